What follows belongs to an exercise in optimizing a design on an open flow for small area; a production flow would make more cautious choices.
Where RTL was checked, it was by simulation tests only, not by an equivalence proof against the original.
Runs are listed by start time; runs that overlapped did not see each other's results, and the first one shown may already differ from the original design.
The series may have gaps, and a smaller design here may also do less where the tests do not look.
Function not checked in runs 3, 4, 7 and 8: the RTL went through the layout flow alone.
The clock port is modelled as an ideal driver; clocking choices that lean on that would not hold on a real chip.
Power is estimated from default activity; no workload was simulated.

==> design.v <==
package lcf_pkg;
  localparam int CFG_IDX_W = 4;
  localparam logic [CFG_IDX_W-1:0] REG_CONNECT_TIMEOUT    = 4'd0;
  localparam logic [CFG_IDX_W-1:0] REG_DISCONNECT_TIMEOUT = 4'd1;
  localparam logic [CFG_IDX_W-1:0] REG_HEARTBEAT_TIMEOUT  = 4'd2;
  localparam logic [CFG_IDX_W-1:0] REG_MAX_RETRIES        = 4'd3;
  localparam logic [3:0] FUNC_TICK       = 4'd0;
  localparam logic [3:0] FUNC_CONNECT    = 4'd1;
  localparam logic [3:0] FUNC_ACCEPT     = 4'd2;
  localparam logic [3:0] FUNC_DISCONNECT = 4'd3;
  localparam logic [3:0] FUNC_DISC_ACK   = 4'd4;
  localparam logic [3:0] FUNC_REMOTE     = 4'd5;
  localparam logic [3:0] FUNC_FORCE      = 4'd6;
  localparam logic [3:0] FUNC_ACTIVITY   = 4'd7;
  localparam logic [3:0] FUNC_RESET      = 4'd8;
  localparam logic [1:0] LS_DISCONNECTED  = 2'd0;
  localparam logic [1:0] LS_CONNECTING    = 2'd1;
  localparam logic [1:0] LS_CONNECTED     = 2'd2;
  localparam logic [1:0] LS_DISCONNECTING = 2'd3;
  localparam logic [1:0] ACT_NONE      = 2'd0;
  localparam logic [1:0] ACT_RETRY     = 2'd1;
  localparam logic [1:0] ACT_TIMED_OUT = 2'd2;
  localparam logic [1:0] ACT_COMPLETE  = 2'd3;
  localparam logic [2:0] RSN_NONE        = 3'd0;
  localparam logic [2:0] RSN_LOCAL       = 3'd1;
  localparam logic [2:0] RSN_REMOTE      = 3'd2;
  localparam logic [2:0] RSN_TIMEOUT     = 3'd3;
  localparam logic [2:0] RSN_MAX_RETRIES = 3'd4;
  localparam logic STATUS_OK      = 1'b0;
  localparam logic STATUS_INVALID = 1'b1;
  typedef struct packed {
    logic [3:0]  func;
    logic [31:0] peer_user_id;
    logic [2:0]  force_reason;
  } in_item_t;
  typedef struct packed {
    logic        status;
    logic [1:0]  tick_action;
    logic [1:0]  link_state;
    logic [31:0] user_id_out;
    logic        user_id_valid;
    logic [2:0]  last_reason;
    logic        connected_event;
    logic        disconnected_event;
    logic        connect_failed_event;
    logic        state_changed;
  } out_item_t;
  typedef struct packed {
    logic [31:0] connect_timeout;
    logic [31:0] disconnect_timeout;
    logic [31:0] heartbeat_timeout;
    logic [7:0]  max_connect_retries;
  } cfg_regs_t;
endpackage
module lcf_cfg (
  input  logic                          clk,
  input  logic                          rst,
  input  logic                          cfg_valid,
  output logic                          cfg_ready,
  input  logic [lcf_pkg::CFG_IDX_W-1:0] cfg_index,
  input  logic [31:0]                   cfg_data,
  output lcf_pkg::cfg_regs_t            regs
);
  assign cfg_ready = 1'b1;
  always_ff @(posedge clk) begin
    if (rst) begin
      regs.connect_timeout     <= 32'd100;
      regs.disconnect_timeout  <= 32'd100;
      regs.heartbeat_timeout   <= 32'd1000;
      regs.max_connect_retries <= 8'd3;
    end else if (cfg_valid) begin
      case (cfg_index)
        lcf_pkg::REG_CONNECT_TIMEOUT:    regs.connect_timeout     <= cfg_data;
        lcf_pkg::REG_DISCONNECT_TIMEOUT: regs.disconnect_timeout  <= cfg_data;
        lcf_pkg::REG_HEARTBEAT_TIMEOUT:  regs.heartbeat_timeout   <= cfg_data;
        lcf_pkg::REG_MAX_RETRIES:        regs.max_connect_retries <= cfg_data[7:0];
        default: ;
      endcase
    end
  end
endmodule
module lcf_in_stage (
  input  logic              clk,
  input  logic              rst,
  input  logic              in_valid,
  output logic              in_stall,
  input  lcf_pkg::in_item_t in_data,
  input  logic              take,       
  output logic              held_valid,
  output lcf_pkg::in_item_t held_item
);
  assign in_stall = held_valid && !take;
  always_ff @(posedge clk) begin
    if (rst) begin
      held_valid <= 1'b0;
    end else if (!in_stall) begin
      held_valid <= in_valid;
    end
    if (!in_stall && in_valid) begin
      held_item <= in_data;
    end
  end
endmodule
module lcf_core #(
  parameter int TIMER_BITS = 32
) (
  input  logic               clk,
  input  logic               rst,
  input  lcf_pkg::cfg_regs_t regs,
  input  logic               item_valid,
  input  lcf_pkg::in_item_t  item,
  output logic               take,
  output logic               out_valid,
  input  logic               out_stall,
  output lcf_pkg::out_item_t out_data
);
  localparam int CMP_W = (TIMER_BITS > 32) ? TIMER_BITS : 32;
  typedef enum logic [1:0] {
    ST_DISC     = 2'd0,
    ST_CONNING  = 2'd1,
    ST_CONN     = 2'd2,
    ST_DISCING  = 2'd3
  } state_t;
  state_t                 st, st_next;
  logic [TIMER_BITS-1:0]  state_ticks, state_ticks_next;
  logic [TIMER_BITS-1:0]  idle_ticks, idle_ticks_next;
  logic [TIMER_BITS-1:0]  st_inc, idl_inc;
  logic [7:0]             retry_count, retry_count_next;
  logic [31:0]            held_user_id, held_user_id_next;
  logic                   held_user_valid, held_user_valid_next;
  logic [2:0]             reason, reason_next;
  lcf_pkg::out_item_t     res;
  function automatic logic [TIMER_BITS-1:0] sat_inc(input logic [TIMER_BITS-1:0] v);
    sat_inc = v;
    if (!(&v)) sat_inc = v + 1'b1;
  endfunction
  function automatic logic reached(input logic [TIMER_BITS-1:0] t, input logic [31:0] lim);
    logic [CMP_W-1:0] tw, lw;
    tw = t;
    lw = lim;
    reached = (tw >= lw);
  endfunction
  assign take = item_valid && (!out_valid || !out_stall);
  always_comb begin
    st_next              = st;
    state_ticks_next     = state_ticks;
    idle_ticks_next      = idle_ticks;
    retry_count_next     = retry_count;
    held_user_id_next    = held_user_id;
    held_user_valid_next = held_user_valid;
    reason_next          = reason;
    st_inc               = sat_inc(state_ticks);
    idl_inc              = sat_inc(idle_ticks);
    res                  = '0;
    res.status           = lcf_pkg::STATUS_OK;
    res.tick_action      = lcf_pkg::ACT_NONE;
    case (item.func)
      lcf_pkg::FUNC_TICK: begin
        state_ticks_next = st_inc;
        idle_ticks_next  = idl_inc;
        case (st)
          ST_CONNING: begin
            if (reached(st_inc, regs.connect_timeout)) begin
              if (retry_count >= regs.max_connect_retries) begin
                reason_next              = lcf_pkg::RSN_MAX_RETRIES;
                st_next                  = ST_DISC;
                res.connect_failed_event = 1'b1;
                res.disconnected_event   = 1'b1;
                res.tick_action          = lcf_pkg::ACT_TIMED_OUT;
              end else begin
                retry_count_next = retry_count + 8'd1;
                state_ticks_next = '0;
                res.tick_action  = lcf_pkg::ACT_RETRY;
              end
            end
          end
          ST_CONN: begin
            if (reached(idl_inc, regs.heartbeat_timeout)) begin
              reason_next            = lcf_pkg::RSN_TIMEOUT;
              st_next                = ST_DISC;
              res.disconnected_event = 1'b1;
              res.tick_action        = lcf_pkg::ACT_TIMED_OUT;
            end
          end
          ST_DISCING: begin
            if (reached(st_inc, regs.disconnect_timeout)) begin
              reason_next            = lcf_pkg::RSN_LOCAL;
              st_next                = ST_DISC;
              res.disconnected_event = 1'b1;
              res.tick_action        = lcf_pkg::ACT_COMPLETE;
            end
          end
          default: ;
        endcase
      end
      lcf_pkg::FUNC_CONNECT: begin
        if (st != ST_DISC) begin
          res.status = lcf_pkg::STATUS_INVALID;
        end else begin
          retry_count_next     = '0;
          held_user_valid_next = 1'b0;
          reason_next          = lcf_pkg::RSN_NONE;
          st_next              = ST_CONNING;
        end
      end
      lcf_pkg::FUNC_ACCEPT: begin
        if (st != ST_CONNING) begin
          res.status = lcf_pkg::STATUS_INVALID;
        end else begin
          held_user_id_next    = item.peer_user_id;
          held_user_valid_next = 1'b1;
          st_next              = ST_CONN;
          res.connected_event  = 1'b1;
        end
      end
      lcf_pkg::FUNC_DISCONNECT: begin
        if (st != ST_CONN) begin
          res.status = lcf_pkg::STATUS_INVALID;
        end else begin
          st_next = ST_DISCING;
        end
      end
      lcf_pkg::FUNC_DISC_ACK: begin
        if (st != ST_DISCING) begin
          res.status = lcf_pkg::STATUS_INVALID;
        end else begin
          reason_next            = lcf_pkg::RSN_LOCAL;
          st_next                = ST_DISC;
          res.disconnected_event = 1'b1;
        end
      end
      lcf_pkg::FUNC_REMOTE: begin
        if (st == ST_DISC) begin
          res.status = lcf_pkg::STATUS_INVALID;
        end else begin
          reason_next            = lcf_pkg::RSN_REMOTE;
          st_next                = ST_DISC;
          res.disconnected_event = 1'b1;
        end
      end
      lcf_pkg::FUNC_FORCE: begin
        if (st != ST_DISC) begin
          reason_next            = item.force_reason;
          st_next                = ST_DISC;
          res.disconnected_event = 1'b1;
        end
      end
      lcf_pkg::FUNC_ACTIVITY: begin
        idle_ticks_next = '0;
      end
      lcf_pkg::FUNC_RESET: begin
        st_next              = ST_DISC;
        state_ticks_next     = '0;
        idle_ticks_next      = '0;
        retry_count_next     = '0;
        held_user_id_next    = '0;
        held_user_valid_next = 1'b0;
        reason_next          = lcf_pkg::RSN_NONE;
      end
      default: begin
        res.status = lcf_pkg::STATUS_INVALID;
      end
    endcase
    if (st_next != st) begin
      state_ticks_next = '0;
      idle_ticks_next  = '0;
      if (st_next == ST_DISC) begin
        held_user_valid_next = 1'b0;
      end
    end
    res.link_state    = 2'(st_next);
    res.user_id_out   = held_user_valid_next ? held_user_id_next : 32'd0;
    res.user_id_valid = held_user_valid_next;
    res.last_reason   = reason_next;
    res.state_changed = (st_next != st);
  end
  always_ff @(posedge clk) begin
    if (rst) begin
      st              <= ST_DISC;
      state_ticks     <= '0;
      idle_ticks      <= '0;
      retry_count     <= '0;
      held_user_id    <= '0;
      held_user_valid <= 1'b0;
      reason          <= lcf_pkg::RSN_NONE;
      out_valid       <= 1'b0;
    end else if (take) begin
      st              <= st_next;
      state_ticks     <= state_ticks_next;
      idle_ticks      <= idle_ticks_next;
      retry_count     <= retry_count_next;
      held_user_id    <= held_user_id_next;
      held_user_valid <= held_user_valid_next;
      reason          <= reason_next;
      out_valid       <= 1'b1;
    end else if (!out_stall) begin
      out_valid       <= 1'b0;
    end
    if (take) begin
      out_data <= res;
    end
  end
endmodule
module link_connection_fsm_top #(
  parameter int TIMER_BITS = 16     
) (
  input  logic                          clk,
  input  logic                          rst,
  input  logic                          in_valid,
  output logic                          in_stall,
  input  logic [38:0]                   in_data,    
  output logic                          out_valid,
  input  logic                          out_stall,
  output logic [44:0]                   out_data,   
  input  logic                          cfg_valid,
  output logic                          cfg_ready,
  input  logic [lcf_pkg::CFG_IDX_W-1:0] cfg_index,
  input  logic [31:0]                   cfg_data
);
  lcf_pkg::cfg_regs_t regs;
  lcf_pkg::in_item_t  held_item;
  logic               held_valid;
  logic               take;
  lcf_pkg::in_item_t  in_item;
  lcf_pkg::out_item_t out_item;
  assign in_item  = in_data;
  assign out_data = out_item;
  lcf_cfg u_cfg (
    .clk       (clk),
    .rst       (rst),
    .cfg_valid (cfg_valid),
    .cfg_ready (cfg_ready),
    .cfg_index (cfg_index),
    .cfg_data  (cfg_data),
    .regs      (regs)
  );
  lcf_in_stage u_in (
    .clk        (clk),
    .rst        (rst),
    .in_valid   (in_valid),
    .in_stall   (in_stall),
    .in_data    (in_item),
    .take       (take),
    .held_valid (held_valid),
    .held_item  (held_item)
  );
  lcf_core #(
    .TIMER_BITS (TIMER_BITS)
  ) u_core (
    .clk        (clk),
    .rst        (rst),
    .regs       (regs),
    .item_valid (held_valid),
    .item       (held_item),
    .take       (take),
    .out_valid  (out_valid),
    .out_stall  (out_stall),
    .out_data   (out_item)
  );
endmodule
==> run.sh <==
#!/bin/bash
# synth_recipe.tcl (not shown) runs the flow's synth.tcl, then flattens the netlist and writes it again
# the make line also repeats each setting of config.mk as NAME=value (left out here)
make -C /OpenROAD-flow-scripts/flow DESIGN_CONFIG=/design/flow/config.mk WORK_HOME=/design/flow/orfs CLKGATE_MAP_FILE= SYNTH_SCRIPT=/design/flow/synth_recipe.tcl finish
==> config.mk <==
export PLATFORM = sky130hd
export DESIGN_NAME = link_connection_fsm_top
export DESIGN_NICKNAME = link_connection_fsm_top
export VERILOG_FILES = /design/flow/design.v
export SDC_FILE = /design/flow/constraint.sdc
export NUM_CORES = 4
export LEC_CHECK = 0
export CAP_MARGIN = 20
export CORE_MARGIN = 2
export CORE_UTILIZATION = 40
export SLEW_MARGIN = 20
==> constraint.sdc <==
create_clock -name core_clock -period 6.0 [get_ports {clk}]
set_input_delay 1.2000 -clock core_clock [delete_from_list [all_inputs] [get_ports {clk}]]
set_output_delay 1.2000 -clock core_clock [all_outputs]
set_load 0.01 [all_outputs]
==> results.json, run 1 <==
{
  "grt_max_degree": 70,
  "fillCellCount": 2858,
  "power_frac_seq": 0.467,
  "slew_headroom": 0.303,
  "p_leak_nw": 5.49,
  "cp_slowest_cell": "a221oi_1",
  "hp-class": "flip-flop to flip-flop",
  "area_growth_pct": 20.8,
  "clock_sinks": 268,
  "grt_antenna_before_repair": 1,
  "setup_viol": 0,
  "ioPinCount": 128,
  "top_usage_layer": "met2",
  "via_count": 10100,
  "synth_compound_area_frac": 0.183,
  "clockBufferDepth": 3,
  "hold_viol_final": 0,
  "cts_tree": "done",
  "required_ps": 6420,
  "gr-usage-all-layers": 0.193,
  "pwr-share-clk": 0.469,
  "min_period_ps": 5080,
  "ff2ff_path_depth": 16,
  "path_cells": "ha_1 > nand4_1 > nor3_1 > nor2_1 > and4_1 > xor2_1 > ha_1 > a21oi_1 > o21ai_0 > a221oi_1 > nand2_1 > a32oi_1 > a31oi_2 > a21oi_4 > buf_4 > a22o_1",
  "dr.pass1.iters": 5,
  "cts_buffers": 28,
  "cp_num_buf_inv": 1,
  "post-route-util": 0.491,
  "hold_ws_ps": 454,
  "ys_types": 84,
  "switchingPower_mw": 0.922,
  "post_cts_resized": 0,
  "fin_nets": 1557,
  "synth-edff-count": 84,
  "worstHoldPathCells": 2,
  "die-height_um": 180,
  "synthCells": 1325,
  "holdBufCountCts": 0,
  "synth-simple-area-share": 0.181,
  "yosysSeqAreaShare": 0.499,
  "synth_seq_cells": 268,
  "port_buffers": 126,
  "clock_skew_ps": 17.7,
  "cp_max_fo": 32,
  "worst_pin_slew_ps": 1050,
  "use_met1": 0.265,
  "clock.fmax_ghz": 0.197,
  "grtUsageMet3": 0.0344,
  "ir_drop_mv": 0.181,
  "syn_area_um2": 12400,
  "hold_end": "u_cfg.regs[83]",
  "start_util": 0.407,
  "timing.final.ws_setup_ps": 925,
  "overflow": 0,
  "postSynth.asyncResetShare": 0,
  "crit_path_start_kind": "flip-flop",
  "use_met2": 0.316,
  "comb_power_share": 0.064,
  "synth.yosys.warnings": 3,
  "end_kind": "flip-flop",
  "crit_top_cell": "ha_1",
  "cpLargestDelayFamily": "compound AO/OA/AOI/OAI gates",
  "post-cts-setup-buffer-count": 0,
  "worstReg2RegStart": "u_core.state_ticks[0]",
  "worstSetupPathType": "flip-flop to flip-flop",
  "rsz0062_at_grt": "false",
  "synth_flop_cell": "dfxtp_1",
  "cp_slowest_stage_delay_ps": 640,
  "avgViaCountPerCell": 5.49,
  "root_buffer": "clkbuf_16",
  "synthAdderAreaFrac": 0.0601,
  "drt_wl_total_mm": 32.2,
  "status": "complete, no violations",
  "grt_first_pass_wirelength_mm": 51.8,
  "antennaDiodeCount": 0,
  "remaining_drc_errors": 0,
  "rows": 64,
  "place.gp.congestion": 0.884,
  "post_drt_wl_per_cell_um": 17.5,
  "die-area_um2": 32500,
  "rrSetupSlack_ps": 920,
  "maxCapViolCount": 0,
  "swShare": 0.222,
  "r2r-end": "u_core.out_data[34]",
  "core_region_area_um2": 30600,
  "grt_pass1_vias": 9697,
  "clk_latency_ps": 560,
  "drt_iter0_drc": 788,
  "muxShareOfSynthArea": 0.0117,
  "final_max_slew_viol_count": 0,
  "p_per_area_nw_per_um2": 277,
  "synth_xor_area_frac": 0.0169,
  "htree_num_levels": 1,
  "worstHoldStart": "u_cfg.regs[83]",
  "drtAntennaViolNets": 0,
  "pre_cts_ws_ps": 1010,
  "die_x_um": 180,
  "drive_above_1_share": 0.0639,
  "syn_avg_cell_area_um2": 9.39,
  "tns_ps": 0,
  "clk_pin_slew_ps": 60,
  "power.internal_mw": 3.23,
  "arrival_ps": 5490,
  "hpwl_mm": 21.4,
  "finalCritPeriodShare": 0.846,
  "synth_comb_area_leader": "compound AO/OA/AOI/OAI gates"
}
-- Yosys cell counts, types with 20 or more instances --
cell      count  area share
nand3_1      31       0.012
a22o_1       56       0.039
nand2_1     246       0.074
clkbuf_1     58       0.017
nor3_1       20      0.0080
a22oi_1      34       0.021
inv_1        64       0.019
a21oi_1     126       0.051
nand4_1      23       0.012
dfxtp_1     184        0.30
xnor2_1      21       0.015
o21ai_0      21      0.0084
edfxtp_1     84        0.20
nor2_1       81       0.024
ha_1         59       0.059
-- final cells by class --
cell class | count | area [µm²] | share of cell area
Clock buffer | 35 | 767 | 0.0510
Multi-Input combinational cell | 915 | 5670 | 0.377
Sequential cell | 268 | 6210 | 0.413
Tap cell | 396 | 495 | 0.0330
Clock inverter | 16 | 275 | 0.0183
Inverter | 67 | 251 | 0.0167
Timing Repair Buffer | 138 | 1360 | 0.0906
-- cell families after synthesis --
group,Yosys count
buffers and inverters,142
AO/OA/AOI/OAI,328
adder cells (fa/ha/maj),60
flip-flops,268
AND/OR/NAND/NOR,488
XOR/XNOR,24
other,1
multiplexers,14
-- how the worst max path moves through the flow --
stage,from,cells after the start,end,slack [ps]
6_report,u_core.state_ticks[0],16,u_core.out_data[34],920
5_1_grt,u_core.state_ticks[0],16,u_core.out_data[20],480
2_1_floorplan,u_core.idle_ticks[0],17,u_core.out_data[32],1870
3_5_place_dp,u_core.state_ticks[0],16,u_core.out_data[34],1010
3_3_place_gp,u_core.state_ticks[5],16,u_core.out_data[26],1200
4_1_cts,u_core.state_ticks[0],16,u_core.out_data[34],980
-- worst reg2reg max path, cell delays in order, from the launching register on --
cell and delay [ps]:
dfxtp_1 410, ha_1 310, nand4_1 240, nor3_1 540
nor2_1 210, and4_1 260, xor2_1 250, ha_1 310
a21oi_1 150, o21ai_0 110, a221oi_1 640, nand2_1 250
a32oi_1 290, a31oi_2 210, a21oi_4 160, buf_4 380
a22o_1 210
-- power by group through the flow --
stage                     sequential [mW]  clock [mW]  combinational, mW
after floorplan                      1.98           0              0.128
final                                1.94        1.95              0.266
after detailed placement             1.98           0              0.266
after global placement               1.98           0              0.262
after CTS                            1.94        1.98              0.267
after global routing                 1.95        2.06              0.289
-- through the flow --
stage          cell area (µm²)  power (mW)  instances
2_1_floorplan            12400        2.10       1325
3_3_place_gp             14000        2.24       1783
3_5_place_dp             14000        2.25       1784
4_1_cts                  15000        4.19       1835
5_1_grt                  15000        4.30       1835
6_report                 15000        4.16       1835
-- metal layers --
layer / up-vias / share of wire / wire [µm]
li1: 4940 / - / -
met5: - / 0.00040 / 13
met3: 59 / 0.051 / 1630
met2: 253 / 0.46 / 14900
met1: 4811 / 0.46 / 14900
met4: 2 / 0.021 / 669
-- state kept, by name, summed over array words and instances, names as in the netlist --
register	flops
u_core.out_data	45
u_core.out_valid	1
u_core.st	2
u_cfg.regs	104
u_in.held_item	39
u_core.held_user_id	32
u_in.held_valid	1
u_core.retry_count	8
u_core.idle_ticks	16
u_core.state_ticks	16
u_core.reason	3
u_core.held_user_valid	1
-- placed cells by master (no fill, tap or decap), drive strengths merged, types with 10 or more instances in the layout --
master         synthesis  routed
mux2i                 10      10
nand2                246     246
nand4                 24      24
o21ai                 26      26
inv                   66      67
xnor2                 21      21
edfxtp                84      84
a22o                  56      56
nor3                  21      21
dfxtp                184     184
a22oi                 34      34
o211ai                17      17
nand3                 31      31
and3                  10      10
nor4                  17      17
and2                  11      11
clkdlybuf4s50          0     125
nor2                  85      85
buf                   17      13
a21oi                127     127
clkbuf                58      35
ha                    59      59
==> inputs of run 2 (changes only) <==
==> design.v (replaced) <==
package lcf_pkg;
  localparam logic [3:0] FUNC_TICK       = 4'd0;
  localparam logic [3:0] FUNC_CONNECT    = 4'd1;
  localparam logic [3:0] FUNC_ACCEPT     = 4'd2;
  localparam logic [3:0] FUNC_DISCONNECT = 4'd3;
  localparam logic [3:0] FUNC_DISC_ACK   = 4'd4;
  localparam logic [3:0] FUNC_REMOTE     = 4'd5;
  localparam logic [3:0] FUNC_FORCE      = 4'd6;
  localparam logic [3:0] FUNC_ACTIVITY   = 4'd7;
  localparam logic [3:0] FUNC_RESET      = 4'd8;
endpackage
module link_connection_fsm_top (
  input  logic        clk,
  input  logic        rst,
  input  logic        in_valid,
  output logic        in_stall,
  input  logic [38:0] in_data,
  output logic        out_valid,
  input  logic        out_stall,
  output logic [44:0] out_data,
  input  logic        cfg_valid,
  output logic        cfg_ready,
  input  logic [3:0]  cfg_index,
  input  logic [31:0] cfg_data
);
  localparam logic [1:0] ST_DISC = 2'd0, ST_CONNING = 2'd1, ST_CONN = 2'd2, ST_DISCING = 2'd3;
  logic [15:0] ct_lo, dt_lo, ht_lo;
  logic        ct_hi, dt_hi, ht_hi;
  logic [7:0]  maxr;
  assign cfg_ready = 1'b1;
  wire        wr_hi = |cfg_data[31:16];
  always_ff @(posedge clk) begin
    if (rst) begin
      ct_lo <= 16'd100;  ct_hi <= 1'b0;
      dt_lo <= 16'd100;  dt_hi <= 1'b0;
      ht_lo <= 16'd1000; ht_hi <= 1'b0;
      maxr  <= 8'd3;
    end else if (cfg_valid) begin
      case (cfg_index)
        4'd0: begin ct_lo <= cfg_data[15:0]; ct_hi <= wr_hi; end
        4'd1: begin dt_lo <= cfg_data[15:0]; dt_hi <= wr_hi; end
        4'd2: begin ht_lo <= cfg_data[15:0]; ht_hi <= wr_hi; end
        4'd3: maxr <= cfg_data[7:0];
        default: ;
      endcase
    end
  end
  logic       held_valid;
  logic [3:0] h_func;
  logic [2:0] h_rsn;
  logic       take;
  assign in_stall = held_valid && !take;
  always_ff @(posedge clk) begin
    if (rst) held_valid <= 1'b0;
    else if (!in_stall) held_valid <= in_valid;
    if (!in_stall) begin
      h_func <= in_data[38:35];
      h_rsn  <= in_data[2:0];
    end
  end
  logic [1:0]  st;
  logic [15:0] tmr;
  logic [7:0]  retry;
  logic [2:0]  reason;
  logic [31:0] uid;
  logic        r_status, r_sc, r_d;
  logic [1:0]  r_ta;
  assign take = held_valid && (!out_valid || !out_stall);
  wire h_acc = held_valid && (h_func == lcf_pkg::FUNC_ACCEPT);
  always_ff @(posedge clk) begin
    if (!in_stall && !st[1] && !h_acc) uid <= in_data[34:3];
  end
  logic [1:0]  st_n;
  logic [15:0] tmr_n;
  logic [7:0]  retry_n;
  logic [2:0]  reason_n;
  logic        status_n, d_n;
  logic [1:0]  ta_n;
  logic        sc_n;
  logic [15:0] lim_lo;
  logic        lim_hi;
  logic [15:0] tmr_inc;
  logic        hit;
  always_comb begin
    case (st)
      ST_CONNING: begin lim_lo = ct_lo; lim_hi = ct_hi; end
      ST_CONN:    begin lim_lo = ht_lo; lim_hi = ht_hi; end
      default:    begin lim_lo = dt_lo; lim_hi = dt_hi; end
    endcase
    tmr_inc = (&tmr) ? tmr : tmr + 16'd1;
    hit = !lim_hi && (tmr_inc >= lim_lo);
  end
  always_comb begin
    st_n     = st;
    tmr_n    = tmr;
    retry_n  = retry;
    reason_n = reason;
    status_n = 1'b0;
    d_n      = 1'b0;
    ta_n     = 2'd0;
    case (h_func)
      lcf_pkg::FUNC_TICK: begin
        tmr_n = tmr_inc;
        case (st)
          ST_CONNING: if (hit) begin
            if (retry >= maxr) begin
              reason_n = 3'd4;
              st_n     = ST_DISC;
              d_n      = 1'b1;
              ta_n     = 2'd2;
            end else begin
              retry_n = retry + 8'd1;
              tmr_n   = '0;
              ta_n    = 2'd1;
            end
          end
          ST_CONN: if (hit) begin
            reason_n = 3'd3;
            st_n     = ST_DISC;
            d_n      = 1'b1;
            ta_n     = 2'd2;
          end
          ST_DISCING: if (hit) begin
            reason_n = 3'd1;
            st_n     = ST_DISC;
            d_n      = 1'b1;
            ta_n     = 2'd3;
          end
          default: ;
        endcase
      end
      lcf_pkg::FUNC_CONNECT: begin
        if (st != ST_DISC) status_n = 1'b1;
        else begin
          reason_n = 3'd0;
          st_n     = ST_CONNING;
        end
      end
      lcf_pkg::FUNC_ACCEPT: begin
        if (st != ST_CONNING) status_n = 1'b1;
        else st_n = ST_CONN;
      end
      lcf_pkg::FUNC_DISCONNECT: begin
        if (st != ST_CONN) status_n = 1'b1;
        else st_n = ST_DISCING;
      end
      lcf_pkg::FUNC_DISC_ACK: begin
        if (st != ST_DISCING) status_n = 1'b1;
        else begin
          reason_n = 3'd1;
          st_n     = ST_DISC;
          d_n      = 1'b1;
        end
      end
      lcf_pkg::FUNC_REMOTE: begin
        if (st == ST_DISC) status_n = 1'b1;
        else begin
          reason_n = 3'd2;
          st_n     = ST_DISC;
          d_n      = 1'b1;
        end
      end
      lcf_pkg::FUNC_FORCE: begin
        if (st != ST_DISC) begin
          reason_n = h_rsn;
          st_n     = ST_DISC;
          d_n      = 1'b1;
        end
      end
      lcf_pkg::FUNC_ACTIVITY: begin
        if (st == ST_CONN) tmr_n = '0;
      end
      lcf_pkg::FUNC_RESET: begin
        st_n     = ST_DISC;
        reason_n = 3'd0;
      end
      default: status_n = 1'b1;
    endcase
    sc_n = (st_n != st);
    if (sc_n) tmr_n = '0;
    if (st == ST_DISC) retry_n = '0;
  end
  always_ff @(posedge clk) begin
    if (rst) begin
      st        <= ST_DISC;
      reason    <= 3'd0;
      out_valid <= 1'b0;
    end else if (take) begin
      st        <= st_n;
      reason    <= reason_n;
      out_valid <= 1'b1;
    end else if (!out_stall) begin
      out_valid <= 1'b0;
    end
    if (take) begin
      tmr      <= tmr_n;
      retry    <= retry_n;
      r_status <= status_n;
      r_ta     <= ta_n;
      r_sc     <= sc_n;
      r_d      <= d_n;
    end
  end
  assign out_data[44]    = r_status;
  assign out_data[43:42] = r_ta;
  assign out_data[41:40] = st;
  assign out_data[39:8]  = uid & {32{st[1]}};
  assign out_data[7]     = st[1];
  assign out_data[6:4]   = reason;
  assign out_data[3]     = r_sc && (st == ST_CONN);
  assign out_data[2]     = r_d;
  assign out_data[1]     = r_ta[1] && !r_ta[0] && reason[2];
  assign out_data[0]     = r_sc;
endmodule
==> results.json, run 2 <==
{
  "status": "complete, no violations",
  "avgViaCountPerCell": 5.23,
  "fillCellCount": 1540,
  "hpwl_mm": 12.3,
  "power.internal_mw": 1.70,
  "clock_skew_ps": 7.44,
  "root_buffer": "clkbuf_16",
  "power_frac_seq": 0.458,
  "yosysSeqAreaShare": 0.494,
  "slew_headroom": 0.420,
  "clockBufferDepth": 2,
  "post_cts_resized": 0,
  "synth_seq_cells": 134,
  "synth_common_cells": "nand2_1, edfxtp_1, a21oi_1, dfxtp_1, nor2_1",
  "clk_latency_ps": 430,
  "ir_drop_mv": 0.210,
  "holdBufCountCts": 0,
  "cts_tree": "done",
  "arrival_ps": 4580,
  "rows": 47,
  "synth-edff-count": 68,
  "yosysTopAreaCellShare": 0.300,
  "min_period_ps": 4490,
  "cp_max_fo": 32,
  "rrSetupSlack_ps": 1510,
  "final_max_slew_viol_count": 0,
  "r2r-end": "tmr[5]",
  "regArea_um2": 3360,
  "worstHoldPathCells": 2,
  "multi_input_area_um2": 3190,
  "die-area_um2": 18100,
  "gr-usage-all-layers": 0.198,
  "timing.final.ws_setup_ps": 1510,
  "yosysMostFrequentCell": "nand2_1",
  "postSynth.asyncResetShare": 0,
  "antennaDiodeCount": 0,
  "maxCapViolCount": 0,
  "clk_pin_slew_ps": 60,
  "swShare": 0.239,
  "synthCells": 746,
  "comb_power_share": 0.089,
  "drt_iter0_drc": 355,
  "syn_avg_cell_area_um2": 9.13,
  "synth_flop_cell": "edfxtp_1",
  "p_per_area_nw_per_um2": 253,
  "finalCritPeriodShare": 0.749,
  "worstSetupPathType": "flip-flop to flip-flop",
  "worstHoldStart": "dt_lo[1]",
  "synth.yosys.warnings": 1,
  "setup_viol": 0,
  "pre_cts_ws_ps": 1490,
  "remaining_drc_errors": 0,
  "crit_path_start_kind": "flip-flop",
  "rsz0062_at_grt": "false",
  "layout_commonest_cell": "nand2_1",
  "synth_top_area_cell": "edfxtp_1",
  "tns_ps": 0,
  "synth_area_leaders": "edfxtp_1, dfxtp_1, nand2_1",
  "via_count": 5680,
  "clock_sinks": 134,
  "core_region_area_um2": 16600,
  "ff2ff_path_depth": 12,
  "worst_pin_slew_ps": 870,
  "pwr-share-clk": 0.453,
  "grt_pass1_vias": 5774,
  "drive_above_1_share": 0.0600,
  "area_growth_pct": 29.1,
  "fin_nets": 965,
  "hp-class": "flip-flop to flip-flop",
  "drt_wl_total_mm": 17.3,
  "regMostFlops": "uid",
  "ys_types": 56,
  "drtAntennaViolNets": 0,
  "hold_viol_final": 0,
  "end_kind": "flip-flop",
  "port_buffers": 126,
  "required_ps": 6080,
  "start_util": 0.411,
  "ioPinCount": 128,
  "post-cts-setup-buffer-count": 0,
  "overflow": 0,
  "worstReg2RegStart": "st[0]",
  "die_x_um": 134,
  "htree_num_levels": 4,
  "place.gp.congestion": 0.881,
  "die-height_um": 134,
  "grt_first_pass_wirelength_mm": 28.6,
  "syn_area_um2": 6810,
  "mostFrequentLayoutCells": "nand2_1, clkdlybuf4s50_1, edfxtp_1",
  "dr.pass1.iters": 6,
  "grt_antenna_before_repair": 0,
  "clock.fmax_ghz": 0.223,
  "largest_register_ffs": 32,
  "cts_buffers": 17,
  "switchingPower_mw": 0.533,
  "hold_end": "dt_lo[1]",
  "p_leak_nw": 3.27,
  "post_drt_wl_per_cell_um": 16.0,
  "grt_max_degree": 67
}
run 2: cell type report:
| type | instances | area share |
|---|---|---|
| Timing Repair Buffer | 133 | 0.149 |
| Clock buffer | 19 | 0.0518 |
| Tap cell | 220 | 0.0313 |
| Inverter | 21 | 0.00897 |
| Clock inverter | 13 | 0.0130 |
| Sequential cell | 134 | 0.383 |
| Multi-Input combinational cell | 546 | 0.363 |
run 2: layer usage:
metal	global-route usage	wire [µm]	vias to the layer above
met4	0.0719	306	0
met2	0.330	8580	159
met1	0.245	7390	2663
met3	0.0597	1080	30
met5	0	0	-
li1	-	-	2828
run 2: kinds of logic (layout without fill, tap and decap cells):
family	Yosys count	count (layout)	synth area share
AOI/OAI and AO/OA	151	151	0.137
xor gates and xnor gates	18	18	0.0232
adders and majority gates	32	32	0.0588
buffers and inverters	66	186	0.0414
DFF	134	134	0.494
muxes	11	11	0.0169
other	1	1	0.000551
and+or+nand+nor	333	333	0.228
run 2: per-stage QoR:
| step | hold WS, ps | std cells | area [µm²] | power (mW) | util |
|---|---|---|---|---|---|
| 2_1_floorplan | 433 | 746 | 6810 | 1.14 | - |
| 3_3_place_gp | 442 | 1054 | 8210 | 1.23 | 0.495 |
| 3_5_place_dp | 444 | 1054 | 8220 | 1.24 | 0.496 |
| 4_1_cts | 452 | 1086 | 8790 | 2.25 | 0.530 |
| 5_1_grt | 467 | 1086 | 8790 | 2.32 | 0.530 |
| 6_report | 451 | 1086 | 8790 | 2.23 | 0.530 |
run 2: power by group through the flow:
stage	Combinational (mW)	Sequential [mW]	Clock, mW
after floorplan	0.112	1.03	0
after global placement	0.193	1.04	0
after detailed placement	0.198	1.04	0
after CTS	0.199	1.02	1.03
after global routing	0.221	1.02	1.07
final	0.199	1.02	1.01
run 2: worst max path at each step:
| stage | startpoint | end | slack [ps] | cells after the start |
|---|---|---|---|---|
| finish | st[0] | tmr[5] | 1510 | 12 |
| global route | st[0] | tmr[13] | 1030 | 12 |
| CTS | st[0] | tmr[10] | 1490 | 12 |
| detailed placement | st[0] | tmr[13] | 1490 | 12 |
| global placement | st[0] | tmr[13] | 1660 | 12 |
| floorplan | out_stall | uid[0] | 1380 | 3 |
run 2: worst max-delay path, cell delays in order (launching register included):
cell,delay [ps]
dfxtp_1,500
inv_1,160
ha_1,870
o21ai_0,170
ha_1,320
a21oi_1,140
o21ai_0,110
nor4_1,460
o211ai_1,200
a32oi_1,290
o31ai_4,80
buf_4,210
o311a_1,610
==> inputs of run 3 (changes only) <==
==> design.v (replaced) <==
package lcf_pkg;
  localparam logic [3:0] FUNC_TICK       = 4'd0;
  localparam logic [3:0] FUNC_CONNECT    = 4'd1;
  localparam logic [3:0] FUNC_ACCEPT     = 4'd2;
  localparam logic [3:0] FUNC_DISCONNECT = 4'd3;
  localparam logic [3:0] FUNC_DISC_ACK   = 4'd4;
  localparam logic [3:0] FUNC_REMOTE     = 4'd5;
  localparam logic [3:0] FUNC_FORCE      = 4'd6;
  localparam logic [3:0] FUNC_ACTIVITY   = 4'd7;
  localparam logic [3:0] FUNC_RESET      = 4'd8;
endpackage
module link_connection_fsm_top (
  input  logic        clk,
  input  logic        rst,
  input  logic        in_valid,
  output logic        in_stall,
  input  logic [38:0] in_data,
  output logic        out_valid,
  input  logic        out_stall,
  output logic [44:0] out_data,
  input  logic        cfg_valid,
  output logic        cfg_ready,
  input  logic [3:0]  cfg_index,
  input  logic [31:0] cfg_data
);
  logic [15:0] ct_lo, dt_lo, ht_lo;
  logic        ct_hi, dt_hi, ht_hi;
  logic [7:0]  maxr;
  assign cfg_ready = 1'b1;
  wire [15:0] wd_100  = rst ? 16'd100  : cfg_data[15:0];
  wire [15:0] wd_1000 = rst ? 16'd1000 : cfg_data[15:0];
  wire [7:0]  wd_3    = rst ? 8'd3     : cfg_data[7:0];
  wire        wd_hi   = !rst && (|cfg_data[31:16]);
  wire        we_ct = rst || (cfg_valid && cfg_index == 4'd0);
  wire        we_dt = rst || (cfg_valid && cfg_index == 4'd1);
  wire        we_ht = rst || (cfg_valid && cfg_index == 4'd2);
  wire        we_mr = rst || (cfg_valid && cfg_index == 4'd3);
  always_ff @(posedge clk) begin
    if (we_ct) begin ct_lo <= wd_100;  ct_hi <= wd_hi; end
    if (we_dt) begin dt_lo <= wd_100;  dt_hi <= wd_hi; end
    if (we_ht) begin ht_lo <= wd_1000; ht_hi <= wd_hi; end
    if (we_mr) maxr <= wd_3;
  end
  logic       held_valid;
  logic [3:0] h_func;
  logic [2:0] h_rsn;
  logic       take;
  assign in_stall = held_valid && !take;
  always_ff @(posedge clk) begin
    if (rst) held_valid <= 1'b0;
    else if (!in_stall) held_valid <= in_valid;
    if (!in_stall) begin
      h_func <= in_data[38:35];
      h_rsn  <= in_data[2:0];
    end
  end
  logic [1:0]  st;         
  logic [15:0] tmr;
  logic [7:0]  retry;
  logic [2:0]  reason;
  logic [31:0] uid;
  logic        r_status, r_sc, r_d;
  logic [1:0]  r_ta;
  assign take = held_valid && (!out_valid || !out_stall);
  wire f_tick = (h_func == 4'd0);
  wire f_conn = (h_func == 4'd1);
  wire f_acc  = (h_func == 4'd2);
  wire f_disc = (h_func == 4'd3);
  wire f_dack = (h_func == 4'd4);
  wire f_rem  = (h_func == 4'd5);
  wire f_forc = (h_func == 4'd6);
  wire f_act  = (h_func == 4'd7);
  wire f_rst  = (h_func == 4'd8);
  wire f_bad  = h_func[3] && (h_func[2:0] != 3'd0);
  wire s_disc   = (st == 2'd0);
  wire s_conning = (st == 2'd1);
  wire s_conn   = (st == 2'd2);
  wire s_discing = (st == 2'd3);
  always_ff @(posedge clk) begin
    if (!in_stall && !st[1] && !(held_valid && f_acc)) uid <= in_data[34:3];
  end
  logic [15:0] lim_lo;
  logic        lim_hi;
  always_comb begin
    if (!st[1])     begin lim_lo = ct_lo; lim_hi = ct_hi; end
    else if (st[0]) begin lim_lo = dt_lo; lim_hi = dt_hi; end
    else            begin lim_lo = ht_lo; lim_hi = ht_hi; end
  end
  wire [15:0] tmr_inc = (&tmr) ? tmr : tmr + 16'd1;
  wire        hit     = !lim_hi && (tmr_inc >= lim_lo);
  wire        rfull   = (retry >= maxr);
  wire t_hit   = f_tick && hit && !s_disc;
  wire t_retry = t_hit && s_conning && !rfull;
  wire t_fail  = t_hit && s_conning && rfull;       
  wire t_hb    = t_hit && s_conn;                   
  wire t_dto   = t_hit && s_discing;                
  wire v_conn = f_conn && s_disc;
  wire v_acc  = f_acc  && s_conning;
  wire v_disc = f_disc && s_conn;
  wire v_dack = f_dack && s_discing;
  wire v_rem  = f_rem  && !s_disc;
  wire v_forc = f_forc && !s_disc;
  wire invalid = (f_conn && !s_disc) || (f_acc && !s_conning) || (f_disc && !s_conn) ||
                 (f_dack && !s_discing) || (f_rem && s_disc) || f_bad;
  wire to_disc = t_fail || t_hb || t_dto || v_dack || v_rem || v_forc || (f_rst && !s_disc);
  wire d_ev    = t_fail || t_hb || t_dto || v_dack || v_rem || v_forc;
  wire sc      = to_disc || v_conn || v_acc || v_disc;
  logic [1:0] st_n;
  always_comb begin
    st_n = st;
    if (to_disc)     st_n = 2'd0;
    else if (v_conn) st_n = 2'd1;
    else if (v_acc)  st_n = 2'd2;
    else if (v_disc) st_n = 2'd3;
  end
  logic       rs_we;
  logic [2:0] rs_n;
  always_comb begin
    rs_we = 1'b1;
    rs_n  = 3'd0;
    if (t_fail)              rs_n = 3'd4;
    else if (t_hb)           rs_n = 3'd3;
    else if (t_dto || v_dack) rs_n = 3'd1;
    else if (v_rem)          rs_n = 3'd2;
    else if (v_forc)         rs_n = h_rsn;
    else if (v_conn || f_rst) rs_n = 3'd0;
    else rs_we = 1'b0;
  end
  wire tm_we = f_tick || !(invalid || (f_act && !s_conn));
  wire [15:0] tmr_n = (f_tick && !hit) ? tmr_inc : 16'd0;
  wire rt_we = s_disc || t_retry;
  wire [7:0] retry_n = s_disc ? 8'd0 : retry + 8'd1;
  always_ff @(posedge clk) begin
    if (rst) begin
      st        <= 2'd0;
      reason    <= 3'd0;
      out_valid <= 1'b0;
    end else if (take) begin
      st        <= st_n;
      if (rs_we) reason <= rs_n;
      out_valid <= 1'b1;
    end else if (!out_stall) begin
      out_valid <= 1'b0;
    end
    if (take && tm_we) tmr   <= tmr_n;
    if (take && rt_we) retry <= retry_n;
    if (take) begin
      r_status <= invalid;
      r_ta     <= t_retry ? 2'd1 : (t_fail || t_hb) ? 2'd2 : t_dto ? 2'd3 : 2'd0;
      r_sc     <= sc;
      r_d      <= d_ev;
    end
  end
  assign out_data[44]    = r_status;
  assign out_data[43:42] = r_ta;
  assign out_data[41:40] = st;
  assign out_data[39:8]  = uid & {32{st[1]}};
  assign out_data[7]     = st[1];
  assign out_data[6:4]   = reason;
  assign out_data[3]     = r_sc && (st == 2'd2);
  assign out_data[2]     = r_d;
  assign out_data[1]     = r_ta[1] && !r_ta[0] && reason[2];
  assign out_data[0]     = r_sc;
endmodule
==> flow/run.sh (new file) <==
#!/bin/bash
# Standard ORFS layout with two changes: port buffers use the smallest
# buffer cell, and clock tree synthesis uses small clock buffers and no
# dummy loads. Everything else (synthesis, floorplan, power grid, taps,
# placement, routing) is the standard flow.
set -euo pipefail
export BUFFER_PORTS_ARGS="-buffer_cell sky130_fd_sc_hd__buf_1"
export CTS_ARGS="-sink_clustering_enable -repair_clock_nets -dont_use_dummy_load -buf_list sky130_fd_sc_hd__clkbuf_4 -sink_clustering_size 30 -sink_clustering_max_diameter 100"
bash standard.sh > standard_flow.log 2>&1
==> standard.sh (new file) <==
#!/bin/bash
# synth_recipe.tcl (not shown) runs the flow's synth.tcl, then flattens the netlist and writes it again
# the make line also repeats each setting of config.mk as NAME=value (left out here)
make -C /OpenROAD-flow-scripts/flow DESIGN_CONFIG=/design/flow/config.mk WORK_HOME=/design/flow/orfs CLKGATE_MAP_FILE= SYNTH_SCRIPT=/design/flow/synth_recipe.tcl "${@:-finish}"
removed: run.sh
==> results.json, run 3 <==
{
  "drive_above_1_share": 0.0767,
  "port_buffers": 126,
  "remaining_drc_errors": 0,
  "hold_viol_final": 0,
  "postSynth.asyncResetShare": 0,
  "gr-usage-all-layers": 0.167,
  "pre_cts_ws_ps": 1970,
  "path_cells": "buf_4 > mux2i_1 > a21oi_1 > ha_1 > nand2b_4 > a2111oi_4 > o31ai_1 > a211o_1 > a21oi_1 > and2_1",
  "fin_nets": 786,
  "rows": 47,
  "cp_slowest_cell": "dfxtp_1",
  "clk_latency_ps": 520,
  "end_kind": "flip-flop",
  "synthCells": 559,
  "final_max_slew_viol_count": 0,
  "place.gp.congestion": 0.845,
  "cts_buffers": 17,
  "dr.pass1.iters": 4,
  "synth_area_leaders": "edfxtp_1, ha_1, and2_1",
  "yosysMostFrequentCell": "edfxtp_1",
  "finalNonFillerCells": 899,
  "worstHoldStart": "out_valid",
  "core_region_area_um2": 16500,
  "clock.fmax_ghz": 0.252,
  "post_drt_wl_per_cell_um": 15.8,
  "cp_slowest_stage_delay_ps": 830,
  "cp-startpoint": "st[0]",
  "regMostFlops": "uid",
  "grt_antenna_before_repair": 1,
  "drtAntennaViolNets": 0,
  "path_depth": 10,
  "die-area_um2": 17900,
  "grt_pass1_vias": 4617,
  "p_leak_nw": 2.62,
  "htree_num_levels": 4,
  "arrival_ps": 4330,
  "clk_pin_slew_ps": 100,
  "overflow": 0,
  "via_count": 4571,
  "syn_area_um2": 6730,
  "clockBufferDepth": 2,
  "post_cts_resized": 0,
  "rsz0062_at_grt": "false",
  "worstReg2RegStart": "st[0]",
  "crit_top_cell": "a21oi_1",
  "synth.yosys.warnings": 1,
  "tns_ps": 0,
  "setup_viol": 0,
  "die_x_um": 134,
  "maxCapViolCount": 0,
  "syn_avg_cell_area_um2": 12.0,
  "rrSetupSlack_ps": 2040,
  "ys_types": 61,
  "required_ps": 6370,
  "place_inst": 881,
  "root_buffer": "clkbuf_4",
  "synth_flop_cell": "edfxtp_1",
  "grt_first_pass_wirelength_mm": 23.2,
  "start_util": 0.407,
  "ir_drop_mv": 0.111,
  "avgViaCountPerCell": 5.08,
  "cp_max_fo": 19,
  "clock_skew_ps": 22.6,
  "synth_seq_cells": 134,
  "post-cts-setup-buffer-count": 0,
  "area_growth_pct": 11.9,
  "status": "complete, no violations",
  "worstSetupPathType": "flip-flop to flip-flop",
  "slew_headroom": 0.405,
  "ff2ff_path_depth": 10,
  "die-height_um": 134,
  "crit_path_start_kind": "flip-flop",
  "cp_num_buf_inv": 1,
  "p_per_area_nw_per_um2": 231,
  "hpwl_mm": 10.4,
  "r2r-end": "tmr[6]",
  "layout_commonest_cell": "edfxtp_1",
  "cts_tree": "done",
  "holdBufCountCts": 0,
  "drt_wl_total_mm": 14.2,
  "timing.final.ws_setup_ps": 2040,
  "min_period_ps": 3960,
  "synth_common_cells": "edfxtp_1, and2_1, nand2_1, nor2_1, nor2b_1",
  "drt_iter0_drc": 325,
  "clock_sinks": 134,
  "ioPinCount": 128,
  "largest_register_ffs": 32,
  "yosysSeqAreaShare": 0.587,
  "hp-class": "flip-flop to flip-flop",
  "grt_max_degree": 74,
  "finalCritPeriodShare": 0.661,
  "mostFrequentLayoutCells": "edfxtp_1, buf_1, and2_1",
  "crit_end": "tmr[6]",
  "synth-edff-count": 127,
  "synth_top_area_cell": "edfxtp_1",
  "worst_pin_slew_ps": 892,
  "cpLargestDelayFamily": "compound AO/OA/AOI/OAI gates",
  "yosysTopAreaCellShare": 0.567
}
## run 3: kinds of logic after synthesis
family	count (synthesis)	synth area share
and+or+nand+nor	219	0.178
DFF	134	0.587
AOI/OAI and AO/OA	93	0.0969
buffers and inverters	46	0.0320
adders and majority gates	27	0.0498
muxes	20	0.0301
xor gates and xnor gates	19	0.0247
other	1	0.000557
## run 3: stage by stage
stage	util	instance area, µm²	power (mW)	hold slack [ps]
after global placement	0.448	7400	1.36	549
final	0.456	7530	1.74	594
after detailed placement	0.448	7400	1.37	601
after global routing	0.456	7530	1.83	620
after CTS	0.455	7520	1.76	604
after floorplan	-	6730	1.30	480
## run 3: worst reg2reg max path: cells and delay by family (launching register included)
kind                     cells  cell delay, ps
multiplexers                 1             210
buffers and inverters        1             410
AO/OA/AOI/OAI                5            1710
flip-flops                   1             830
adder cells (fa/ha/maj)      1             290
AND/OR/NAND/NOR              2             380
## run 3: layout make-up
cell class	instances	area, µm²
diodes	1	2.50
clock buffers	17	128
fillers	1553	8990
inverters	15	56.3
multi-input cells	379	2590
flip-flops and latches	134	3960
well taps	220	275
repair buffers	133	527
## run 3: where the power goes
group          internal [mW]  switching [mW]  leakage (nW)
Sequential              1.10          0.0344          1.32
Combinational         0.0894           0.126          1.22
Clock                  0.129           0.265        0.0782
## run 3: routing by layer
metal,share of wire,GRT usage,vias up
li1,-,-,2283
met1,0.46,0.219,2110
met2,0.46,0.266,157
met3,0.060,0.0457,21
met4,0.019,0.0621,0
met5,0,0,-
## run 3: worst min path at each step
stage / endpoint / depth (start not counted)
after floorplan: out_valid / 2
after global placement: out_valid / 2
after detailed placement: out_valid / 2
after CTS: out_valid / 2
after global routing: out_valid / 2
final: out_valid / 2
==> inputs of run 4 (changes only) <==
==> run.sh (new file) <==
#!/bin/bash
# synth_recipe.tcl (not shown) runs the flow's synth.tcl, then flattens the netlist and writes it again
# the make line also repeats each setting of config.mk as NAME=value (left out here)
make -C /OpenROAD-flow-scripts/flow DESIGN_CONFIG=/design/flow/config.mk WORK_HOME=/design/flow/orfs CLKGATE_MAP_FILE= SYNTH_SCRIPT=/design/flow/synth_recipe.tcl finish
--- a/config.mk
+++ b/config.mk
@@ -8,4 +8,7 @@
 export CAP_MARGIN = 20
 export CORE_MARGIN = 2
 export CORE_UTILIZATION = 40
+export CTS_BUF_LIST = sky130_fd_sc_hd__clkbuf_4
+export CTS_CLUSTER_DIAMETER = 100
+export CTS_CLUSTER_SIZE = 30
 export SLEW_MARGIN = 20
removed: flow/run.sh
removed: standard.sh
==> results.json, run 4 <==
{
  "overflow": 0,
  "syn_avg_cell_area_um2": 12.0,
  "postSynth.asyncResetShare": 0,
  "rsz0062_at_grt": "false",
  "worstHoldStart": "out_valid",
  "clock.fmax_ghz": 0.243,
  "layout_commonest_cell": "edfxtp_1",
  "min_period_ps": 4110,
  "worstHoldPathCells": 2,
  "place_inst": 881,
  "maxCapViolCount": 0,
  "dr.pass1.iters": 5,
  "p_per_area_nw_per_um2": 236,
  "grt_pass1_vias": 4889,
  "largest_register_ffs": 32,
  "remaining_drc_errors": 0,
  "die-area_um2": 17900,
  "die_x_um": 134,
  "core_region_area_um2": 16500,
  "finalCritPeriodShare": 0.685,
  "r2r-end": "retry[0]",
  "tns_ps": 0,
  "synth_seq_cells": 134,
  "synthCells": 559,
  "gr-usage-all-layers": 0.176,
  "setup_viol": 0,
  "fin_nets": 786,
  "rrSetupSlack_ps": 1890,
  "mostFrequentLayoutCells": "edfxtp_1, clkdlybuf4s50_1, and2_1",
  "port_buffers": 126,
  "yosysTopAreaCellShare": 0.567,
  "clk_latency_ps": 530,
  "rows": 47,
  "htree_num_levels": 4,
  "area_growth_pct": 25.8,
  "p_leak_nw": 3.01,
  "hpwl_mm": 10.6,
  "cp_max_fo": 12,
  "ff2ff_path_depth": 12,
  "fillCellCount": 1435,
  "cts_buffers": 17,
  "hold_viol_final": 0,
  "synth-edff-count": 127,
  "drive_above_1_share": 0.0909,
  "post-cts-setup-buffer-count": 0,
  "syn_area_um2": 6730,
  "clk_pin_slew_ps": 110,
  "post_cts_resized": 0,
  "drt_iter0_drc": 330,
  "crit_path_start_kind": "flip-flop",
  "avgViaCountPerCell": 5.14,
  "clock_sinks": 134,
  "finalNonFillerCells": 914,
  "regMostFlops": "uid",
  "drtAntennaViolNets": 0,
  "status": "complete, no violations",
  "worstSetupPathType": "flip-flop to flip-flop",
  "arrival_ps": 4270,
  "worstReg2RegStart": "tmr[0]",
  "clockBufferDepth": 2,
  "cts_tree": "done",
  "grt_first_pass_wirelength_mm": 24.4,
  "synth_top_area_cell": "edfxtp_1",
  "cp_num_buf_inv": 0,
  "yosysSeqAreaShare": 0.587,
  "synth.yosys.warnings": 1,
  "synth_common_cells": "edfxtp_1, and2_1, nand2_1, nor2_1, nor2b_1",
  "path_cells": "ha_1 > nand3_1 > nand2b_1 > nor3_2 > nor3_1 > xor2_1 > ha_1 > nand4_1 > o31ai_1 > a211o_1 > a31oi_1 > nor3_1",
  "worst_pin_slew_ps": 1030,
  "holdBufCountCts": 0,
  "ioPinCount": 128,
  "synth_flop_cell": "edfxtp_1",
  "grt_antenna_before_repair": 1,
  "yosysMostFrequentCell": "edfxtp_1",
  "final_max_slew_viol_count": 0,
  "place.gp.congestion": 0.804,
  "via_count": 4695,
  "hold_end": "out_valid",
  "grt_max_degree": 53,
  "root_buffer": "clkbuf_4",
  "ir_drop_mv": 0.118,
  "hp-class": "flip-flop to flip-flop",
  "start_util": 0.407,
  "clock_skew_ps": 15.6,
  "post_drt_wl_per_cell_um": 16.4,
  "drt_wl_total_mm": 15.0,
  "synth_area_leaders": "edfxtp_1, ha_1, and2_1",
  "slew_headroom": 0.307,
  "die-height_um": 134,
  "end_kind": "flip-flop",
  "finalPower_mw": 2.00,
  "cpLargestDelayFamily": "simple AND/OR/NAND/NOR gates",
  "cp_slowest_cell": "nor3_1",
  "required_ps": 6160,
  "cp_slowest_stage_delay_ps": 810,
  "ys_types": 61
}
## run 4: cell counts after synthesis
No cell type changed its count.
## run 4: cell families (layout without fill, tap and decap cells)
logic type | count (synthesis) | count (layout) | share of synthesized area
buffers and inverters | 46 | 180 | 0.0320
AO/OA/AOI/OAI | 93 | 93 | 0.0969
multiplexers | 20 | 20 | 0.0301
flip-flops | 134 | 134 | 0.587
AND/OR/NAND/NOR | 219 | 219 | 0.178
adder cells (fa/ha/maj) | 27 | 27 | 0.0498
XOR/XNOR | 19 | 19 | 0.0247
other | 1 | 2 | 0.000557
## run 4: worst reg2reg max path: cells and delay by family (launching register included)
kind	cells	cell delay (ps)
simple gates	6	1890
xor+xnor	1	180
flops	1	400
compound gates	3	770
fa+ha+maj	2	500
## run 4: cell type report
type	instances	area (µm²)	share of cell area
Sequential cell	134	3960	0.467
Multi-Input combinational cell	379	2580	0.305
Timing Repair Buffer	133	1310	0.155
Tap cell	220	275	0.0325
Clock buffer	20	150	0.0177
Clock inverter	12	136	0.0161
Inverter	15	56.3	0.00665
Antenna cell	1	2.50	0.000296
## run 4: power breakdown
part	internal, mW	total [mW]	leakage, nW	switching (mW)
clock network	0.296	0.611	0.155	0.316
logic	0.130	0.260	1.54	0.130
registers	1.10	1.13	1.32	0.0326
total	1.52	2.00	3.01	0.478
## run 4: layer usage
layer / vias to the layer above / wire length, µm / track usage / share of wire
li1: 2291 / - / - / -
met1: 2211 / 6560 / 0.220 / 0.44
met2: 172 / 6850 / 0.275 / 0.46
met3: 21 / 1300 / 0.0715 / 0.086
met4: 0 / 280 / 0.0686 / 0.019
met5: - / 0 / 0 / 0
## run 4: worst max path at each step
stage	startpoint	endpoint	cells after the start	slack, ps
global placement	out_stall	in_stall	4	2010
detailed placement	tmr[0]	retry[0]	12	1930
CTS	tmr[0]	retry[6]	12	1880
finish	tmr[0]	retry[0]	12	1890
floorplan	out_stall	uid[0]	3	1370
global route	tmr[0]	retry[7]	12	1550
## run 4: per-stage QoR
step | utilization | hold slack (ps) | area (µm²) | worst slack (ps)
CTS | 0.512 | 571 | 8470 | 1880
finish | 0.512 | 575 | 8470 | 1890
global route | 0.512 | 617 | 8470 | 1550
floorplan | - | 480 | 6730 | 1370
detailed placement | 0.495 | 554 | 8180 | 1930
global placement | 0.495 | 546 | 8180 | 2010
==> inputs of run 5 (changes only) <==
--- a/design.v
+++ b/design.v
@@ -24,21 +24,21 @@
   input  logic [31:0] cfg_data
 );
   logic [15:0] ct_lo, dt_lo, ht_lo;
-  logic        ct_hi, dt_hi, ht_hi;
   logic [7:0]  maxr;
   assign cfg_ready = 1'b1;
-  wire [15:0] wd_100  = rst ? 16'd100  : cfg_data[15:0];
-  wire [15:0] wd_1000 = rst ? 16'd1000 : cfg_data[15:0];
+  wire        lim_big = |cfg_data[31:16];
+  wire [15:0] lim_enc = lim_big ? 16'd0 : {cfg_data[15:1], cfg_data[0] | ~(|cfg_data[15:1])};
+  wire [15:0] wd_100  = rst ? 16'd100  : lim_enc;
+  wire [15:0] wd_1000 = rst ? 16'd1000 : lim_enc;
   wire [7:0]  wd_3    = rst ? 8'd3     : cfg_data[7:0];
-  wire        wd_hi   = !rst && (|cfg_data[31:16]);
   wire        we_ct = rst || (cfg_valid && cfg_index == 4'd0);
   wire        we_dt = rst || (cfg_valid && cfg_index == 4'd1);
   wire        we_ht = rst || (cfg_valid && cfg_index == 4'd2);
   wire        we_mr = rst || (cfg_valid && cfg_index == 4'd3);
   always_ff @(posedge clk) begin
-    if (we_ct) begin ct_lo <= wd_100;  ct_hi <= wd_hi; end
-    if (we_dt) begin dt_lo <= wd_100;  dt_hi <= wd_hi; end
-    if (we_ht) begin ht_lo <= wd_1000; ht_hi <= wd_hi; end
+    if (we_ct) ct_lo <= wd_100;
+    if (we_dt) dt_lo <= wd_100;
+    if (we_ht) ht_lo <= wd_1000;
     if (we_mr) maxr <= wd_3;
   end
   logic       held_valid;
@@ -55,12 +55,12 @@
     end
   end
   logic [1:0]  st;         
-  logic [15:0] tmr;
+  logic [15:0] tmr;        
   logic [7:0]  retry;
   logic [2:0]  reason;
   logic [31:0] uid;
-  logic        r_status, r_sc, r_d;
-  logic [1:0]  r_ta;
+  logic        r_sc;
+  logic [1:0]  r_k;      
   assign take = held_valid && (!out_valid || !out_stall);
   wire f_tick = (h_func == 4'd0);
   wire f_conn = (h_func == 4'd1);
@@ -80,14 +80,13 @@
     if (!in_stall && !st[1] && !(held_valid && f_acc)) uid <= in_data[34:3];
   end
   logic [15:0] lim_lo;
-  logic        lim_hi;
   always_comb begin
-    if (!st[1])     begin lim_lo = ct_lo; lim_hi = ct_hi; end
-    else if (st[0]) begin lim_lo = dt_lo; lim_hi = dt_hi; end
-    else            begin lim_lo = ht_lo; lim_hi = ht_hi; end
+    if (!st[1])     lim_lo = ct_lo;
+    else if (st[0]) lim_lo = dt_lo;
+    else            lim_lo = ht_lo;
   end
   wire [15:0] tmr_inc = (&tmr) ? tmr : tmr + 16'd1;
-  wire        hit     = !lim_hi && (tmr_inc >= lim_lo);
+  wire        hit     = (|lim_lo) && (tmr >= lim_lo);
   wire        rfull   = (retry >= maxr);
   wire t_hit   = f_tick && hit && !s_disc;
   wire t_retry = t_hit && s_conning && !rfull;
@@ -103,7 +102,6 @@
   wire invalid = (f_conn && !s_disc) || (f_acc && !s_conning) || (f_disc && !s_conn) ||
                  (f_dack && !s_discing) || (f_rem && s_disc) || f_bad;
   wire to_disc = t_fail || t_hb || t_dto || v_dack || v_rem || v_forc || (f_rst && !s_disc);
-  wire d_ev    = t_fail || t_hb || t_dto || v_dack || v_rem || v_forc;
   wire sc      = to_disc || v_conn || v_acc || v_disc;
   logic [1:0] st_n;
   always_comb begin
@@ -127,7 +125,7 @@
     else rs_we = 1'b0;
   end
   wire tm_we = f_tick || !(invalid || (f_act && !s_conn));
-  wire [15:0] tmr_n = (f_tick && !hit) ? tmr_inc : 16'd0;
+  wire [15:0] tmr_n = (f_tick && !hit) ? tmr_inc : 16'd1;
   wire rt_we = s_disc || t_retry;
   wire [7:0] retry_n = s_disc ? 8'd0 : retry + 8'd1;
   always_ff @(posedge clk) begin
@@ -145,20 +143,20 @@
     if (take && tm_we) tmr   <= tmr_n;
     if (take && rt_we) retry <= retry_n;
     if (take) begin
-      r_status <= invalid;
-      r_ta     <= t_retry ? 2'd1 : (t_fail || t_hb) ? 2'd2 : t_dto ? 2'd3 : 2'd0;
       r_sc     <= sc;
-      r_d      <= d_ev;
+      r_k[1]   <= invalid || t_fail || t_hb || t_dto;
+      r_k[0]   <= t_retry || t_dto || v_dack || v_rem || v_forc;
     end
   end
-  assign out_data[44]    = r_status;
-  assign out_data[43:42] = r_ta;
+  assign out_data[44]    = !r_sc && r_k[1];
+  assign out_data[43]    = r_sc && r_k[1];
+  assign out_data[42]    = r_k[0] && (r_k[1] || !r_sc);
   assign out_data[41:40] = st;
   assign out_data[39:8]  = uid & {32{st[1]}};
   assign out_data[7]     = st[1];
   assign out_data[6:4]   = reason;
   assign out_data[3]     = r_sc && (st == 2'd2);
-  assign out_data[2]     = r_d;
-  assign out_data[1]     = r_ta[1] && !r_ta[0] && reason[2];
+  assign out_data[2]     = r_sc && (r_k != 2'd0);
+  assign out_data[1]     = r_sc && r_k == 2'd2 && reason[2];
   assign out_data[0]     = r_sc;
 endmodule
==> flow/run.sh (new file) <==
#!/bin/bash
# The standard ORFS layout with these changes:
#  - port buffers use the smallest buffer cell;
#  - clock tree synthesis uses clkbuf_4 and no dummy loads, and then
#    flow/post_cts.tcl upsizes any clock buffer whose flip-flop clock pins
#    would see a slow edge.
# Synthesis, floorplan, power grid, taps, placement and routing are the
# standard flow's.
set -euo pipefail
here=$(pwd)
export BUFFER_PORTS_ARGS="-buffer_cell sky130_fd_sc_hd__buf_1"
export CTS_ARGS="-sink_clustering_enable -repair_clock_nets -dont_use_dummy_load -buf_list sky130_fd_sc_hd__clkbuf_4"
export POST_CTS_TCL=$here/flow/post_cts.tcl
bash standard.sh > standard_flow.log 2>&1
==> flow/post_cts.tcl (new file) <==
# Upsize clock buffers whose flip-flop clock pins would see a slow edge
# (placement-estimated slew over 105 ps), then legalize again.
set cts_sizes {sky130_fd_sc_hd__clkbuf_2 sky130_fd_sc_hd__clkbuf_4 sky130_fd_sc_hd__clkbuf_8 sky130_fd_sc_hd__clkbuf_16}
proc cts_pin_slew_ps {pin} {
  set worst 0
  foreach edge {rise fall} {
    foreach a {min max} {
      set s [expr {[sta::time_ui_sta [get_property $pin slew_${a}_$edge]] * 1e12}]
      if {$s > $worst} { set worst $s }
    }
  }
  return $worst
}
set cts_reg_pins {}
foreach p [all_registers -clock_pins -edge_triggered] { dict set cts_reg_pins [get_full_name $p] 1 }
for {set pass 0} {$pass < 3} {incr pass} {
  estimate_parasitics -placement
  set changed 0
  foreach inst [get_cells *] {
    set i [lsearch -exact $cts_sizes [get_property $inst ref_name]]
    if {$i < 0 || $i == [llength $cts_sizes] - 1} { continue }
    set worst 0
    foreach out [get_pins -of_objects $inst -filter "direction==output"] {
      foreach p [get_pins -of_objects [get_nets -of_objects $out] -filter "direction==input"] {
        if {![dict exists $cts_reg_pins [get_full_name $p]]} { continue }
        set s [cts_pin_slew_ps $p]
        if {$s > $worst} { set worst $s }
      }
    }
    if {$worst > 105} {
      puts "post_cts: [get_full_name $inst] [get_property $inst ref_name] -> [lindex $cts_sizes [expr {$i + 1}]] (sink slew [format %.1f $worst] ps)"
      replace_cell $inst [lindex $cts_sizes [expr {$i + 1}]]
      incr changed
    }
  }
  if {$changed == 0} { break }
}
estimate_parasitics -placement
detailed_placement
check_placement -verbose
==> standard.sh (new file) <==
#!/bin/bash
# synth_recipe.tcl (not shown) runs the flow's synth.tcl, then flattens the netlist and writes it again
# the make line also repeats each setting of config.mk as NAME=value (left out here)
make -C /OpenROAD-flow-scripts/flow DESIGN_CONFIG=/design/flow/config.mk WORK_HOME=/design/flow/orfs CLKGATE_MAP_FILE= SYNTH_SCRIPT=/design/flow/synth_recipe.tcl "${@:-finish}"
--- a/config.mk
+++ b/config.mk
@@ -8,7 +8,4 @@
 export CAP_MARGIN = 20
 export CORE_MARGIN = 2
 export CORE_UTILIZATION = 40
-export CTS_BUF_LIST = sky130_fd_sc_hd__clkbuf_4
-export CTS_CLUSTER_DIAMETER = 100
-export CTS_CLUSTER_SIZE = 30
 export SLEW_MARGIN = 20
removed: run.sh
==> results.json, run 5 <==
{
  "die-height_um": 132,
  "rows": 46,
  "rrSetupSlack_ps": 1900,
  "power_frac_seq": 0.655,
  "clock_skew_ps": 37.3,
  "cp_slowest_stage_delay_ps": 900,
  "syn_avg_cell_area_um2": 11.9,
  "tns_ps": 0,
  "dr.pass1.iters": 5,
  "finalNonFillerCells": 890,
  "rsz0062_at_grt": "false",
  "post_drt_wl_per_cell_um": 16.4,
  "cts_tree": "done",
  "hpwl_mm": 10.7,
  "clock.fmax_ghz": 0.244,
  "arrival_ps": 4230,
  "place_inst": 872,
  "power.internal_mw": 1.25,
  "drive_above_1_share": 0.0817,
  "start_util": 0.411,
  "postSynth.asyncResetShare": 0,
  "worstSetupPathType": "flip-flop to flip-flop",
  "end_kind": "flip-flop",
  "synthAdderAreaFrac": 0.0495,
  "swShare": 0.232,
  "synth-simple-area-share": 0.188,
  "place.gp.congestion": 0.878,
  "synth_comb_area_leader": "simple AND/OR/NAND/NOR gates",
  "final_max_slew_viol_count": 0,
  "clk_pin_slew_ps": 80,
  "synth_seq_cells": 129,
  "synth.yosys.warnings": 1,
  "ir_drop_mv": 0.158,
  "setup_viol": 0,
  "switchingPower_mw": 0.377,
  "hold_ws_ps": 479,
  "synthCells": 554,
  "worst_pin_slew_ps": 1050,
  "largest_register_ffs": 32,
  "area_growth_pct": 12.7,
  "muxShareOfSynthArea": 0.0521,
  "ys_types": 58,
  "grt_first_pass_wirelength_mm": 23.9,
  "avgViaCountPerCell": 5.05,
  "synth-edff-count": 122,
  "overflow": 0,
  "drt_wl_total_mm": 14.6,
  "p_per_area_nw_per_um2": 220,
  "yosysMostFrequentCell": "edfxtp_1",
  "yosysSeqAreaShare": 0.578,
  "clock_sinks": 129,
  "port_buffers": 126,
  "mostFrequentLayoutCells": "buf_1, edfxtp_1, and2_1",
  "die_x_um": 132,
  "required_ps": 6130,
  "drtAntennaViolNets": 0,
  "comb_power_share": 0.093,
  "slew_headroom": 0.291,
  "ioPinCount": 128,
  "grt_pass1_vias": 4736,
  "status": "complete, no violations",
  "synth_common_cells": "edfxtp_1, and2_1, nor2_1, ha_1, nand2_1",
  "regMostFlops": "uid",
  "finalCritPeriodShare": 0.683,
  "pwr-share-clk": 0.253,
  "die-area_um2": 17500,
  "synth_flop_cell": "edfxtp_1",
  "syn_area_um2": 6580,
  "maxCapViolCount": 0,
  "gr-usage-all-layers": 0.174,
  "synth_compound_area_frac": 0.0702,
  "cp_max_fo": 18,
  "yosysTopAreaCellShare": 0.557,
  "synth_xor_area_frac": 0.0266,
  "synth_area_leaders": "edfxtp_1, and2_1, ha_1",
  "p_leak_nw": 2.59,
  "path_cells": "mux2_2 > mux2i_1 > ha_1 > nand4_1 > nor2_1 > nand3b_1 > and4b_1 > o21ai_2 > nor3_1 > nor3_4",
  "via_count": 4496,
  "finalPower_mw": 1.63,
  "grt_antenna_before_repair": 1,
  "cp_slowest_cell": "dfxtp_1",
  "min_period_ps": 4100,
  "hp-class": "flip-flop to flip-flop",
  "remaining_drc_errors": 0,
  "crit_path_start_kind": "flip-flop",
  "layout_commonest_cell": "buf_1",
  "core_region_area_um2": 16000,
  "hold_viol_final": 0,
  "drt_iter0_drc": 280,
  "grt_max_degree": 49,
  "synth_top_area_cell": "edfxtp_1",
  "fin_nets": 781,
  "fillCellCount": 1535,
  "clk_latency_ps": 530
}
## run 5: cell count changes in the layout (fill, tap and decap cells not counted), sizes merged, moves of 6 or more
cell	delta
o21ai	-12
and2	+9
buf	+125
nor2	+16
a211oi	-9
nor4	+6
mux2	+13
nand2	-14
nor2b	-14
nand4	+6
clkdlybuf4s50	-125
clkinv	-7
## run 5: area by class of cell
cell class                      count  area, µm²  area share
Antenna cell                        1       2.50    0.000338
Timing Repair Buffer              133        526      0.0709
Tap cell                          216        270      0.0365
Multi-Input combinational cell    374       2590       0.349
Inverter                           20       75.1      0.0101
Clock buffer                       17        146      0.0198
Sequential cell                   129       3800       0.513
## run 5: worst max-delay path, delay by kind of cell (launching register included)
kind | cells | cell delay [ps]
and+or+nand+nor | 6 | 1380
AOI/OAI and AO/OA | 1 | 550
adders and majority gates | 1 | 210
DFF | 1 | 900
muxes | 2 | 670
## run 5: layer usage
layer / vias to the layer above / part of all wire / track usage
met5: - / 0 / 0
met4: 0 / 0.0080 / 0.0556
met3: 6 / 0.068 / 0.0554
met2: 158 / 0.49 / 0.295
met1: 2082 / 0.43 / 0.213
li1: 2250 / - / -
## run 5: worst paths after layout
| check | depth (start not counted) | endpoint | startpoint |
|---|---|---|---|
| max reg2reg | 10 | tmr[11] | st[0] |
| min reg2reg | 2 | reason[0] | reason[0] |
| max | 10 | tmr[11] | st[0] |
| min | 2 | reason[0] | reason[0] |
## run 5: logic make-up (layout without fill, tap and decap cells)
| family | count (synthesis) | in the layout |
|---|---|---|
| other cells | 1 | 2 |
| xor+xnor | 20 | 20 |
| simple gates | 226 | 226 |
| fa+ha+maj | 26 | 26 |
| flops | 129 | 129 |
| compound gates | 69 | 69 |
| mux | 32 | 32 |
| buf+inv | 51 | 170 |
## run 5: power groups by stage
stage | clock network [mW] | logic [mW] | registers [mW]
2_1_floorplan | 0 | 0.103 | 1.07
3_5_place_dp | 0 | 0.151 | 1.09
5_1_grt | 0.464 | 0.173 | 1.07
3_3_place_gp | 0 | 0.147 | 1.09
6_report | 0.411 | 0.151 | 1.07
## run 5: per-stage QoR
| stage | utilization | worst slack (ps) | area [µm²] |
|---|---|---|---|
| after detailed placement | 0.453 | 1230 | 7240 |
| after global placement | 0.453 | 1450 | 7240 |
| after global routing | 0.463 | 1560 | 7410 |
| final | 0.463 | 1900 | 7410 |
| after floorplan | - | 1420 | 6580 |
==> inputs of run 6 (changes only) <==
==> flow/run.sh (replaced) <==
#!/bin/bash
# The standard ORFS layout with these changes:
#  - synthesis maps the logic with an area-oriented ABC script
#    (flow/synth_area.tcl, flow/area.abc); everything else in it is
#    synth_recipe.tcl's;
#  - port buffers use the smallest buffer cell;
#  - clock tree synthesis uses clkbuf_4 and no dummy loads, and then
#    flow/post_cts.tcl upsizes any clock buffer whose flip-flop clock pins
#    would see a slow edge.
# Floorplan, power grid, taps, placement and routing are the standard flow's.
set -euo pipefail
here=$(pwd)
export AREA_ABC_SCRIPT=$here/flow/area.abc
export BUFFER_PORTS_ARGS="-buffer_cell sky130_fd_sc_hd__buf_1"
export CTS_ARGS="-sink_clustering_enable -repair_clock_nets -dont_use_dummy_load -buf_list sky130_fd_sc_hd__clkbuf_4"
export POST_CTS_TCL=$here/flow/post_cts.tcl
# synthesis: standard.sh's make command with our synthesis script
sed "s#SYNTH_SCRIPT=[^ ]*#SYNTH_SCRIPT=$here/flow/synth_area.tcl#" standard.sh > synth_area.sh
bash synth_area.sh synth > synth.log 2>&1
# the rest of the standard flow
bash standard.sh > standard_flow.log 2>&1
==> flow/area.abc (new file) <==
strash
ifraig
dc2
balance
rewrite
refactor
balance
rewrite
rewrite -z
balance
refactor -z
rewrite -z
balance
dch -f
amap
==> flow/synth_area.tcl (new file) <==
# The standard synthesis (synth_recipe.tcl), with one change: ABC maps the
# logic with an area-oriented script (flow/area.abc) instead of ORFS's speed
# script. Registers are mapped before ABC runs, so they are the standard
# synthesis's, with the same names and cells.
proc synth {args} { yosys synth -nofsm -noshare {*}$args }
proc abc {args} {
  set i [lsearch -exact $args -script]
  if {$i >= 0} { lset args [expr {$i + 1}] $::env(AREA_ABC_SCRIPT) }
  yosys abc {*}$args
}
source $::env(SCRIPTS_DIR)/synth.tcl
# left out here: clear keep_hierarchy, flatten, clean up, hide names made inside functions, write 1_2_yosys.v
==> results.json, run 6 <==
{
  "ff2ff_path_depth": 26,
  "synthCells": 486,
  "place.gp.congestion": 0.847,
  "drive_above_1_share": 0.0451,
  "crit_path_start_kind": "flip-flop",
  "postSynth.asyncResetShare": 0,
  "hp-class": "flip-flop to flip-flop",
  "pre_cts_ws_ps": 793,
  "gr-usage-all-layers": 0.167,
  "grt_pass1_vias": 4285,
  "syn_avg_cell_area_um2": 12.2,
  "rows": 44,
  "ys_types": 35,
  "arrival_ps": 5680,
  "yosysMostFrequentCell": "edfxtp_1",
  "synth_comb_area_leader": "simple AND/OR/NAND/NOR gates",
  "hold_end": "reason[1]",
  "grt_first_pass_wirelength_mm": 20.7,
  "synth-simple-area-share": 0.148,
  "antennaDiodeCount": 0,
  "synth_area_leaders": "edfxtp_1, ha_1, nor2b_1",
  "place_inst": 788,
  "layout_commonest_cell": "buf_1",
  "remaining_drc_errors": 0,
  "worstHoldStart": "h_rsn[1]",
  "overflow": 0,
  "hpwl_mm": 9.46,
  "die_x_um": 126,
  "tns_ps": 0,
  "finalPower_mw": 1.60,
  "worstReg2RegStart": "st[1]",
  "area_growth_pct": 14.4,
  "dr.pass1.iters": 5,
  "regMostFlops": "uid",
  "largest_register_ffs": 32,
  "synth_seq_cells": 129,
  "final_max_slew_viol_count": 0,
  "worstSetupPathType": "flip-flop to flip-flop",
  "r2r-end": "st[0]",
  "p_leak_nw": 2.30,
  "yosysTopAreaCellShare": 0.619,
  "finalNonFillerCells": 805,
  "die-area_um2": 15800,
  "synth_common_cells": "edfxtp_1, nor2_1, clkinv_1, nor2b_1, ha_1",
  "p_per_area_nw_per_um2": 236,
  "finalCritPeriodShare": 0.877,
  "via_count": 4263,
  "ioPinCount": 128,
  "start_util": 0.409,
  "port_buffers": 126,
  "timing.final.ws_setup_ps": 739,
  "clock_sinks": 129,
  "min_period_ps": 5260,
  "core_region_area_um2": 14500,
  "worstHoldPathCells": 2,
  "worst_pin_slew_ps": 950,
  "clk_pin_slew_ps": 80,
  "fillCellCount": 1332,
  "maxCapViolCount": 0,
  "post-route-util": 0.468,
  "slew_headroom": 0.367,
  "end_kind": "flip-flop",
  "drt_iter0_drc": 291,
  "yosysSeqAreaShare": 0.642,
  "synth-edff-count": 122,
  "grt_max_degree": 48,
  "grt_antenna_before_repair": 0,
  "hold_viol_final": 0,
  "synth_flop_cell": "edfxtp_1",
  "synth_xor_area_frac": 0,
  "synthAdderAreaFrac": 0.0549,
  "avgViaCountPerCell": 5.30,
  "required_ps": 6420,
  "cts_tree": "done",
  "die-height_um": 126,
  "mostFrequentLayoutCells": "buf_1, edfxtp_1, nor2_1",
  "rrSetupSlack_ps": 740,
  "status": "complete, no violations",
  "rsz0062_at_grt": "false",
  "setup_viol": 0,
  "muxShareOfSynthArea": 0,
  "synth_top_area_cell": "edfxtp_1",
  "post_drt_wl_per_cell_um": 15.8,
  "synth.yosys.warnings": 1,
  "cp_max_fo": 47,
  "drtAntennaViolNets": 0,
  "clock.fmax_ghz": 0.190,
  "ir_drop_mv": 0.184,
  "syn_area_um2": 5920,
  "clock_skew_ps": 31.3,
  "drt_wl_total_mm": 12.7,
  "fin_nets": 729,
  "synth_compound_area_frac": 0.113,
  "clk_latency_ps": 550
}
## run 6: changes by cell type after synthesis, moves of 12 or more
cell	change
and2_1	-54
a222oi_1	+16
clkbuf_1	-21
nor2b_1	+25
nor2_1	+12
clkinv_1	+48
inv_1	-20
mux2i_1	-17
nand3_1	-12
xor2_1	-12
a211oi_1	+12
## run 6: area by class of cell
cell class | count | area, µm² | area share
flip-flops and latches | 129 | 3800 | 0.561
multi-input cells | 295 | 1900 | 0.281
inverters | 48 | 180 | 0.0266
repair buffers | 132 | 518 | 0.0764
well taps | 184 | 230 | 0.0340
clock buffers | 17 | 140 | 0.0207
## run 6: logic make-up (layout without fill, tap and decap cells)
group / Yosys count / in the layout
and+or+nand+nor: 176 / 176
DFF: 129 / 129
AOI/OAI and AO/OA: 92 / 92
buffers and inverters: 62 / 197
adders and majority gates: 26 / 26
other: 1 / 1
## run 6: worst max-delay path by stage
| stage | cells past startpoint | from | end |
|---|---|---|---|
| 6_report | 26 | st[1] | st[0] |
| 5_1_grt | 26 | st[1] | st[0] |
| 3_5_place_dp | 26 | st[1] | st[0] |
| 3_3_place_gp | 26 | st[1] | st[1] |
| 2_1_floorplan | 27 | st[1] | st[0] |
## run 6: metrics by stage
stage | area (µm²) | hold slack [ps]
5_1_grt | 6780 | 556
6_report | 6780 | 512
3_5_place_dp | 6640 | 501
3_3_place_gp | 6640 | 503
2_1_floorplan | 5920 | 443
## run 6: report_power, final
part	internal [mW]	total, mW	switching [mW]
Clock	0.143	0.405	0.263
Combinational	0.0536	0.132	0.0788
Sequential	1.04	1.06	0.0206
## run 6: worst max-delay path, stage by stage (launching register included)
cell,delay [ps]
dfxtp_1,510
clkinv_1,280
buf_4,340
a222oi_1,360
ha_1,320
o21a_1,120
o21a_1,170
o21a_1,170
o21a_1,160
o21a_1,160
or2_0,200
a31oi_1,160
nor2_1,60
a211oi_1,180
nor2_1,80
a211oi_1,170
a31oi_1,80
nand4_1,170
o21a_1,150
nor2_1,50
nor2_1,130
nand2_1,80
a211o_1,240
a31oi_1,200
o221ai_1,170
nor2b_1,170
o221a_1,250
## run 6: layer usage
metal	GRT usage	vias up	share of wire
met2	0.268	180	0.47
met1	0.212	1991	0.44
met4	0.0575	0	0.015
met5	0	-	0
li1	-	2072	-
met3	0.0599	20	0.073
==> inputs of run 7 (changes only) <==
--- a/design.v
+++ b/design.v
@@ -23,7 +23,19 @@
   input  logic [3:0]  cfg_index,
   input  logic [31:0] cfg_data
 );
-  logic [15:0] ct_lo, dt_lo, ht_lo;
+  function automatic logic geq16(input logic [15:0] a, input logic [15:0] b);
+    logic g;
+    g = 1'b1;
+    for (int i = 0; i < 16; i++) g = (a[i] & ~b[i]) | (~(a[i] ^ b[i]) & g);
+    geq16 = g;
+  endfunction
+  function automatic logic geq8(input logic [7:0] a, input logic [7:0] b);
+    logic g;
+    g = 1'b1;
+    for (int i = 0; i < 8; i++) g = (a[i] & ~b[i]) | (~(a[i] ^ b[i]) & g);
+    geq8 = g;
+  endfunction
+  logic [15:0] ct_lo, dt_lo, ht_lo;    
   logic [7:0]  maxr;
   assign cfg_ready = 1'b1;
   wire        lim_big = |cfg_data[31:16];
@@ -43,24 +55,22 @@
   end
   logic       held_valid;
   logic [3:0] h_func;
-  logic [2:0] h_rsn;
   logic       take;
   assign in_stall = held_valid && !take;
+  wire   accept   = in_valid && !in_stall;
   always_ff @(posedge clk) begin
     if (rst) held_valid <= 1'b0;
     else if (!in_stall) held_valid <= in_valid;
-    if (!in_stall) begin
-      h_func <= in_data[38:35];
-      h_rsn  <= in_data[2:0];
-    end
+    if (!in_stall) h_func <= in_data[38:35];
   end
   logic [1:0]  st;         
   logic [15:0] tmr;        
-  logic [7:0]  retry;
   logic [2:0]  reason;
-  logic [31:0] uid;
+  logic [31:0] uid;        
   logic        r_sc;
-  logic [1:0]  r_k;      
+  logic [1:0]  r_k;        
+  wire [7:0] retry = uid[7:0];
+  wire [2:0] frsn  = tmr[2:0];
   assign take = held_valid && (!out_valid || !out_stall);
   wire f_tick = (h_func == 4'd0);
   wire f_conn = (h_func == 4'd1);
@@ -72,22 +82,21 @@
   wire f_act  = (h_func == 4'd7);
   wire f_rst  = (h_func == 4'd8);
   wire f_bad  = h_func[3] && (h_func[2:0] != 3'd0);
-  wire s_disc   = (st == 2'd0);
+  wire s_disc    = (st == 2'd0);
   wire s_conning = (st == 2'd1);
-  wire s_conn   = (st == 2'd2);
+  wire s_conn    = (st == 2'd2);
   wire s_discing = (st == 2'd3);
-  always_ff @(posedge clk) begin
-    if (!in_stall && !st[1] && !(held_valid && f_acc)) uid <= in_data[34:3];
+  wire uid_ld = accept && (in_data[38:35] == 4'd2) && !st[1] && !(held_valid && f_acc);
+  wire rsn_ld = accept && (in_data[38:35] == 4'd6);
+  logic [15:0] lim;
+  always_comb begin
+    if (!st[1])     lim = ct_lo;
+    else if (st[0]) lim = dt_lo;
+    else            lim = ht_lo;
   end
-  logic [15:0] lim_lo;
-  always_comb begin
-    if (!st[1])     lim_lo = ct_lo;
-    else if (st[0]) lim_lo = dt_lo;
-    else            lim_lo = ht_lo;
-  end
-  wire [15:0] tmr_inc = (&tmr) ? tmr : tmr + 16'd1;
-  wire        hit     = (|lim_lo) && (tmr >= lim_lo);
-  wire        rfull   = (retry >= maxr);
+  wire [16:0] tmr_p1 = {1'b0, tmr} + 17'd1;
+  wire        hit    = (|lim) && geq16(tmr, lim);
+  wire        rfull  = geq8(retry, maxr);
   wire t_hit   = f_tick && hit && !s_disc;
   wire t_retry = t_hit && s_conning && !rfull;
   wire t_fail  = t_hit && s_conning && rfull;       
@@ -116,16 +125,17 @@
   always_comb begin
     rs_we = 1'b1;
     rs_n  = 3'd0;
-    if (t_fail)              rs_n = 3'd4;
-    else if (t_hb)           rs_n = 3'd3;
+    if (t_fail)               rs_n = 3'd4;
+    else if (t_hb)            rs_n = 3'd3;
     else if (t_dto || v_dack) rs_n = 3'd1;
-    else if (v_rem)          rs_n = 3'd2;
-    else if (v_forc)         rs_n = h_rsn;
+    else if (v_rem)           rs_n = 3'd2;
+    else if (v_forc)          rs_n = frsn;
     else if (v_conn || f_rst) rs_n = 3'd0;
     else rs_we = 1'b0;
   end
-  wire tm_we = f_tick || !(invalid || (f_act && !s_conn));
-  wire [15:0] tmr_n = (f_tick && !hit) ? tmr_inc : 16'd1;
+  wire tm_count = f_tick && !hit;
+  wire tm_we = (f_tick || !(invalid || (f_act && !s_conn))) && !(tm_count && tmr_p1[16]);
+  wire [15:0] tmr_n = tm_count ? tmr_p1[15:0] : 16'd1;
   wire rt_we = s_disc || t_retry;
   wire [7:0] retry_n = s_disc ? 8'd0 : retry + 8'd1;
   always_ff @(posedge clk) begin
@@ -140,8 +150,12 @@
     end else if (!out_stall) begin
       out_valid <= 1'b0;
     end
-    if (take && tm_we) tmr   <= tmr_n;
-    if (take && rt_we) retry <= retry_n;
+    if (rsn_ld)              tmr[2:0]  <= in_data[2:0];
+    else if (take && tm_we)  tmr[2:0]  <= tmr_n[2:0];
+    if (take && tm_we)       tmr[15:3] <= tmr_n[15:3];
+    if (uid_ld)              uid[7:0]  <= in_data[10:3];
+    else if (take && rt_we)  uid[7:0]  <= retry_n;
+    if (uid_ld)              uid[31:8] <= in_data[34:11];
     if (take) begin
       r_sc     <= sc;
       r_k[1]   <= invalid || t_fail || t_hb || t_dto;
==> results.json, run 7 <==
{
  "clk_latency_ps": 520,
  "place.gp.congestion": 0.865,
  "grt_max_degree": 33,
  "finalPower_mw": 1.48,
  "clock_skew_ps": 40.3,
  "ioPinCount": 128,
  "drtAntennaViolNets": 0,
  "yosysTopAreaCellShare": 0.588,
  "avgViaCountPerCell": 5.21,
  "top_layer": "met4",
  "cts_tree": "done",
  "ff2ff_path_depth": 37,
  "drt_wl_total_mm": 12.7,
  "post_drt_wl_per_cell_um": 15.5,
  "worst_pin_slew_ps": 993,
  "syn_avg_cell_area_um2": 11.4,
  "largest_register_ffs": 32,
  "cp_slowest_stage_delay_ps": 400,
  "via_count": 4257,
  "mostFrequentLayoutCells": "buf_1, edfxtp_1, nor2_1",
  "worstHoldStart": "held_valid",
  "tns_ps": 0,
  "fillCellCount": 1308,
  "ir_drop_mv": 0.192,
  "clk_pin_slew_ps": 80,
  "hold_end": "out_valid",
  "yosysMostFrequentCell": "edfxtp_1",
  "overflow": 0,
  "slew_headroom": 0.338,
  "p_per_area_nw_per_um2": 225,
  "synth_common_cells": "edfxtp_1, nor2_1, clkinv_1, nor2b_1, nand2_1",
  "die_x_um": 123,
  "synth.yosys.warnings": 1,
  "clock_sinks": 118,
  "layout_commonest_cell": "buf_1",
  "clock.fmax_ghz": 0.182,
  "crit_path_start_kind": "flip-flop",
  "grt_pass1_vias": 4110,
  "hold_ws_ps": 481,
  "hpwl_mm": 9.45,
  "post-route-util": 0.474,
  "setup_viol": 0,
  "drt_iter0_drc": 327,
  "required_ps": 6390,
  "worstHoldPathCells": 2,
  "syn_area_um2": 5670,
  "area_growth_pct": 16.0,
  "pre_cts_ws_ps": 238,
  "min_period_ps": 5490,
  "postSynth.asyncResetShare": 0,
  "gr-usage-all-layers": 0.171,
  "hp-class": "flip-flop to flip-flop",
  "rrSetupSlack_ps": 510,
  "fin_nets": 743,
  "hold_viol_final": 0,
  "synth_top_area_cell": "edfxtp_1",
  "cp_max_fo": 16,
  "synth_seq_cells": 118,
  "wl_met1_mm": 5.67,
  "cp_slowest_cell": "dfxtp_4",
  "wl_met2_mm": 6.06,
  "drive_above_1_share": 0.0612,
  "timing.final.ws_setup_ps": 510,
  "synthCells": 498,
  "rsz0062_at_grt": "false",
  "worstSetupPathType": "flip-flop to flip-flop",
  "grt_first_pass_wirelength_mm": 19.6,
  "final_max_slew_viol_count": 0,
  "rows": 43,
  "remaining_drc_errors": 0,
  "end_kind": "flip-flop",
  "start_util": 0.408,
  "antennaDiodeCount": 0,
  "die-height_um": 123,
  "ys_types": 40,
  "wl_met3_um": 721,
  "finalCritPeriodShare": 0.915,
  "dr.pass1.iters": 5,
  "p_leak_nw": 2.16,
  "crit_top_cell": "o21a_1",
  "worstReg2RegStart": "st[1]",
  "die-area_um2": 15100,
  "core_region_area_um2": 13900,
  "grt_antenna_before_repair": 0,
  "r2r-end": "st[1]",
  "maxCapViolCount": 0,
  "status": "complete, no violations",
  "synth_flop_cell": "edfxtp_1",
  "port_buffers": 126,
  "regMostFlops": "uid",
  "yosysSeqAreaShare": 0.613,
  "synth_area_leaders": "edfxtp_1, ha_1, nor2_1",
  "synth-edff-count": 111,
  "arrival_ps": 5880
}
-- run 7: changes by cell type after synthesis, moves of 3 or more --
cell / delta
o21ai_0: +8
nand2_1: +10
a211oi_1: -7
a31oi_1: -4
a32o_1: +3
nor2b_1: -3
a21o_1: -5
nor2_1: +5
o22ai_1: +4
edfxtp_1: -11
clkinv_1: +7
-- run 7: final cells by class --
| cell class | instances | area (µm²) | share of cell area |
|---|---|---|---|
| sequential | 118 | 3480 | 0.529 |
| inverter | 55 | 208 | 0.0316 |
| tap | 180 | 225 | 0.0342 |
| clock buffer | 17 | 140 | 0.0213 |
| multi-input combinational | 311 | 1980 | 0.301 |
| timing repair buffer | 136 | 546 | 0.0830 |
-- run 7: critical path: cells and delay by family, from the launching register on --
family	cells	cell delay, ps
AO/OA/AOI/OAI	16	2790
AND/OR/NAND/NOR	18	1570
flip-flops	1	400
adder cells (fa/ha/maj)	1	310
buffers and inverters	2	300
-- run 7: kinds of logic (layout without fill, tap and decap cells) --
family	Yosys count	count (layout)	share of synthesized area
flops	118	118	0.613
fa+ha+maj	24	24	0.0530
compound gates	99	99	0.125
other cells	1	1	0.000661
simple gates	187	187	0.161
buf+inv	69	208	0.0477
-- run 7: report_power, final --
part / switching [mW] / internal [mW]
Clock: 0.240 / 0.143
Combinational: 0.0818 / 0.0537
Sequential: 0.0195 / 0.940
Total: 0.341 / 1.14
-- run 7: per-layer routing --
layer | global-route usage | vias to the layer above
met1 | 0.224 | 1976
met2 | 0.267 | 149
met4 | 0.0632 | 0
li1 | - | 2110
met3 | 0.0558 | 22
met5 | 0 | -
-- run 7: per-stage QoR --
step / std cells / cell area (µm²)
after floorplan: 498 / 5680
after global placement: 797 / 6380
after detailed placement: 797 / 6380
after global routing: 817 / 6580
final: 817 / 6580
-- run 7: worst max-delay path by stage --
stage / from / endpoint / slack (ps) / cells past startpoint
after floorplan: st[1] / st[0] / 170 / 37
after global placement: st[1] / st[0] / 460 / 37
after detailed placement: st[1] / st[1] / 240 / 37
after global routing: st[1] / reason[0] / 40 / 36
final: st[1] / st[1] / 510 / 37
==> inputs of run 8 (changes only) <==
--- a/flow/area.abc
+++ b/flow/area.abc
@@ -13,3 +13,6 @@
 balance
 dch -f
 amap
+strash
+dch -f
+amap
==> results.json, run 8 <==
{
  "clk_pin_slew_ps": 80,
  "synth.yosys.warnings": 1,
  "ys_types": 34,
  "clock_sinks": 118,
  "start_util": 0.409,
  "overflow": 0,
  "die_x_um": 123,
  "required_ps": 6390,
  "multi_input_area_um2": 1960,
  "synth_common_cells": "edfxtp_1, nor2_1, clkinv_1, nor2b_1, nand2_1",
  "ir_drop_mv": 0.138,
  "cp_slowest_cell": "a222oi_1",
  "cp_max_fo": 18,
  "end_kind": "flip-flop",
  "drtAntennaViolNets": 0,
  "port_buffers": 126,
  "largest_register_ffs": 32,
  "hold_end": "out_valid",
  "finalPower_mw": 1.46,
  "place.gp.congestion": 0.914,
  "maxCapViolCount": 0,
  "cp_slowest_stage_delay_ps": 450,
  "fin_nets": 750,
  "regMostFlops": "uid",
  "fillCellCount": 1281,
  "cp_num_buf_inv": 2,
  "drt_iter0_drc": 321,
  "via_count": 4296,
  "min_period_ps": 5510,
  "grt_max_degree": 34,
  "grt_antenna_before_repair": 1,
  "crit_path_start_kind": "flip-flop",
  "rsz0062_at_grt": "false",
  "status": "complete, no violations",
  "p_per_area_nw_per_um2": 223,
  "die-area_um2": 15100,
  "regArea_um2": 3470,
  "mostFrequentLayoutCells": "buf_1, edfxtp_1, nor2_1",
  "arrival_ps": 5910,
  "avgViaCountPerCell": 5.21,
  "synth-edff-count": 111,
  "yosysSeqAreaShare": 0.614,
  "worstReg2RegStart": "st[1]",
  "remaining_drc_errors": 0,
  "core_region_area_um2": 13800,
  "worstHoldStart": "out_valid",
  "slew_headroom": 0.337,
  "ioPinCount": 128,
  "drt_wl_total_mm": 12.7,
  "pre_cts_ws_ps": 437,
  "hold_ws_ps": 511,
  "drive_above_1_share": 0.0528,
  "die-height_um": 123,
  "yosysTopAreaCellShare": 0.589,
  "dr.pass1.iters": 5,
  "final_max_slew_viol_count": 0,
  "synth_seq_cells": 118,
  "rows": 43,
  "ff2ff_path_depth": 37,
  "clk_latency_ps": 510,
  "clock.fmax_ghz": 0.181,
  "layout_commonest_cell": "buf_1",
  "finalCritPeriodShare": 0.919,
  "r2r-end": "st[1]",
  "grt_first_pass_wirelength_mm": 19.8,
  "rrSetupSlack_ps": 490,
  "post_drt_wl_per_cell_um": 15.3,
  "placed_area_um2": 6400,
  "syn_area_um2": 5660,
  "tns_ps": 0,
  "grt_pass1_vias": 4135,
  "postSynth.asyncResetShare": 0,
  "synth_area_leaders": "edfxtp_1, ha_1, nor2_1",
  "cts_tree": "done",
  "cpLargestDelayFamily": "compound AO/OA/AOI/OAI gates",
  "hold_viol_final": 0,
  "worstHoldPathCells": 2,
  "setup_viol": 0,
  "p_leak_nw": 2.12,
  "yosysMostFrequentCell": "edfxtp_1",
  "hpwl_mm": 9.50,
  "worstSetupPathType": "flip-flop to flip-flop",
  "hp-class": "flip-flop to flip-flop",
  "worst_pin_slew_ps": 994,
  "syn_avg_cell_area_um2": 11.2,
  "timing.final.ws_setup_ps": 486,
  "area_growth_pct": 15.6,
  "synth_flop_cell": "edfxtp_1",
  "clock_skew_ps": 25.4,
  "synthCells": 507,
  "synth_top_area_cell": "edfxtp_1",
  "fin_area_um2": 6540,
  "gr-usage-all-layers": 0.172
}
[run 8: cell count changes in the layout (fill, tap and decap cells not counted), sizes merged, moves of 3 or more]
cell / previous run / this run
nor2: 66 / 76
o21ai: 29 / 33
a2111oi: 0 / 3
o22ai: 5 / 8
[run 8: how the worst max path moves through the flow]
stage	from	endpoint	slack, ps	cells past startpoint
floorplan	st[1]	st[0]	240	37
global placement	st[1]	st[1]	580	37
detailed placement	st[1]	st[1]	440	37
global route	st[1]	st[0]	40	37
finish	st[1]	st[1]	490	37
[run 8: routing by layer]
metal	routed length [µm]	global-route usage
met1	5800	0.227
met2	6070	0.275
met3	629	0.0461
met4	165	0.0589
met5	0	0
[run 8: layout make-up]
type,instances,area share
Antenna cell,1,0.000383
Clock buffer,17,0.0195
Inverter,56,0.0324
Multi-Input combinational cell,319,0.300
Sequential cell,118,0.532
Tap cell,180,0.0345
Timing Repair Buffer,134,0.0815
[run 8: cell families after synthesis]
family	Yosys count	share of synthesized area
buffers and inverters	70	0.0485
flip-flops	118	0.614
AO/OA/AOI/OAI	94	0.115
adder cells (fa/ha/maj)	24	0.0531
AND/OR/NAND/NOR	200	0.169
other	1	0.000663
[run 8: stage by stage]
stage / instances / util
after detailed placement: 807 / 0.463
after global placement: 807 / 0.463
after floorplan: 507 / -
final: 825 / 0.473
after global routing: 825 / 0.473
[run 8: tightest hold or removal path, cell delays in order (launching register included)]
cell	delay [ps]
dfxtp_1	310
nand2_1	90
a21oi_1	70
[run 8: power by group]
| group | switching, mW | internal [mW] | total (mW) |
|---|---|---|---|
| combinational | 0.0812 | 0.0533 | 0.134 |
| sequential | 0.0199 | 0.940 | 0.960 |
| clock | 0.238 | 0.129 | 0.367 |
==> inputs of run 9 (changes only) <==
--- a/design.v
+++ b/design.v
@@ -26,13 +26,13 @@
   function automatic logic geq16(input logic [15:0] a, input logic [15:0] b);
     logic g;
     g = 1'b1;
-    for (int i = 0; i < 16; i++) g = (a[i] & ~b[i]) | (~(a[i] ^ b[i]) & g);
+    for (int i = 0; i < 16; i++) g = (a[i] & ~b[i]) | ((a[i] | ~b[i]) & g);
     geq16 = g;
   endfunction
   function automatic logic geq8(input logic [7:0] a, input logic [7:0] b);
     logic g;
     g = 1'b1;
-    for (int i = 0; i < 8; i++) g = (a[i] & ~b[i]) | (~(a[i] ^ b[i]) & g);
+    for (int i = 0; i < 8; i++) g = (a[i] & ~b[i]) | ((a[i] | ~b[i]) & g);
     geq8 = g;
   endfunction
   logic [15:0] ct_lo, dt_lo, ht_lo;    
==> results.json, run 9 <==
{
  "placed_area_um2": 6160,
  "drtAntennaViolNets": 0,
  "grtUsageMet3": 0.0401,
  "syn_area_um2": 5440,
  "yosysSeqAreaShare": 0.639,
  "dr.pass1.iters": 8,
  "rsz0062_at_grt": "false",
  "min_period_ps": 5270,
  "cts_tree": "done",
  "yosysMostFrequentCell": "edfxtp_1",
  "synth.yosys.warnings": 1,
  "drt_iter0_drc": 332,
  "use_met1": 0.238,
  "start_util": 0.411,
  "finalNonFillerCells": 811,
  "layout_commonest_cell": "buf_1",
  "place.gp.congestion": 0.889,
  "finalCritPeriodShare": 0.878,
  "setup_viol": 0,
  "clk_pin_slew_ps": 70,
  "regMostFlops": "uid",
  "required_ps": 6350,
  "use_met2": 0.272,
  "synthCells": 494,
  "port_buffers": 126,
  "synth-edff-count": 111,
  "synth_flop_cell": "edfxtp_1",
  "tns_ps": 0,
  "synthAdderAreaFrac": 0.00460,
  "status": "complete, no violations",
  "clock.fmax_ghz": 0.190,
  "synth_top_area_cell": "edfxtp_1",
  "clk_latency_ps": 510,
  "crit_path_start_kind": "flip-flop",
  "final_max_slew_viol_count": 0,
  "remaining_drc_errors": 0,
  "worstSetupPathType": "flip-flop to flip-flop",
  "gr-usage-all-layers": 0.174,
  "finalPower_mw": 1.45,
  "cp_slowest_cell": "dfxtp_1",
  "die-area_um2": 14500,
  "end_kind": "flip-flop",
  "clock_sinks": 118,
  "top_usage_layer": "met2",
  "cp_max_fo": 19,
  "maxCapViolCount": 0,
  "avgViaCountPerCell": 5.25,
  "core_region_area_um2": 13200,
  "synth_common_cells": "edfxtp_1, nor2_1, clkinv_1, o21ai_0",
  "ioPinCount": 128,
  "syn_avg_cell_area_um2": 11.0,
  "drive_above_1_share": 0.0536,
  "drt_wl_total_mm": 12.2,
  "p_leak_nw": 1.99,
  "fillCellCount": 1256,
  "fin_nets": 718,
  "hp-class": "flip-flop to flip-flop",
  "hold_viol_final": 0,
  "slew_headroom": 0.380,
  "mostFrequentLayoutCells": "buf_1, edfxtp_1, nor2_1",
  "grt_antenna_before_repair": 1,
  "place_inst": 790,
  "via_count": 4259,
  "grt_first_pass_wirelength_mm": 19.6,
  "largest_register_ffs": 32,
  "hpwl_mm": 9.12,
  "timing.final.ws_setup_ps": 732,
  "rows": 42,
  "muxShareOfSynthArea": 0,
  "ys_types": 39,
  "synth_xor_area_frac": 0,
  "arrival_ps": 5610,
  "synth-simple-area-share": 0.175,
  "die-height_um": 121,
  "synth_area_leaders": "edfxtp_1, nor2_1, nor2b_1",
  "post_drt_wl_per_cell_um": 15.1,
  "postSynth.asyncResetShare": 0,
  "synth_comb_area_leader": "simple AND/OR/NAND/NOR gates",
  "die_x_um": 121,
  "overflow": 0,
  "grt_pass1_vias": 4032,
  "area_growth_pct": 16.4,
  "hold_ws_ps": 509,
  "clock_skew_ps": 27.8,
  "ir_drop_mv": 0.114,
  "fin_area_um2": 6330,
  "post-route-util": 0.478,
  "synth_seq_cells": 118,
  "grt_max_degree": 36,
  "pre_cts_ws_ps": 633,
  "synth_compound_area_frac": 0.133,
  "cp_slowest_stage_delay_ps": 530,
  "p_per_area_nw_per_um2": 229,
  "worst_pin_slew_ps": 930,
  "yosysTopAreaCellShare": 0.613
}
run 9: cell types whose count changed in the layout (fill, tap and decap cells not counted), sizes merged, moves of 4 or more:
cell	before	now
a21oi	4	10
a221oi	0	6
a22oi	1	5
a31oi	2	6
ha	24	2
nor2b	41	33
o21a	16	2
o21ai	33	38
run 9: per-layer routing:
metal  wire, µm  part of all wire
met5          0                 0
met4         80            0.0065
met3        810             0.066
met2       5790              0.47
met1       5550              0.45
run 9: layout make-up:
type	count	area [µm²]	area share
antenna	1	2.50	0.000395
clock buffer	17	134	0.0212
inverter	53	199	0.0314
multi-input combinational	309	1750	0.276
sequential	118	3470	0.549
tap	176	220	0.0348
timing repair buffer	137	556	0.0878
run 9: path summary, 6_finish.rpt:
| check | from | end | slack (ps) | depth (start not counted) |
|---|---|---|---|---|
| max | st[1] | st[0] | 730 | 35 |
| min | reason[0] | reason[0] | 510 | 2 |
| max reg2reg | st[1] | st[0] | 730 | 35 |
| min reg2reg | reason[0] | reason[0] | 510 | 2 |
run 9: where the power goes:
group	switching [mW]	total, mW	internal [mW]
combinational	0.0742	0.119	0.0452
sequential	0.0201	0.959	0.939
clock	0.234	0.370	0.136
run 9: kinds of logic (layout without fill, tap and decap cells):
logic type | after synthesis | count (layout)
AO/OA/AOI/OAI | 107 | 107
adder cells (fa/ha/maj) | 2 | 2
buffers and inverters | 67 | 207
flip-flops | 118 | 118
other | 1 | 2
AND/OR/NAND/NOR | 199 | 199
run 9: critical path, delay by kind of cell, from the launching register on:
family,cells,cell delay [ps]
flip-flops,1,530
buffers and inverters,4,770
AO/OA/AOI/OAI,20,2660
AND/OR/NAND/NOR,11,1170
==> inputs of run 10 (changes only) <==
==> flow/area.abc (replaced) <==
strash
ifraig
dc2
balance
rewrite
refactor
balance
rewrite
rewrite -z
balance
refactor -z
rewrite -z
balance
dch
amap
==> results.json, run 10 <==
{
  "die_x_um": 120,
  "synth-edff-count": 111,
  "synth_common_cells": "edfxtp_1, nor2_1, clkinv_1, nor2b_1, o21ai_0",
  "arrival_ps": 5870,
  "cp-startpoint": "st[1]",
  "syn_avg_cell_area_um2": 11.2,
  "synthCells": 482,
  "regArea_um2": 3470,
  "area_growth_pct": 16.6,
  "hp-class": "flip-flop to flip-flop",
  "hold_ws_ps": 512,
  "port_buffers": 126,
  "drt_iter0_drc": 447,
  "grt_max_degree": 34,
  "ff2ff_path_depth": 33,
  "multi_input_area_um2": 1750,
  "drt_wl_total_mm": 12.5,
  "grt_first_pass_wirelength_mm": 20.3,
  "rrSetupSlack_ps": 500,
  "worstReg2RegStart": "st[1]",
  "ys_types": 40,
  "fin_nets": 707,
  "cp_slowest_stage_delay_ps": 490,
  "worstSetupPathType": "flip-flop to flip-flop",
  "cp_slowest_cell": "or4_1",
  "crit_end": "reason[0]",
  "syn_area_um2": 5420,
  "synth_seq_cells": 118,
  "placed_area_um2": 6150,
  "largest_register_ffs": 32,
  "dr.pass1.iters": 6,
  "yosysTopAreaCellShare": 0.615,
  "clock.fmax_ghz": 0.182,
  "hpwl_mm": 9.20,
  "hold_viol_final": 0,
  "r2r-end": "reason[0]",
  "synth_top_area_cell": "edfxtp_1",
  "worst_pin_slew_ps": 945,
  "fin_area_um2": 6320,
  "final_max_slew_viol_count": 0,
  "status": "complete, no violations",
  "grt_antenna_before_repair": 1,
  "yosysMostFrequentCell": "edfxtp_1",
  "rsz0062_at_grt": "false",
  "grt_pass1_vias": 4161,
  "clk_latency_ps": 530,
  "place.gp.congestion": 0.899,
  "avgViaCountPerCell": 5.35,
  "ir_drop_mv": 0.0966,
  "layout_commonest_cell": "buf_1",
  "core_region_area_um2": 13200,
  "finalPower_mw": 1.45,
  "synth.yosys.warnings": 1,
  "fillCellCount": 1271,
  "maxCapViolCount": 0,
  "gr-usage-all-layers": 0.181,
  "p_leak_nw": 1.98,
  "post-route-util": 0.477,
  "slew_headroom": 0.370,
  "mostFrequentLayoutCells": "buf_1, edfxtp_1, nor2_1",
  "drive_above_1_share": 0.0578,
  "worstHoldStart": "reason[1]",
  "synth_flop_cell": "edfxtp_1",
  "via_count": 4277,
  "clk_pin_slew_ps": 80,
  "cp_max_fo": 17,
  "clock_sinks": 118,
  "min_period_ps": 5500,
  "p_per_area_nw_per_um2": 230,
  "start_util": 0.409,
  "die-height_um": 120,
  "remaining_drc_errors": 0,
  "end_kind": "flip-flop",
  "finalCritPeriodShare": 0.917,
  "rows": 42,
  "drtAntennaViolNets": 0,
  "overflow": 0,
  "yosysSeqAreaShare": 0.641,
  "cts_tree": "done",
  "regMostFlops": "uid",
  "setup_viol": 0,
  "synth_area_leaders": "edfxtp_1, nor2_1, nor2b_1",
  "crit_path_start_kind": "flip-flop",
  "postSynth.asyncResetShare": 0,
  "die-area_um2": 14500,
  "clock_skew_ps": 34.0,
  "required_ps": 6370,
  "post_drt_wl_per_cell_um": 15.6,
  "ioPinCount": 128
}
[run 10: cell count changes after synthesis, sizes merged, moves of 3 or more]
| cell | previous run | this run |
|---|---|---|
| a22oi | 5 | 2 |
| clkinv | 53 | 50 |
| nand2 | 33 | 27 |
| o21ai | 38 | 32 |
| a211oi | 2 | 6 |
| nor2 | 76 | 67 |
| nor3 | 16 | 24 |
| a21oi | 10 | 13 |
| and3 | 3 | 6 |
[run 10: power by group]
part / leakage, nW / internal (mW) / switching [mW]
clock: 0.0782 / 0.129 / 0.242
sequential: 1.11 / 0.939 / 0.0201
combinational: 0.791 / 0.0472 / 0.0766
[run 10: cells by family (layout without fill, tap and decap cells)]
family / count (synthesis) / in the layout / share of synthesized area
AO/OA/AOI/OAI: 109 / 109 / 0.140
adder cells (fa/ha/maj): 2 / 2 / 0.00462
buffers and inverters: 64 / 205 / 0.0464
flip-flops: 118 / 118 / 0.641
other: 1 / 2 / 0.000692
AND/OR/NAND/NOR: 188 / 188 / 0.168
[run 10: routing by layer]
layer / track usage / part of all wire
met4: 0.0596 / 0.010
met1: 0.246 / 0.47
met2: 0.275 / 0.47
met3: 0.0571 / 0.057
met5: 0 / 0
[run 10: how the worst min path moves through the flow]
stage	to	slack, ps	cells after the start
floorplan	out_valid	460	2
global placement	reason[1]	490	2
detailed placement	reason[1]	510	2
global route	reason[1]	540	2
finish	reason[1]	510	2
[run 10: critical path, delay by kind of cell (launching register included)]
kind | cells | cell delay [ps]
compound gates | 18 | 2500
flops | 1 | 340
buf+inv | 5 | 850
simple gates | 10 | 1660
[run 10: final cells by class]
type	count	area share
Sequential cell	118	0.549
Multi-Input combinational cell	300	0.276
Timing Repair Buffer	138	0.0891
Tap cell	176	0.0348
Inverter	50	0.0297
Clock buffer	17	0.0202
Antenna cell	1	0.000396
[run 10: through the flow]
step           setup TNS, ps  std cells  setup WS (ps)
3_3_place_gp               0        778            728
2_1_floorplan           -150        482          -75.1
6_report                   0        800            499
3_5_place_dp               0        778            280
5_1_grt                    0        800           3.13
==> inputs of run 11 (changes only) <==
--- a/config.mk
+++ b/config.mk
@@ -7,5 +7,5 @@
 export LEC_CHECK = 0
 export CAP_MARGIN = 20
 export CORE_MARGIN = 2
-export CORE_UTILIZATION = 40
+export CORE_UTILIZATION = 70
 export SLEW_MARGIN = 20
==> results.json, run 11 <==
{
  "hpwl_mm": 8.89,
  "synth_flop_cell": "edfxtp_1",
  "area_growth_pct": 16.4,
  "hp-class": "flip-flop to flip-flop",
  "clock.fmax_ghz": 0.180,
  "grt_first_pass_wirelength_mm": 19.6,
  "hold_ws_ps": 523,
  "drtAntennaViolNets": 0,
  "mostFrequentLayoutCells": "buf_1, edfxtp_1, nor2_1",
  "synth_area_leaders": "edfxtp_1, nor2_1, nor2b_1",
  "final_max_slew_viol_count": 0,
  "crit_path_start_kind": "flip-flop",
  "gr-usage-all-layers": 0.306,
  "overflow": 0,
  "drt_iter0_drc": 461,
  "remaining_drc_errors": 0,
  "min_period_ps": 5550,
  "yosysMostFrequentCell": "edfxtp_1",
  "clk_latency_ps": 520,
  "yosysSeqAreaShare": 0.641,
  "regMostFlops": "uid",
  "worstHoldStart": "reason[1]",
  "worstReg2RegStart": "st[1]",
  "port_buffers": 126,
  "grt_pass1_vias": 4239,
  "via_count": 4474,
  "dr.pass1.iters": 6,
  "crit_top_cell": "o21ai_0",
  "setup_viol": 0,
  "synth-edff-count": 111,
  "worst_pin_slew_ps": 904,
  "cts_tree": "done",
  "clk_pin_slew_ps": 80,
  "arrival_ps": 5880,
  "synth_seq_cells": 118,
  "avgViaCountPerCell": 6.13,
  "cp_num_buf_inv": 4,
  "fillCellCount": 463,
  "status": "complete, no violations",
  "drt_wl_total_mm": 12.5,
  "worstHoldPathCells": 2,
  "finalPower_mw": 1.46,
  "cp_max_fo": 12,
  "p_per_area_nw_per_um2": 232,
  "start_util": 0.712,
  "fin_nets": 712,
  "hold_viol_final": 0,
  "syn_avg_cell_area_um2": 11.2,
  "end_kind": "flip-flop",
  "place.gp.congestion": 0.911,
  "r2r-end": "reason[0]",
  "slew_headroom": 0.397,
  "ff2ff_path_depth": 32,
  "layout_commonest_cell": "buf_1",
  "cp_slowest_cell": "or4_4",
  "antennaDiodeCount": 0,
  "ir_drop_mv": 0.153,
  "drive_above_1_share": 0.0764,
  "maxCapViolCount": 0,
  "die-height_um": 92.0,
  "grt_antenna_before_repair": 0,
  "largest_register_ffs": 32,
  "syn_area_um2": 5420,
  "cp_slowest_stage_delay_ps": 470,
  "synth_common_cells": "edfxtp_1, nor2_1, clkinv_1, nor2b_1, o21ai_0",
  "postSynth.asyncResetShare": 0,
  "die_x_um": 92.0,
  "die-area_um2": 8460,
  "synth.yosys.warnings": 1,
  "synthCells": 482,
  "cpLargestDelayFamily": "compound AO/OA/AOI/OAI gates",
  "clock_skew_ps": 34.2,
  "rrSetupSlack_ps": 450,
  "post_drt_wl_per_cell_um": 17.1,
  "worstSetupPathType": "flip-flop to flip-flop",
  "ioPinCount": 128,
  "synth_top_area_cell": "edfxtp_1",
  "rsz0062_at_grt": "false",
  "rows": 32,
  "grt_max_degree": 36,
  "clock_sinks": 118,
  "p_leak_nw": 2.01,
  "hold_end": "reason[1]",
  "yosysTopAreaCellShare": 0.615,
  "ys_types": 40,
  "required_ps": 6330,
  "finalCritPeriodShare": 0.924,
  "core_region_area_um2": 7610
}
==> run 11: metal layers <==
metal	vias to the layer above	GRT usage	wire, µm
li1	2098	-	-
met1	2094	0.386	4940
met2	251	0.511	6210
met3	31	0.0715	1100
met4	0	0.131	247
met5	-	0	0
==> run 11: logic make-up (layout without fill, tap and decap cells) <==
kind of cell               Yosys count  after routing  share of synthesized area
and+or+nand+nor                    188            188                      0.168
AOI/OAI and AO/OA                  109            109                      0.140
DFF                                118            118                      0.641
other                                1              1                   0.000692
adders and majority gates            2              2                    0.00462
buffers and inverters               64            210                     0.0464
==> run 11: worst min-delay path, stage by stage (launching register included) <==
cell and delay [ps]:
dfxtp_1 320, nor2_1 100, nor3_1 60
==> run 11: layout make-up <==
type	count	area, µm²	share of cell area
Sequential cell	118	3480	0.551
Multi-Input combinational cell	300	1780	0.282
Timing Repair Buffer	143	598	0.0948
Inverter	50	195	0.0309
Clock buffer	17	134	0.0212
Tap cell	102	128	0.0202
==> run 11: through the flow <==
step                      cell area, µm²   util  instances  TNS (ps)  setup WS [ps]
after floorplan                     5430      -        482      -150          -75.1
after global placement              6060  0.796        706         0            527
after detailed placement            6060  0.796        706         0            135
after global routing                6310  0.829        730         0           4.59
final                               6310  0.829        730         0            454
==> run 11: power by group <==
| group | total [mW] | switching, mW | internal, mW |
|---|---|---|---|
| Combinational | 0.130 | 0.0808 | 0.0493 |
| Clock | 0.373 | 0.236 | 0.136 |
| Sequential | 0.959 | 0.0205 | 0.939 |
==> run 11: how the worst max path moves through the flow <==
stage | start | endpoint | slack (ps) | cells after the start
after floorplan | st[1] | st[0] | -80 | 33
after global routing | st[1] | tmr[2] | 5 | 28
after global placement | st[1] | reason[0] | 530 | 32
final | st[1] | reason[0] | 450 | 32
after detailed placement | st[1] | reason[0] | 140 | 32
==> inputs of run 12 (changes only) <==
--- a/config.mk
+++ b/config.mk
@@ -7,5 +7,6 @@
 export LEC_CHECK = 0
 export CAP_MARGIN = 20
 export CORE_MARGIN = 2
-export CORE_UTILIZATION = 70
+export CORE_UTILIZATION = 40
+export PLACE_DENSITY = 0.85
 export SLEW_MARGIN = 20
==> results.json, run 12 <==
{
  "via_count": 4375,
  "die-area_um2": 14500,
  "ys_types": 40,
  "hold_viol_final": 0,
  "maxCapViolCount": 0,
  "layout_commonest_cell": "buf_1",
  "power.internal_mw": 1.13,
  "post_drt_wl_per_cell_um": 16.0,
  "area_growth_pct": 16.7,
  "timing.final.ws_setup_ps": 554,
  "synth_flop_cell": "edfxtp_1",
  "synth_common_cells": "edfxtp_1, nor2_1, clkinv_1, nor2b_1, o21ai_0",
  "avgViaCountPerCell": 5.46,
  "grt_antenna_before_repair": 1,
  "syn_area_um2": 5420,
  "grt_first_pass_wirelength_mm": 20.5,
  "final_max_slew_viol_count": 0,
  "grt_pass1_vias": 4134,
  "clock_skew_ps": 41.5,
  "cp_slowest_cell": "dfxtp_1",
  "end_kind": "flip-flop",
  "finalPower_mw": 1.47,
  "start_util": 0.409,
  "status": "complete, no violations",
  "pwr-share-clk": 0.261,
  "swShare": 0.232,
  "ioPinCount": 128,
  "cp_max_fo": 12,
  "worstSetupPathType": "flip-flop to flip-flop",
  "worstHoldPathCells": 2,
  "place.gp.congestion": 0.968,
  "yosysMostFrequentCell": "edfxtp_1",
  "slew_headroom": 0.390,
  "dr.pass1.iters": 9,
  "required_ps": 6380,
  "placed_area_um2": 6160,
  "arrival_ps": 5830,
  "power_frac_seq": 0.653,
  "r2r-end": "st[1]",
  "pre_cts_ws_ps": 563,
  "switchingPower_mw": 0.341,
  "rrSetupSlack_ps": 550,
  "synth.yosys.warnings": 1,
  "worst_pin_slew_ps": 915,
  "synth-edff-count": 111,
  "crit_path_start_kind": "flip-flop",
  "cts_tree": "done",
  "finalCritPeriodShare": 0.908,
  "comb_power_share": 0.086,
  "postSynth.asyncResetShare": 0,
  "mostFrequentLayoutCells": "buf_1, edfxtp_1, nor2_1",
  "worstReg2RegStart": "st[0]",
  "synth_area_leaders": "edfxtp_1, nor2_1, nor2b_1",
  "yosysSeqAreaShare": 0.641,
  "die-height_um": 120,
  "fin_area_um2": 6320,
  "rows": 42,
  "port_buffers": 126,
  "hold_ws_ps": 484,
  "syn_avg_cell_area_um2": 11.2,
  "gr-usage-all-layers": 0.178,
  "ir_drop_mv": 0.102,
  "clk_pin_slew_ps": 100,
  "min_period_ps": 5450,
  "core_region_area_um2": 13200,
  "remaining_drc_errors": 0,
  "synthCells": 482,
  "clock.fmax_ghz": 0.184,
  "cp_slowest_stage_delay_ps": 450,
  "ff2ff_path_depth": 34,
  "synth_top_area_cell": "edfxtp_1",
  "yosysTopAreaCellShare": 0.615,
  "drtAntennaViolNets": 0,
  "fin_nets": 708,
  "drt_wl_total_mm": 12.8,
  "synth_seq_cells": 118,
  "hpwl_mm": 9.42,
  "die_x_um": 120,
  "finalNonFillerCells": 801,
  "hold_end": "out_valid",
  "drive_above_1_share": 0.0545,
  "setup_viol": 0,
  "hp-class": "flip-flop to flip-flop",
  "place_inst": 781,
  "drt_iter0_drc": 461,
  "worstHoldStart": "held_valid",
  "clk_latency_ps": 520,
  "regMostFlops": "uid",
  "largest_register_ffs": 32,
  "p_per_area_nw_per_um2": 232,
  "p_leak_nw": 1.99,
  "grt_max_degree": 36,
  "clock_sinks": 118,
  "overflow": 0
}
run 12: worst max-delay path, delay by kind of cell, from the launching register on:
| family | cells | cell delay, ps |
|---|---|---|
| AO/OA/AOI/OAI | 21 | 3020 |
| flip-flops | 1 | 450 |
| buffers and inverters | 3 | 440 |
| AND/OR/NAND/NOR | 10 | 1430 |
run 12: metal layers:
metal | GRT usage | vias up | part of all wire | wire length [µm]
li1 | - | 2085 | - | -
met1 | 0.236 | 2027 | 0.40 | 5170
met2 | 0.294 | 244 | 0.49 | 6310
met3 | 0.0382 | 19 | 0.089 | 1140
met4 | 0.0581 | 0 | 0.013 | 172
met5 | 0 | - | 0 | 0
run 12: power by group through the flow:
stage / clock (mW) / combinational (mW) / sequential (mW)
6_report: 0.384 / 0.126 / 0.960
5_1_grt: 0.426 / 0.139 / 0.963
3_5_place_dp: 0 / 0.123 / 0.978
3_3_place_gp: 0 / 0.118 / 0.976
2_1_floorplan: 0 / 0.0727 / 0.971
run 12: metrics by stage:
step           setup TNS, ps   util
2_1_floorplan           -150      -
3_5_place_dp               0  0.465
5_1_grt                -45.6  0.478
3_3_place_gp               0  0.465
6_report                   0  0.478
run 12: kinds of logic after synthesis:
logic type / count (synthesis) / share of synthesized area
AND/OR/NAND/NOR: 188 / 0.168
adder cells (fa/ha/maj): 2 / 0.00462
other: 1 / 0.000692
flip-flops: 118 / 0.641
AO/OA/AOI/OAI: 109 / 0.140
buffers and inverters: 64 / 0.0464
run 12: worst max path at each step:
stage,from,end
2_1_floorplan,st[1],st[0]
3_3_place_gp,st[1],reason[1]
3_5_place_dp,st[1],reason[0]
5_1_grt,st[0],reason[0]
6_report,st[0],st[1]
run 12: cell type report:
type,count,area (µm²)
diodes,1,2.50
clock buffers,17,140
fillers,1201,6920
inverters,50,188
multi-input cells,300,1730
flip-flops and latches,118,3470
well taps,176,220
repair buffers,139,571
==> inputs of run 13 (changes only) <==
--- a/config.mk
+++ b/config.mk
@@ -7,6 +7,5 @@
 export LEC_CHECK = 0
 export CAP_MARGIN = 20
 export CORE_MARGIN = 2
-export CORE_UTILIZATION = 40
-export PLACE_DENSITY = 0.85
+export CORE_UTILIZATION = 55
 export SLEW_MARGIN = 20
==> results.json, run 13 <==
{
  "clock.fmax_ghz": 0.180,
  "dr.pass1.iters": 8,
  "worst_pin_slew_ps": 999,
  "clock_sinks": 118,
  "timing.final.ws_setup_ps": 449,
  "pre_cts_ws_ps": 242,
  "die_x_um": 103,
  "post_drt_wl_per_cell_um": 16.1,
  "core_region_area_um2": 9680,
  "synth_area_leaders": "edfxtp_1, nor2_1, nor2b_1",
  "ys_types": 40,
  "cp_slowest_stage_delay_ps": 530,
  "antennaDiodeCount": 0,
  "p_per_area_nw_per_um2": 233,
  "cp_slowest_cell": "a222oi_1",
  "start_util": 0.560,
  "status": "complete, no violations",
  "via_count": 4295,
  "finalCritPeriodShare": 0.925,
  "required_ps": 6370,
  "grt_max_degree": 33,
  "rows": 36,
  "port_buffers": 126,
  "clock_skew_ps": 28.5,
  "hold_ws_ps": 512,
  "synthCells": 482,
  "syn_avg_cell_area_um2": 11.2,
  "rrSetupSlack_ps": 450,
  "cts_tree": "done",
  "place.gp.congestion": 0.901,
  "largest_register_ffs": 32,
  "arrival_ps": 5920,
  "p_leak_nw": 1.99,
  "finalNonFillerCells": 758,
  "gr-usage-all-layers": 0.241,
  "avgViaCountPerCell": 5.67,
  "place_inst": 736,
  "overflow": 0,
  "grt_antenna_before_repair": 0,
  "grt_first_pass_wirelength_mm": 19.0,
  "fin_area_um2": 6300,
  "cpLargestDelayFamily": "compound AO/OA/AOI/OAI gates",
  "crit_path_start_kind": "flip-flop",
  "drtAntennaViolNets": 0,
  "final_max_slew_viol_count": 0,
  "cp_num_buf_inv": 4,
  "crit_end": "reason[0]",
  "synth_top_area_cell": "edfxtp_1",
  "hp-class": "flip-flop to flip-flop",
  "setup_viol": 0,
  "remaining_drc_errors": 0,
  "drt_iter0_drc": 340,
  "yosysTopAreaCellShare": 0.615,
  "min_period_ps": 5550,
  "synth_common_cells": "edfxtp_1, nor2_1, clkinv_1, nor2b_1, o21ai_0",
  "path_depth": 33,
  "ff2ff_path_depth": 33,
  "yosysMostFrequentCell": "edfxtp_1",
  "hpwl_mm": 8.84,
  "hold_viol_final": 0,
  "clk_latency_ps": 530,
  "ioPinCount": 128,
  "postSynth.asyncResetShare": 0,
  "die-area_um2": 10700,
  "die-height_um": 103,
  "worstReg2RegStart": "st[1]",
  "synth_flop_cell": "edfxtp_1",
  "tns_ps": 0,
  "worstSetupPathType": "flip-flop to flip-flop",
  "syn_area_um2": 5420,
  "maxCapViolCount": 0,
  "fin_nets": 709,
  "area_growth_pct": 16.2,
  "cp_max_fo": 17,
  "r2r-end": "reason[0]",
  "synth_seq_cells": 118,
  "drt_wl_total_mm": 12.2,
  "slew_headroom": 0.334,
  "end_kind": "flip-flop",
  "layout_commonest_cell": "buf_1",
  "synth.yosys.warnings": 1,
  "mostFrequentLayoutCells": "buf_1, edfxtp_1, nor2_1",
  "fillCellCount": 800,
  "yosysSeqAreaShare": 0.641,
  "drive_above_1_share": 0.0672,
  "regMostFlops": "uid",
  "cp-startpoint": "st[1]",
  "placed_area_um2": 6100,
  "ir_drop_mv": 0.162,
  "grt_pass1_vias": 3848,
  "synth-edff-count": 111,
  "clk_pin_slew_ps": 90
}
run 13: cell count changes in the layout (fill, tap and decap cells not counted), moves of 2 or more:
cell	delta
o21ai_2	+3
o21ai_1	-3
a2111oi_1	-2
clkinv_1	-2
run 13: logic make-up after synthesis:
family | synth area share
buf+inv | 0.0464
flops | 0.641
compound gates | 0.140
fa+ha+maj | 0.00462
simple gates | 0.168
other cells | 0.000692
run 13: stage by stage:
step | util | power (mW)
after detailed placement | 0.630 | 1.10
after floorplan | - | 1.04
final | 0.650 | 1.47
after global placement | 0.630 | 1.10
after global routing | 0.650 | 1.54
run 13: report_power, final:
| group | switching [mW] | total, mW | internal [mW] |
|---|---|---|---|
| logic | 0.0775 | 0.124 | 0.0461 |
| clock network | 0.241 | 0.383 | 0.143 |
| registers | 0.0204 | 0.960 | 0.939 |
| total | 0.339 | 1.47 | 1.13 |
run 13: final cells by class:
| cell class | count | area (µm²) | share of cell area |
|---|---|---|---|
| multi-input combinational | 300 | 1750 | 0.278 |
| tap | 133 | 166 | 0.0264 |
| clock buffer | 17 | 140 | 0.0223 |
| sequential | 118 | 3470 | 0.552 |
| timing repair buffer | 140 | 578 | 0.0918 |
| inverter | 50 | 191 | 0.0304 |
run 13: worst min-delay path by stage:
stage,startpoint,endpoint,slack [ps],depth (start not counted)
after floorplan,held_valid,out_valid,460,2
after global placement,held_valid,out_valid,500,2
after detailed placement,reason[0],reason[0],500,2
after global routing,reason[0],reason[0],530,2
final,out_valid,out_valid,510,2
run 13: routing by layer:
| metal | share of wire | GRT usage | vias up |
|---|---|---|---|
| met1 | 0.45 | 0.321 | 2000 |
| met4 | 0.013 | 0.0931 | 0 |
| met2 | 0.47 | 0.373 | 190 |
| met5 | 0 | 0 | - |
| met3 | 0.066 | 0.0766 | 13 |
| li1 | - | - | 2092 |
run 13: worst reg2reg max path, delay by kind of cell (launching register included):
family                 cells  cell delay [ps]
AOI/OAI and AO/OA         18             2860
DFF                        1              340
buffers and inverters      4              510
and+or+nand+nor           11             1680
==> inputs of run 14 (changes only) <==
--- a/design.v
+++ b/design.v
@@ -90,14 +90,12 @@
   wire rsn_ld = accept && (in_data[38:35] == 4'd6);
   logic [15:0] lim;
   always_comb begin
-    if (!st[1])     lim = ct_lo;
-    else if (st[0]) lim = dt_lo;
-    else            lim = ht_lo;
+    lim = ({16{s_conning}} & ct_lo) | ({16{s_conn}} & ht_lo) | ({16{s_discing}} & dt_lo);
   end
   wire [16:0] tmr_p1 = {1'b0, tmr} + 17'd1;
   wire        hit    = (|lim) && geq16(tmr, lim);
   wire        rfull  = geq8(retry, maxr);
-  wire t_hit   = f_tick && hit && !s_disc;
+  wire t_hit   = f_tick && hit;
   wire t_retry = t_hit && s_conning && !rfull;
   wire t_fail  = t_hit && s_conning && rfull;       
   wire t_hb    = t_hit && s_conn;                   
--- a/config.mk
+++ b/config.mk
@@ -7,5 +7,5 @@
 export LEC_CHECK = 0
 export CAP_MARGIN = 20
 export CORE_MARGIN = 2
-export CORE_UTILIZATION = 55
+export CORE_UTILIZATION = 40
 export SLEW_MARGIN = 20
==> results.json, run 14 <==
{
  "regArea_um2": 3470,
  "min_period_ps": 5340,
  "clk_pin_slew_ps": 90,
  "drtAntennaViolNets": 0,
  "grt_first_pass_wirelength_mm": 19.5,
  "post_drt_wl_per_cell_um": 15.4,
  "overflow": 0,
  "remaining_drc_errors": 0,
  "end_kind": "flip-flop",
  "timing.final.ws_setup_ps": 660,
  "maxCapViolCount": 0,
  "clock_sinks": 118,
  "crit_path_start_kind": "flip-flop",
  "ir_drop_mv": 0.0937,
  "die-height_um": 120,
  "synth_common_cells": "edfxtp_1, nor2_1, clkinv_1, o21ai_0, nor2b_1",
  "clk_latency_ps": 520,
  "cp_slowest_cell": "a222oi_1",
  "grt_max_degree": 33,
  "port_buffers": 126,
  "fillCellCount": 1252,
  "synth_top_area_cell": "edfxtp_1",
  "cp_max_fo": 20,
  "syn_avg_cell_area_um2": 11.3,
  "hpwl_mm": 9.00,
  "die-area_um2": 14400,
  "p_leak_nw": 1.98,
  "worstHoldStart": "held_valid",
  "ioPinCount": 128,
  "final_max_slew_viol_count": 0,
  "synth_area_leaders": "edfxtp_1, nor2_1, nor2b_1",
  "yosysMostFrequentCell": "edfxtp_1",
  "postSynth.asyncResetShare": 0,
  "status": "complete, no violations",
  "placed_area_um2": 6110,
  "drt_iter0_drc": 284,
  "synth-edff-count": 111,
  "grt_antenna_before_repair": 1,
  "avgViaCountPerCell": 5.42,
  "hp-class": "flip-flop to flip-flop",
  "drive_above_1_share": 0.0502,
  "tns_ps": 0,
  "ff2ff_path_depth": 32,
  "place.gp.congestion": 0.950,
  "rows": 42,
  "required_ps": 6390,
  "start_util": 0.410,
  "regMostFlops": "uid",
  "clock.fmax_ghz": 0.187,
  "yosysTopAreaCellShare": 0.617,
  "clock_skew_ps": 20.6,
  "layout_commonest_cell": "buf_1",
  "r2r-end": "reason[1]",
  "hold_viol_final": 0,
  "syn_area_um2": 5400,
  "via_count": 4305,
  "cp_slowest_stage_delay_ps": 520,
  "pre_cts_ws_ps": 662,
  "synth_flop_cell": "edfxtp_1",
  "dr.pass1.iters": 6,
  "synth_seq_cells": 118,
  "setup_viol": 0,
  "worst_pin_slew_ps": 971,
  "mostFrequentLayoutCells": "buf_1, edfxtp_1, nor2_1",
  "synthCells": 479,
  "fin_nets": 701,
  "worstSetupPathType": "flip-flop to flip-flop",
  "grt_pass1_vias": 4044,
  "worstHoldPathCells": 2,
  "gr-usage-all-layers": 0.175,
  "worstReg2RegStart": "st[1]",
  "ys_types": 43,
  "rrSetupSlack_ps": 660,
  "die_x_um": 120,
  "hold_end": "out_valid",
  "cts_tree": "done",
  "yosysSeqAreaShare": 0.643,
  "area_growth_pct": 15.9,
  "largest_register_ffs": 32,
  "core_region_area_um2": 13200,
  "drt_wl_total_mm": 12.2,
  "arrival_ps": 5730,
  "synth.yosys.warnings": 1,
  "slew_headroom": 0.353,
  "fin_area_um2": 6260,
  "finalCritPeriodShare": 0.890,
  "p_per_area_nw_per_um2": 229,
  "rsz0062_at_grt": "false",
  "multi_input_area_um2": 1710,
  "crit_top_cell": "a21oi_1"
}
[run 14: power breakdown]
part | switching, mW | leakage, nW | internal [mW]
Combinational | 0.0684 | 0.792 | 0.0386
Sequential | 0.0201 | 1.11 | 0.940
Clock | 0.238 | 0.0782 | 0.129
[run 14: area by class of cell]
type | count | share of cell area
Timing Repair Buffer | 135 | 0.0876
Sequential cell | 118 | 0.555
Clock buffer | 17 | 0.0204
Antenna cell | 1 | 0.000400
Inverter | 47 | 0.0282
Tap cell | 176 | 0.0352
Multi-Input combinational cell | 300 | 0.273
[run 14: worst max path at each step]
stage | start | to | slack [ps]
floorplan | st[1] | tmr[0] | 260
global placement | st[1] | st[0] | 1000
detailed placement | st[1] | reason[1] | 660
global route | st[1] | reason[1] | 120
finish | st[1] | reason[1] | 660
[run 14: kinds of logic after synthesis]
| family | count (synthesis) | share of synthesized area |
|---|---|---|
| simple gates | 181 | 0.164 |
| flops | 118 | 0.643 |
| compound gates | 116 | 0.143 |
| buf+inv | 61 | 0.0445 |
| fa+ha+maj | 2 | 0.00463 |
| other cells | 1 | 0.000694 |
[run 14: metrics by stage]
step	std cells	hold WS [ps]	power (mW)	util
after floorplan	479	439	1.03	-
after global placement	775	476	1.08	0.463
after detailed placement	775	468	1.08	0.463
after global routing	794	501	1.50	0.474
final	794	476	1.43	0.474
[run 14: worst max-delay path: cells and delay by family (launching register included)]
kind | cells | cell delay [ps]
AO/OA/AOI/OAI | 18 | 3060
buffers and inverters | 3 | 440
flip-flops | 1 | 480
AND/OR/NAND/NOR | 11 | 1200
[run 14: layer usage]
layer  track usage  up-vias  wire (µm)
met5             0        -          0
met4        0.0699        0        171
met3        0.0509       20       1030
met2         0.265      201       5550
met1         0.239     2009       5470
li1              -     2075          -
==> inputs of run 15 (changes only) <==
--- a/flow/run.sh
+++ b/flow/run.sh
@@ -6,7 +6,9 @@
 #  - port buffers use the smallest buffer cell;
 #  - clock tree synthesis uses clkbuf_4 and no dummy loads, and then
 #    flow/post_cts.tcl upsizes any clock buffer whose flip-flop clock pins
-#    would see a slow edge.
+#    would see a slow edge;
+#  - the floorplan step removes synthesis buffers instead of upsizing gates
+#    for timing before placement.
 # Floorplan, power grid, taps, placement and routing are the standard flow's.
 set -euo pipefail
 here=$(pwd)
@@ -14,6 +16,9 @@
 export BUFFER_PORTS_ARGS="-buffer_cell sky130_fd_sc_hd__buf_1"
 export CTS_ARGS="-sink_clustering_enable -repair_clock_nets -dont_use_dummy_load -buf_list sky130_fd_sc_hd__clkbuf_4"
 export POST_CTS_TCL=$here/flow/post_cts.tcl
+# floorplan: drop synthesis buffers instead of upsizing gates for timing
+# before placement (placement repairs the long nets)
+export REMOVE_ABC_BUFFERS=1
 # synthesis: standard.sh's make command with our synthesis script
 sed "s#SYNTH_SCRIPT=[^ ]*#SYNTH_SCRIPT=$here/flow/synth_area.tcl#" standard.sh > synth_area.sh
 bash synth_area.sh synth > synth.log 2>&1
==> results.json, run 15 <==
{
  "layout_commonest_cell": "buf_1",
  "final_max_slew_viol_count": 0,
  "clk_latency_ps": 520,
  "yosysMostFrequentCell": "edfxtp_1",
  "grt_antenna_before_repair": 1,
  "drtAntennaViolNets": 0,
  "power_frac_seq": 0.669,
  "gr-usage-all-layers": 0.174,
  "largest_register_ffs": 32,
  "yosysTopAreaCellShare": 0.617,
  "clock_sinks": 118,
  "grtUsageMet3": 0.0547,
  "mostFrequentLayoutCells": "buf_1, edfxtp_1, nor2_1",
  "setup_viol": 0,
  "drive_above_1_share": 0.0518,
  "core_region_area_um2": 13200,
  "drt_iter0_drc": 284,
  "hold_viol_final": 0,
  "cp_num_buf_inv": 3,
  "rows": 42,
  "required_ps": 6390,
  "cp_max_fo": 18,
  "slew_headroom": 0.370,
  "postSynth.asyncResetShare": 0,
  "maxCapViolCount": 0,
  "die-area_um2": 14400,
  "dr.pass1.iters": 5,
  "port_buffers": 126,
  "tns_ps": 0,
  "yosysSeqAreaShare": 0.643,
  "ys_types": 43,
  "start_util": 0.410,
  "worst_pin_slew_ps": 945,
  "p_per_area_nw_per_um2": 228,
  "power.internal_mw": 1.11,
  "cts_tree": "done",
  "synthCells": 479,
  "cp_slowest_stage_delay_ps": 520,
  "place.gp.congestion": 0.825,
  "clock.fmax_ghz": 0.188,
  "synth.yosys.warnings": 1,
  "area_growth_pct": 16.1,
  "ir_drop_mv": 0.0876,
  "worstSetupPathType": "flip-flop to flip-flop",
  "use_met2": 0.263,
  "synth-edff-count": 111,
  "synth_area_leaders": "edfxtp_1, nor2_1, nor2b_1",
  "regMostFlops": "uid",
  "status": "complete, no violations",
  "top_usage_layer": "met2",
  "grt_pass1_vias": 4020,
  "use_met1": 0.234,
  "syn_area_um2": 5400,
  "finalCritPeriodShare": 0.887,
  "avgViaCountPerCell": 5.40,
  "rsz0062_at_grt": "false",
  "post_drt_wl_per_cell_um": 15.2,
  "comb_power_share": 0.074,
  "via_count": 4290,
  "p_leak_nw": 1.99,
  "fin_nets": 702,
  "crit_path_start_kind": "flip-flop",
  "synth_flop_cell": "edfxtp_1",
  "min_period_ps": 5320,
  "clk_pin_slew_ps": 90,
  "overflow": 0,
  "die_x_um": 120,
  "ioPinCount": 128,
  "crit_top_cell": "a21oi_1",
  "synth_seq_cells": 118,
  "remaining_drc_errors": 0,
  "drt_wl_total_mm": 12.1,
  "pwr-share-clk": 0.256,
  "clock_skew_ps": 29.6,
  "die-height_um": 120,
  "hpwl_mm": 9.15,
  "cpLargestDelayFamily": "compound AO/OA/AOI/OAI gates",
  "grt_max_degree": 33,
  "grt_first_pass_wirelength_mm": 19.4,
  "cp_slowest_cell": "a222oi_1",
  "synth_common_cells": "edfxtp_1, nor2_1, clkinv_1, o21ai_0, nor2b_1",
  "end_kind": "flip-flop",
  "switchingPower_mw": 0.319,
  "hp-class": "flip-flop to flip-flop",
  "arrival_ps": 5710,
  "hold_ws_ps": 498,
  "syn_avg_cell_area_um2": 11.3,
  "synth_top_area_cell": "edfxtp_1",
  "swShare": 0.222
}
==> run 15: cells by family after synthesis <==
family | share of synthesized area
AOI/OAI and AO/OA | 0.143
adders and majority gates | 0.00463
buffers and inverters | 0.0445
DFF | 0.643
other | 0.000694
and+or+nand+nor | 0.164
==> run 15: per-stage QoR <==
step           power (mW)  cell area [µm²]  std cells  utilization  worst slack [ps]
2_1_floorplan        1.03             5340        465            -               216
3_3_place_gp         1.08             6120        776        0.464               939
3_5_place_dp         1.08             6120        776        0.464               651
5_1_grt              1.50             6270        795        0.476              8.79
6_report             1.43             6270        795        0.476               681
==> run 15: final timing paths <==
check / startpoint / to / slack, ps / cells past startpoint
worst max register to register: st[1] / reason[1] / 680 / 32
worst min register to register: held_valid / out_valid / 500 / 2
worst min-delay path: held_valid / out_valid / 500 / 2
worst max-delay path: st[1] / reason[1] / 680 / 32
==> run 15: cell type report <==
type                       instances  area (µm²)
antenna                            1        2.50
clock buffer                      17         134
tap                              176         220
sequential                       118        3470
inverter                          47         176
fill                            1234        6920
multi-input combinational        300        1710
timing repair buffer             136         556
==> run 15: worst reg2reg max path, delay by kind of cell (launching register included) <==
family | cells | cell delay, ps
AND/OR/NAND/NOR | 11 | 1250
buffers and inverters | 3 | 450
flip-flops | 1 | 480
AO/OA/AOI/OAI | 18 | 3020
==> run 15: per-layer routing <==
layer	wire length [µm]	vias up
met5	0	-
met4	194	0
met3	819	16
met2	5690	152
met1	5370	2041
li1	-	2081
==> run 15: power groups by stage <==
stage               registers [mW]  logic [mW]  clock network [mW]
detailed placement           0.977       0.107                   0
global placement             0.978       0.104                   0
global route                 0.963       0.121               0.416
floorplan                    0.972      0.0581                   0
finish                       0.959       0.106               0.367

separate check: timing with driven ports:
The flow's constraints put no driver on any port. The routed layouts listed below were extracted and timed again, unchanged, in two steps.
Step 1, drivers: a clkbuf_16 drives clk and a buf_2 each remaining input, both assumed.
Step 2 adds t to the input delays and takes it off the output delays; t is the mean of the earliest and latest rising clock arrival at the registers after step 1. Input paths then give back, and output paths get back, about the clock's delay inside the block.
a / b / c = no drivers / after step 1 / after step 2; a / b = the first two.
| run | t (ns) | setup slack, ns | worst setup path at the end | slew at the worst register clock pin (ns) | worst slew at a driven data input, ns |
|---|---|---|---|---|---|
| run 1 | 0.602 | 0.925 / 0.925 / 0.925 | register to register | 0.06 / 0.06 | 0.06 |
| run 2 | 0.465 | 1.506 / 1.506 / 1.506 | register to register | 0.06 / 0.06 | 0.05 |
| run 3 | 0.548 | 2.036 / 2.036 / 2.036 | register to register | 0.11 / 0.11 | 0.04 |
| run 4 | 0.562 | 1.892 / 1.892 / 1.892 | register to register | 0.12 / 0.12 | 0.05 |
| run 5 | 0.547 | 1.901 / 1.901 / 1.901 | register to register | 0.10 / 0.10 | 0.06 |
| run 6 | 0.565 | 0.739 / 0.739 / 0.739 | register to register | 0.10 / 0.10 | 0.04 |
| run 7 | 0.538 | 0.510 / 0.510 / 0.510 | register to register | 0.11 / 0.11 | 0.05 |
| run 8 | 0.536 | 0.486 / 0.486 / 0.486 | register to register | 0.10 / 0.10 | 0.04 |
| run 9 | 0.529 | 0.732 / 0.732 / 0.732 | register to register | 0.10 / 0.10 | 0.04 |
| run 10 | 0.550 | 0.499 / 0.499 / 0.499 | register to register | 0.10 / 0.10 | 0.04 |
| run 11 | 0.530 | 0.454 / 0.453 / 0.453 | register to register | 0.11 / 0.11 | 0.05 |
| run 12 | 0.530 | 0.554 / 0.554 / 0.554 | register to register | 0.10 / 0.10 | 0.05 |
| run 13 | 0.549 | 0.449 / 0.448 / 0.448 | register to register | 0.10 / 0.10 | 0.04 |
| run 14 | 0.540 | 0.660 / 0.660 / 0.660 | register to register | 0.10 / 0.10 | 0.04 |
| run 15 | 0.534 | 0.681 / 0.681 / 0.681 | register to register | 0.10 / 0.10 | 0.04 |
After both steps setup and hold are still met in every run listed.
